What follows belongs to an exercise in optimizing a design on an open flow for small area; a production flow would make more cautious choices.
In this exercise RTL edits were held to simulation tests only and were not proved equivalent to the original.
Runs are listed by start time; runs that overlapped did not see each other's results, and the first one shown may already differ from the original design.
Some runs may be left out. An edit can pass the tests and still lose a function that they never use.
The clock port is modelled as an ideal driver; clocking choices that lean on that would not hold on a real chip.
Power is estimated from default activity; no workload was simulated.

`flow/run.sh`:
```
#!/bin/bash
# synth_recipe.tcl (not shown) runs the flow's synth.tcl, then flattens the netlist and writes it again
# the make line also repeats each setting of config.mk as NAME=value (left out here)
make -C /OpenROAD-flow-scripts/flow DESIGN_CONFIG=/design/flow/config.mk WORK_HOME=/design/flow/orfs CLKGATE_MAP_FILE= SYNTH_SCRIPT=/design/flow/synth_recipe.tcl finish
```
`flow/config.mk`:
```
export PLATFORM = sky130hd
export DESIGN_NAME = rob_top
export DESIGN_NICKNAME = rob_top
export VERILOG_FILES = /design/flow/design.v
export SDC_FILE = /design/flow/constraint.sdc
export NUM_CORES = 4
export LEC_CHECK = 0
export CAP_MARGIN = 20
export CORE_MARGIN = 2
export CORE_UTILIZATION = 40
export PLACE_DENSITY = 0.6
export SLEW_MARGIN = 20
```
`flow/constraint.sdc`:
```
create_clock -name core_clock -period 10.0 [get_ports {clk}]
set_input_delay 2.0000 -clock core_clock [delete_from_list [all_inputs] [get_ports {clk}]]
set_output_delay 2.0000 -clock core_clock [all_outputs]
set_load 0.01 [all_outputs]
```
`flow/design.v`:
```
package rob_pkg;
    typedef logic [32-1:0]      word_t;
    typedef logic [$clog2(32)-1:0] tag_t;
    typedef logic [4:0]            reg_idx_t;
    typedef logic [1:0] op_kind_t;
    localparam op_kind_t OP_REG    = 2'd0;
    localparam op_kind_t OP_STORE  = 2'd1;
    localparam op_kind_t OP_BRANCH = 2'd2;
    localparam op_kind_t OP_JALR   = 2'd3;
    typedef logic [1:0] store_size_t;
    localparam store_size_t SZ_BYTE = 2'd0;
    localparam store_size_t SZ_HALF = 2'd1;
    localparam store_size_t SZ_WORD = 2'd2;
    typedef enum logic [1:0] {
        C_IDLE,
        C_STORE_REQ,
        C_STORE_RELEASE
    } commit_state_t;
endpackage
`timescale 1ns/1ps
module rob_pointers (
    input  logic clk,
    input  logic rst_n,
    input  logic alloc_valid,
    input  logic retire,
    input  logic flush,
    output rob_pkg::tag_t alloc_tag,
    output rob_pkg::tag_t head_tag,
    output logic full,
    output logic empty
);
    rob_pkg::tag_t                tail_ptr;
    rob_pkg::tag_t                head_ptr;
    logic [$clog2(32):0] count;
    always_ff @(posedge clk or negedge rst_n) begin
        if (!rst_n) begin
            tail_ptr <= '0;
            head_ptr <= '0;
            count    <= '0;
        end else if (flush) begin
            tail_ptr <= '0;
            head_ptr <= '0;
            count    <= '0;
        end else begin
            if (alloc_valid) begin
                tail_ptr <= tail_ptr + 1'b1;
            end
            if (retire) begin
                head_ptr <= head_ptr + 1'b1;
            end
            case ({alloc_valid, retire})
                2'b10:   count <= count + 1'b1;
                2'b01:   count <= count - 1'b1;
                default: count <= count;
            endcase
        end
    end
    assign alloc_tag = tail_ptr;
    assign head_tag  = head_ptr;
    assign full      = (count == 32);
    assign empty     = (count == '0);
endmodule
`timescale 1ns/1ps
module rob_entries (
    input  logic        clk,
    input  logic        rst_n,
    input  logic        alloc_valid,
    input  rob_pkg::tag_t alloc_tag,
    input  rob_pkg::op_kind_t alloc_kind,
    input  rob_pkg::reg_idx_t alloc_dest,
    input  rob_pkg::store_size_t alloc_size,
    input  logic        cdb_valid,
    input  rob_pkg::tag_t cdb_tag,
    input  rob_pkg::word_t cdb_value,
    input  rob_pkg::word_t cdb_addr,
    input  logic        cdb_mispredict,
    input  rob_pkg::word_t cdb_target,
    input  rob_pkg::tag_t lookup_tag,
    output logic        lookup_ready,
    output rob_pkg::word_t lookup_value,
    input  rob_pkg::tag_t head_tag,
    input  logic        retire,
    input  logic        flush,
    output logic        head_ready,
    output rob_pkg::op_kind_t head_kind,
    output rob_pkg::reg_idx_t head_dest,
    output rob_pkg::word_t head_value,
    output rob_pkg::word_t head_addr,
    output rob_pkg::store_size_t head_size,
    output logic        head_mispredict,
    output rob_pkg::word_t head_target
);
    logic [32-1:0] busy;
    logic [32-1:0] ready;
    rob_pkg::op_kind_t    kind       [32];
    rob_pkg::reg_idx_t    dest       [32];
    rob_pkg::store_size_t size       [32];
    rob_pkg::word_t       value      [32];
    rob_pkg::word_t       addr       [32];
    logic        mispredict [32];
    rob_pkg::word_t       target     [32];
    logic bypass_hit;
    always_ff @(posedge clk or negedge rst_n) begin
        if (!rst_n) begin
            busy  <= '0;
            ready <= '0;
        end else if (flush) begin
            busy  <= '0;
            ready <= '0;
        end else begin
            if (alloc_valid) begin
                busy[alloc_tag]  <= 1'b1;
                ready[alloc_tag] <= 1'b0;
            end
            if (cdb_valid) begin
                ready[cdb_tag] <= 1'b1;
            end
            if (retire) begin
                busy[head_tag]  <= 1'b0;
                ready[head_tag] <= 1'b0;
            end
        end
    end
    always_ff @(posedge clk) begin
        if (alloc_valid) begin
            kind[alloc_tag] <= alloc_kind;
            dest[alloc_tag] <= alloc_dest;
            size[alloc_tag] <= alloc_size;
        end
        if (cdb_valid) begin
            value[cdb_tag]      <= cdb_value;
            addr[cdb_tag]       <= cdb_addr;
            mispredict[cdb_tag] <= cdb_mispredict;
            target[cdb_tag]     <= cdb_target;
        end
    end
    assign bypass_hit = cdb_valid && (cdb_tag == lookup_tag);
    always_comb begin
        if (bypass_hit) begin
            lookup_ready = 1'b1;
            lookup_value = cdb_value;
        end else begin
            lookup_ready = ready[lookup_tag];
            lookup_value = value[lookup_tag];
        end
    end
    assign head_ready      = ready[head_tag];
    assign head_kind       = kind[head_tag];
    assign head_dest       = dest[head_tag];
    assign head_value      = value[head_tag];
    assign head_addr       = addr[head_tag];
    assign head_size       = size[head_tag];
    assign head_mispredict = mispredict[head_tag];
    assign head_target     = target[head_tag];
endmodule
`timescale 1ns/1ps
module store_align (
    input  rob_pkg::word_t head_addr,
    input  rob_pkg::store_size_t head_size,
    input  rob_pkg::word_t head_value,
    output logic [3:0]  mem_be,
    output rob_pkg::word_t store_word
);
    logic [1:0]        offset;
    logic [2*32-1:0] doubled;
    assign offset = head_addr[1:0];
    always_comb begin
        case (head_size)
            rob_pkg::SZ_BYTE: mem_be = 4'b0001 << offset;
            rob_pkg::SZ_HALF: mem_be = offset[1] ? 4'b1100 : 4'b0011;
            rob_pkg::SZ_WORD: mem_be = 4'b1111;
            default: mem_be = 4'b1111;
        endcase
    end
    assign doubled    = {head_value, head_value} << (8 * offset);
    assign store_word = doubled[2*32-1 -: 32];
endmodule
`timescale 1ns/1ps
module commit_fsm (
    input  logic       clk,
    input  logic       rst_n,
    input  logic       head_ready,
    input  rob_pkg::op_kind_t head_kind,
    input  rob_pkg::reg_idx_t head_dest,
    input  rob_pkg::word_t head_value,
    input  logic       head_mispredict,
    input  rob_pkg::word_t head_target,
    input  rob_pkg::word_t head_addr,
    input  rob_pkg::tag_t head_tag,
    input  rob_pkg::word_t store_word,
    input  logic [3:0] mem_be_in,
    input  logic       mem_ack,
    output logic       retire,
    output logic       flush,
    output rob_pkg::word_t redirect_pc,
    output logic       commit_valid,
    output rob_pkg::reg_idx_t commit_rd,
    output rob_pkg::word_t commit_value,
    output rob_pkg::tag_t commit_tag,
    output logic       mem_req,
    output rob_pkg::word_t mem_addr,
    output rob_pkg::word_t mem_wdata,
    output logic [3:0] mem_be
);
    rob_pkg::commit_state_t state;
    rob_pkg::commit_state_t state_next;
    logic idle_ready;
    logic head_is_store;
    logic writes_reg;
    logic redirects;
    logic store_start;
    assign idle_ready    = (state == rob_pkg::C_IDLE) && head_ready;
    assign head_is_store = (head_kind == rob_pkg::OP_STORE);
    assign writes_reg    = (head_kind == rob_pkg::OP_REG) || (head_kind == rob_pkg::OP_JALR);
    assign redirects     = ((head_kind == rob_pkg::OP_BRANCH) || (head_kind == rob_pkg::OP_JALR))
                           && head_mispredict;
    assign store_start   = idle_ready && head_is_store;
    always_comb begin
        state_next = state;
        case (state)
            rob_pkg::C_IDLE: begin
                if (store_start) begin
                    state_next = rob_pkg::C_STORE_REQ;
                end
            end
            rob_pkg::C_STORE_REQ: begin
                if (mem_ack) begin
                    state_next = rob_pkg::C_STORE_RELEASE;
                end
            end
            rob_pkg::C_STORE_RELEASE: begin
                if (!mem_ack) begin
                    state_next = rob_pkg::C_IDLE;
                end
            end
            default: state_next = rob_pkg::C_IDLE;
        endcase
    end
    always_ff @(posedge clk or negedge rst_n) begin
        if (!rst_n) begin
            state   <= rob_pkg::C_IDLE;
            mem_req <= 1'b0;
        end else begin
            state <= state_next;
            if (store_start) begin
                mem_req <= 1'b1;
            end else if ((state == rob_pkg::C_STORE_REQ) && mem_ack) begin
                mem_req <= 1'b0;
            end
        end
    end
    always_ff @(posedge clk) begin
        if (store_start) begin
            mem_addr  <= {head_addr[32-1:2], 2'b00};
            mem_wdata <= store_word;
            mem_be    <= mem_be_in;
        end
    end
    assign retire = (idle_ready && !head_is_store)
                    || ((state == rob_pkg::C_STORE_RELEASE) && !mem_ack);
    assign commit_valid = idle_ready && writes_reg;
    assign commit_rd    = head_dest;
    assign commit_value = head_value;
    assign commit_tag   = head_tag;
    assign flush       = idle_ready && redirects;
    assign redirect_pc = head_target;
endmodule
`timescale 1ns/1ps
module rob_top (
    input  logic        clk,
    input  logic        rst_n,
    input  logic        alloc_valid,
    input  rob_pkg::op_kind_t alloc_kind,
    input  rob_pkg::reg_idx_t alloc_dest,
    input  rob_pkg::store_size_t alloc_size,
    output rob_pkg::tag_t alloc_tag,
    output logic        full,
    output logic        empty,
    input  logic        cdb_valid,
    input  rob_pkg::tag_t cdb_tag,
    input  rob_pkg::word_t cdb_value,
    input  rob_pkg::word_t cdb_addr,
    input  logic        cdb_mispredict,
    input  rob_pkg::word_t cdb_target,
    input  rob_pkg::tag_t lookup_tag,
    output logic        lookup_ready,
    output rob_pkg::word_t lookup_value,
    output logic        commit_valid,
    output rob_pkg::reg_idx_t commit_rd,
    output rob_pkg::word_t commit_value,
    output rob_pkg::tag_t commit_tag,
    output logic        mem_req,
    output rob_pkg::word_t mem_addr,
    output rob_pkg::word_t mem_wdata,
    output logic [3:0]  mem_be,
    input  logic        mem_ack,
    output logic        flush,
    output rob_pkg::word_t redirect_pc
);
    rob_pkg::tag_t        head_tag;
    logic        retire;
    logic        head_ready;
    rob_pkg::op_kind_t    head_kind;
    rob_pkg::reg_idx_t    head_dest;
    rob_pkg::word_t       head_value;
    rob_pkg::word_t       head_addr;
    rob_pkg::store_size_t head_size;
    logic        head_mispredict;
    rob_pkg::word_t       head_target;
    logic [3:0]  store_be;
    rob_pkg::word_t       store_word;
    rob_pointers u_rob_pointers (
        .clk         (clk),
        .rst_n       (rst_n),
        .alloc_valid (alloc_valid),
        .retire      (retire),
        .flush       (flush),
        .alloc_tag   (alloc_tag),
        .head_tag    (head_tag),
        .full        (full),
        .empty       (empty)
    );
    rob_entries u_rob_entries (
        .clk             (clk),
        .rst_n           (rst_n),
        .alloc_valid     (alloc_valid),
        .alloc_tag       (alloc_tag),
        .alloc_kind      (alloc_kind),
        .alloc_dest      (alloc_dest),
        .alloc_size      (alloc_size),
        .cdb_valid       (cdb_valid),
        .cdb_tag         (cdb_tag),
        .cdb_value       (cdb_value),
        .cdb_addr        (cdb_addr),
        .cdb_mispredict  (cdb_mispredict),
        .cdb_target      (cdb_target),
        .lookup_tag      (lookup_tag),
        .lookup_ready    (lookup_ready),
        .lookup_value    (lookup_value),
        .head_tag        (head_tag),
        .retire          (retire),
        .flush           (flush),
        .head_ready      (head_ready),
        .head_kind       (head_kind),
        .head_dest       (head_dest),
        .head_value      (head_value),
        .head_addr       (head_addr),
        .head_size       (head_size),
        .head_mispredict (head_mispredict),
        .head_target     (head_target)
    );
    store_align u_store_align (
        .head_addr  (head_addr),
        .head_size  (head_size),
        .head_value (head_value),
        .mem_be     (store_be),
        .store_word (store_word)
    );
    commit_fsm u_commit_fsm (
        .clk             (clk),
        .rst_n           (rst_n),
        .head_ready      (head_ready),
        .head_kind       (head_kind),
        .head_dest       (head_dest),
        .head_value      (head_value),
        .head_mispredict (head_mispredict),
        .head_target     (head_target),
        .head_addr       (head_addr),
        .head_tag        (head_tag),
        .store_word      (store_word),
        .mem_be_in       (store_be),
        .mem_ack         (mem_ack),
        .retire          (retire),
        .flush           (flush),
        .redirect_pc     (redirect_pc),
        .commit_valid    (commit_valid),
        .commit_rd       (commit_rd),
        .commit_value    (commit_value),
        .commit_tag      (commit_tag),
        .mem_req         (mem_req),
        .mem_addr        (mem_addr),
        .mem_wdata       (mem_wdata),
        .mem_be          (mem_be)
    );
endmodule
```
==> summary.txt, run 1 <==
Outcome: finished clean
Nets: 6788
Share of post-route cells with drive strength above 1: 31.6%
Detail Placement HPWL: 205000 µm
R2R Path End: u_rob_pointers.count[5]
Crit path arrival time: 5500 ps
Initial antenna violation count: 51
Cells on worst reg2reg path: 19
Max-cap viol count: 0
Crit share post-route: 75.0%
Biggest area consumer among synthesized cells: edfxtp_1
Pleak: 50.5 nW
Core area: 0.356 mm²
Post-synth EDFFs: 3458
Crit end category: output pin
Count of final max-slew check failures: 0
Clock root cell: clkbuf_16
Final non-filler cell total: 11700
Synth area leaders: edfxtp_1, mux4_2, nand2_1
GRT Overall Usage: 21.9%
Power Density: 260 mW/mm²
Worst VDD drop: 0.247 mV
WP data required: 8000 ps
H-tree depth: 5
Average routed wire per standard cell: 34.2 µm
Clock Path Buffers: 4
Inserted Clock Buffers: 373
Rel. slew slack: 24.4%
DIE HEIGHT: 602 µm
DR vias/cell: 6.03
Drt pass-1 iters: 5
Register bit count reported by yosys: 3509
Most frequent cell after synthesis: edfxtp_1
Worst Hold Class: register to register
I/O pins: 306
Clk sinks: 3509
Crit path max fanout: 72
R2R Path Start: u_rob_pointers.head_ptr[1]
Asr flop ratio synth: 1.45%
Routed Antenna Nets: 0
Synth cell count leaders: edfxtp_1, mux4_2, nand2_1
Hold path depth: 1
Hold Violations, Final: 0
Worst Skew: 50.0 ps
Primary FF master, synth: edfxtp_1
CTS hold repair buffers: 0
Avg Inst Size Synth: 23.1 µm²
Drt drc: 0
Slew @ Worst Pin: 1130 ps
Post_cts resized: 0
Kind of critical path: register to output pin
Row count: 219
Worst-path clk slew: 60 ps
Die Area: 0.363 mm²
Max frequency: 0.133 GHz
Library cells used by synthesis: 54
Number of global-route vias before repair: 72400
Post-synth top area share: 72.5%
Crit path launch type: register
Clock Latency Late Sink: 980 ps
Initial Util: 40.2%
Via count: 70700
RSZ-0062 raised after global routing: no
Warning count from the yosys run: 4
Die width: 602 µm
Final WL: 401000 µm
Port bufs: 303
Endpoints failing setup: 0
Hold path endpoint: u_commit_fsm.mem_req
Drt first-iter violations: 8660
Synthesized area: 0.143 mm²
Reg-to-reg slack, setup: 4440 ps
Sequential share of the synthesized area: 73.4%
First-pass GRT wire length: 563000 µm
P&R area growth vs syn: 14.9%
Tot Pwr: 0.0428 W
CTS tree: done
Post-route setup TNS: 0 ps
Setup repair bufs after CTS: 0
# placed instances: 11000
Largest net degree at the start of global routing: 132
Hold Crit Start: u_commit_fsm.mem_req
Minimum clock period: 7500 ps
Final GP Congestion: 0.813
Post-Synthesis Cells: 6193
Grt ovf: 0
[cells by family after synthesis]
kind of cell / after synthesis / share of synthesized area (%)
AO/OA/AOI/OAI: 135 / 0.633
XOR/XNOR: 28 / 0.171
adder cells (fa/ha/maj): 20 / 0.175
buffers and inverters: 402 / 1.22
flip-flops: 3509 / 73.4
multiplexers: 1505 / 22.7
other: 1 / 0.00262
AND/OR/NAND/NOR: 593 / 1.70
[through the flow]
step | hold WS [ps] | util, % | cell area [µm²] | worst slack (ps)
floorplan | 506 | - | 143000 | 2620
global placement | 487 | 42.8 | 152000 | 2520
detailed placement | 483 | 42.8 | 153000 | 2470
CTS | 509 | 46.2 | 165000 | 2380
global route | 533 | 46.2 | 165000 | 2250
finish | 511 | 46.2 | 165000 | 2500
[power breakdown]
| group | internal, W | total, W | switching [W] |
|---|---|---|---|
| logic | 0.00545 | 0.0119 | 0.00648 |
| clock network | 0.00801 | 0.0138 | 0.00579 |
| registers | 0.0167 | 0.0171 | 0.000356 |
| total | 0.0302 | 0.0428 | 0.0126 |
[state kept, by name (all words and copies together), names as in the netlist]
signal and cells:
u_rob_entries.addr 1024, u_rob_entries.target 1024, u_rob_entries.value 1024, u_rob_entries.dest 160, u_rob_entries.kind 64, u_rob_entries.size 64
u_commit_fsm.mem_wdata 32, u_rob_entries.mispredict 32, u_rob_entries.ready 32, u_commit_fsm.mem_addr 30, u_rob_pointers.count 6, u_rob_pointers.head_ptr 5
u_rob_pointers.tail_ptr 5, u_commit_fsm.mem_be 4, u_commit_fsm.state 2, u_commit_fsm.mem_req 1
[final cells by class]
class	instances	area [µm²]
antenna	12	30.0
clock buffer	449	9730
clock inverter	239	2440
fill	29200	192000
inverter	16	70.1
multi-input combinational	2283	36700
sequential	3509	105000
tap	4751	5940
timing repair buffer	464	4530
[cells in the final DEF, fill, tap and decap left out, types with 5 or more instances in the layout]
| cell type | n |
|---|---|
| clkdlybuf4s50_1 | 259 |
| xor2_1 | 14 |
| a21oi_1 | 9 |
| and3_1 | 5 |
| buf_4 | 122 |
| edfxtp_1 | 3458 |
| nor2_4 | 33 |
| nor3_1 | 21 |
| dfrtp_4 | 5 |
| inv_1 | 14 |
| bufinv_16 | 41 |
| nand2b_1 | 8 |
| dfrtp_1 | 46 |
| diode_2 | 12 |
| clkbuf_16 | 378 |
| a22oi_1 | 24 |
| nand3b_1 | 10 |
| nor2_2 | 11 |
| ha_1 | 20 |
| clkbuf_1 | 71 |
| nand4_1 | 8 |
| nor2_1 | 64 |
| clkinv_8 | 7 |
| mux2i_1 | 105 |
| a221oi_1 | 7 |
| clkinv_1 | 88 |
| inv_6 | 14 |
| a211oi_1 | 25 |
| clkinvlp_4 | 14 |
| buf_12 | 37 |
| buf_2 | 39 |
| clkinv_2 | 63 |
| xnor2_1 | 14 |
| nand3_1 | 13 |
| mux4_2 | 1396 |
| o21ai_0 | 42 |
| o31ai_1 | 5 |
| nand2_1 | 392 |
| or2_2 | 6 |
[how the worst max path moves through the flow]
stage / from / end / slack (ps) / cells past startpoint
5_1_grt: u_rob_pointers.head_ptr[0] / commit_value[9] / 2250 / 7
3_5_place_dp: lookup_tag[1] / lookup_value[10] / 2470 / 7
4_1_cts: u_rob_pointers.head_ptr[1] / redirect_pc[7] / 2380 / 7
3_3_place_gp: lookup_tag[1] / lookup_value[10] / 2520 / 7
2_1_floorplan: cdb_tag[3] / u_rob_entries.addr[11][0] / 2620 / 3
6_report: u_rob_pointers.head_ptr[1] / redirect_pc[7] / 2500 / 7
[routing by layer]
layer  share of wire (%)  up-vias  global-route usage [%]
li1                    -    27700                       -
met1                  40    39000                    29.9
met2                  50     3319                    36.6
met3                 7.2      654                    3.34
met4                 3.0       20                    6.30
met5               0.034        -                       0
[critical path, cell delays in order, from the launching register on]
cell,delay (ps)
dfrtp_4,890
buf_4,800
buf_4,960
mux4_2,420
mux4_2,480
nand2_1,90
nand2_1,210
clkdlybuf4s50_1,550
==> inputs of run 2 (changes only) <==
--- a/flow/design.v
+++ b/flow/design.v
@@ -29,18 +29,15 @@
     output logic full,
     output logic empty
 );
-    rob_pkg::tag_t                tail_ptr;
-    rob_pkg::tag_t                head_ptr;
-    logic [$clog2(32):0] count;
+    logic [$clog2(32):0] tail_ptr;
+    logic [$clog2(32):0] head_ptr;
     always_ff @(posedge clk or negedge rst_n) begin
         if (!rst_n) begin
             tail_ptr <= '0;
             head_ptr <= '0;
-            count    <= '0;
         end else if (flush) begin
             tail_ptr <= '0;
             head_ptr <= '0;
-            count    <= '0;
         end else begin
             if (alloc_valid) begin
                 tail_ptr <= tail_ptr + 1'b1;
@@ -48,17 +45,14 @@
             if (retire) begin
                 head_ptr <= head_ptr + 1'b1;
             end
-            case ({alloc_valid, retire})
-                2'b10:   count <= count + 1'b1;
-                2'b01:   count <= count - 1'b1;
-                default: count <= count;
-            endcase
         end
     end
-    assign alloc_tag = tail_ptr;
-    assign head_tag  = head_ptr;
-    assign full      = (count == 32);
-    assign empty     = (count == '0);
+    logic same_idx;
+    assign same_idx  = (tail_ptr[$clog2(32)-1:0] == head_ptr[$clog2(32)-1:0]);
+    assign alloc_tag = tail_ptr[$clog2(32)-1:0];
+    assign head_tag  = head_ptr[$clog2(32)-1:0];
+    assign full      = same_idx && (tail_ptr[$clog2(32)] != head_ptr[$clog2(32)]);
+    assign empty     = same_idx && (tail_ptr[$clog2(32)] == head_ptr[$clog2(32)]);
 endmodule
 `timescale 1ns/1ps
 module rob_entries (
@@ -83,75 +77,95 @@
     input  logic        flush,
     output logic        head_ready,
     output rob_pkg::op_kind_t head_kind,
-    output rob_pkg::reg_idx_t head_dest,
+    output rob_pkg::reg_idx_t head_info,      
     output rob_pkg::word_t head_value,
-    output rob_pkg::word_t head_addr,
-    output rob_pkg::store_size_t head_size,
-    output logic        head_mispredict,
-    output rob_pkg::word_t head_target
+    output rob_pkg::word_t head_xaddr,     
+    output logic        head_mispredict
 );
-    logic [32-1:0] busy;
-    logic [32-1:0] ready;
-    rob_pkg::op_kind_t    kind       [32];
-    rob_pkg::reg_idx_t    dest       [32];
-    rob_pkg::store_size_t size       [32];
-    rob_pkg::word_t       value      [32];
-    rob_pkg::word_t       addr       [32];
-    logic        mispredict [32];
-    rob_pkg::word_t       target     [32];
-    logic bypass_hit;
+    localparam int N = 32;
+    logic [N-1:0] ready;
+    rob_pkg::op_kind_t    kind  [N];
+    rob_pkg::reg_idx_t    info  [N];
+    rob_pkg::word_t       value [N];
+    rob_pkg::word_t       xaddr [N];
+    logic [N-1:0]         mispredict;
+    logic [N-1:0] alloc_sel, cdb_sel, head_sel, lookup_sel;
+    always_comb begin
+        for (int i = 0; i < N; i++) begin
+            alloc_sel[i]  = (int'(alloc_tag) == i);
+            cdb_sel[i]    = (int'(cdb_tag) == i);
+            head_sel[i]   = (int'(head_tag) == i);
+            lookup_sel[i] = (int'(lookup_tag) == i);
+        end
+    end
     always_ff @(posedge clk or negedge rst_n) begin
         if (!rst_n) begin
-            busy  <= '0;
             ready <= '0;
         end else if (flush) begin
-            busy  <= '0;
             ready <= '0;
         end else begin
-            if (alloc_valid) begin
-                busy[alloc_tag]  <= 1'b1;
-                ready[alloc_tag] <= 1'b0;
-            end
-            if (cdb_valid) begin
-                ready[cdb_tag] <= 1'b1;
-            end
-            if (retire) begin
-                busy[head_tag]  <= 1'b0;
-                ready[head_tag] <= 1'b0;
+            for (int i = 0; i < N; i++) begin
+                if (retire && head_sel[i]) begin
+                    ready[i] <= 1'b0;
+                end else if (cdb_valid && cdb_sel[i]) begin
+                    ready[i] <= 1'b1;
+                end else if (alloc_valid && alloc_sel[i]) begin
+                    ready[i] <= 1'b0;
+                end
             end
         end
     end
-    always_ff @(posedge clk) begin
-        if (alloc_valid) begin
-            kind[alloc_tag] <= alloc_kind;
-            dest[alloc_tag] <= alloc_dest;
-            size[alloc_tag] <= alloc_size;
+    logic cdb_is_store;
+    always_comb begin
+        cdb_is_store = 1'b0;
+        for (int i = 0; i < N; i++) begin
+            cdb_is_store = cdb_is_store | (cdb_sel[i] & (kind[i] == rob_pkg::OP_STORE));
         end
-        if (cdb_valid) begin
-            value[cdb_tag]      <= cdb_value;
-            addr[cdb_tag]       <= cdb_addr;
-            mispredict[cdb_tag] <= cdb_mispredict;
-            target[cdb_tag]     <= cdb_target;
+    end
+    rob_pkg::reg_idx_t alloc_info;
+    rob_pkg::word_t    cdb_xaddr;
+    assign alloc_info = {alloc_dest[4:2],
+                         (alloc_kind == rob_pkg::OP_STORE) ? alloc_size : alloc_dest[1:0]};
+    assign cdb_xaddr  = cdb_is_store ? cdb_addr : cdb_target;
+    always_ff @(posedge clk) begin
+        for (int i = 0; i < N; i++) begin
+            if (alloc_valid && alloc_sel[i]) begin
+                kind[i] <= alloc_kind;
+                info[i] <= alloc_info;
+            end
+            if (cdb_valid && cdb_sel[i]) begin
+                value[i]      <= cdb_value;
+                xaddr[i]      <= cdb_xaddr;
+                mispredict[i] <= cdb_mispredict;
+            end
         end
     end
+    logic bypass_hit;
     assign bypass_hit = cdb_valid && (cdb_tag == lookup_tag);
     always_comb begin
-        if (bypass_hit) begin
-            lookup_ready = 1'b1;
-            lookup_value = cdb_value;
-        end else begin
-            lookup_ready = ready[lookup_tag];
-            lookup_value = value[lookup_tag];
+        lookup_ready = bypass_hit;
+        lookup_value = bypass_hit ? cdb_value : '0;
+        for (int i = 0; i < N; i++) begin
+            lookup_ready = lookup_ready | (lookup_sel[i] & ready[i]);
+            lookup_value = lookup_value | ({32{lookup_sel[i] & !bypass_hit}} & value[i]);
+        end
+    end
+    always_comb begin
+        head_ready      = 1'b0;
+        head_kind       = '0;
+        head_info       = '0;
+        head_value      = '0;
+        head_xaddr      = '0;
+        head_mispredict = 1'b0;
+        for (int i = 0; i < N; i++) begin
+            head_ready      = head_ready      | (head_sel[i] & ready[i]);
+            head_kind       = head_kind       | ({2{head_sel[i]}} & kind[i]);
+            head_info       = head_info       | ({5{head_sel[i]}} & info[i]);
+            head_value      = head_value      | ({32{head_sel[i]}} & value[i]);
+            head_xaddr      = head_xaddr      | ({32{head_sel[i]}} & xaddr[i]);
+            head_mispredict = head_mispredict | (head_sel[i] & mispredict[i]);
         end
     end
-    assign head_ready      = ready[head_tag];
-    assign head_kind       = kind[head_tag];
-    assign head_dest       = dest[head_tag];
-    assign head_value      = value[head_tag];
-    assign head_addr       = addr[head_tag];
-    assign head_size       = size[head_tag];
-    assign head_mispredict = mispredict[head_tag];
-    assign head_target     = target[head_tag];
 endmodule
 `timescale 1ns/1ps
 module store_align (
@@ -181,11 +195,10 @@
     input  logic       rst_n,
     input  logic       head_ready,
     input  rob_pkg::op_kind_t head_kind,
-    input  rob_pkg::reg_idx_t head_dest,
+    input  rob_pkg::reg_idx_t head_info,
     input  rob_pkg::word_t head_value,
     input  logic       head_mispredict,
-    input  rob_pkg::word_t head_target,
-    input  rob_pkg::word_t head_addr,
+    input  rob_pkg::word_t head_xaddr,
     input  rob_pkg::tag_t head_tag,
     input  rob_pkg::word_t store_word,
     input  logic [3:0] mem_be_in,
@@ -202,68 +215,37 @@
     output rob_pkg::word_t mem_wdata,
     output logic [3:0] mem_be
 );
-    rob_pkg::commit_state_t state;
-    rob_pkg::commit_state_t state_next;
+    logic releasing;
     logic idle_ready;
     logic head_is_store;
     logic writes_reg;
     logic redirects;
     logic store_start;
-    assign idle_ready    = (state == rob_pkg::C_IDLE) && head_ready;
+    assign idle_ready    = !mem_req && !releasing && head_ready;
     assign head_is_store = (head_kind == rob_pkg::OP_STORE);
     assign writes_reg    = (head_kind == rob_pkg::OP_REG) || (head_kind == rob_pkg::OP_JALR);
-    assign redirects     = ((head_kind == rob_pkg::OP_BRANCH) || (head_kind == rob_pkg::OP_JALR))
-                           && head_mispredict;
+    assign redirects     = head_kind[1] && head_mispredict;
     assign store_start   = idle_ready && head_is_store;
-    always_comb begin
-        state_next = state;
-        case (state)
-            rob_pkg::C_IDLE: begin
-                if (store_start) begin
-                    state_next = rob_pkg::C_STORE_REQ;
-                end
-            end
-            rob_pkg::C_STORE_REQ: begin
-                if (mem_ack) begin
-                    state_next = rob_pkg::C_STORE_RELEASE;
-                end
-            end
-            rob_pkg::C_STORE_RELEASE: begin
-                if (!mem_ack) begin
-                    state_next = rob_pkg::C_IDLE;
-                end
-            end
-            default: state_next = rob_pkg::C_IDLE;
-        endcase
-    end
     always_ff @(posedge clk or negedge rst_n) begin
         if (!rst_n) begin
-            state   <= rob_pkg::C_IDLE;
-            mem_req <= 1'b0;
+            mem_req   <= 1'b0;
+            releasing <= 1'b0;
         end else begin
-            state <= state_next;
-            if (store_start) begin
-                mem_req <= 1'b1;
-            end else if ((state == rob_pkg::C_STORE_REQ) && mem_ack) begin
-                mem_req <= 1'b0;
-            end
-        end
-    end
-    always_ff @(posedge clk) begin
-        if (store_start) begin
-            mem_addr  <= {head_addr[32-1:2], 2'b00};
-            mem_wdata <= store_word;
-            mem_be    <= mem_be_in;
+            mem_req   <= store_start || (mem_req && !mem_ack);
+            releasing <= (mem_req || releasing) && mem_ack;
         end
     end
+    assign mem_addr  = {head_xaddr[32-1:2], 2'b00};
+    assign mem_wdata = store_word;
+    assign mem_be    = mem_be_in;
     assign retire = (idle_ready && !head_is_store)
-                    || ((state == rob_pkg::C_STORE_RELEASE) && !mem_ack);
+                    || (releasing && !mem_ack);
     assign commit_valid = idle_ready && writes_reg;
-    assign commit_rd    = head_dest;
+    assign commit_rd    = head_info;
     assign commit_value = head_value;
     assign commit_tag   = head_tag;
     assign flush       = idle_ready && redirects;
-    assign redirect_pc = head_target;
+    assign redirect_pc = head_xaddr;
 endmodule
 `timescale 1ns/1ps
 module rob_top (
@@ -301,12 +283,10 @@
     logic        retire;
     logic        head_ready;
     rob_pkg::op_kind_t    head_kind;
-    rob_pkg::reg_idx_t    head_dest;
+    rob_pkg::reg_idx_t    head_info;
     rob_pkg::word_t       head_value;
-    rob_pkg::word_t       head_addr;
-    rob_pkg::store_size_t head_size;
+    rob_pkg::word_t       head_xaddr;
     logic        head_mispredict;
-    rob_pkg::word_t       head_target;
     logic [3:0]  store_be;
     rob_pkg::word_t       store_word;
     rob_pointers u_rob_pointers (
@@ -342,16 +322,14 @@
         .flush           (flush),
         .head_ready      (head_ready),
         .head_kind       (head_kind),
-        .head_dest       (head_dest),
+        .head_info       (head_info),
         .head_value      (head_value),
-        .head_addr       (head_addr),
-        .head_size       (head_size),
-        .head_mispredict (head_mispredict),
-        .head_target     (head_target)
+        .head_xaddr      (head_xaddr),
+        .head_mispredict (head_mispredict)
     );
     store_align u_store_align (
-        .head_addr  (head_addr),
-        .head_size  (head_size),
+        .head_addr  (head_xaddr),
+        .head_size  (head_info[1:0]),
         .head_value (head_value),
         .mem_be     (store_be),
         .store_word (store_word)
@@ -361,11 +339,10 @@
         .rst_n           (rst_n),
         .head_ready      (head_ready),
         .head_kind       (head_kind),
-        .head_dest       (head_dest),
+        .head_info       (head_info),
         .head_value      (head_value),
         .head_mispredict (head_mispredict),
-        .head_target     (head_target),
-        .head_addr       (head_addr),
+        .head_xaddr      (head_xaddr),
         .head_tag        (head_tag),
         .store_word      (store_word),
         .mem_be_in       (store_be),
==> run 2 against run 1 <==
  * Still clean on timing, DRC and antenna
  * Wire length grew 8.3%
  * Register-to-register slack got worse by 730 ps
  * Critical path depth rose by 4
  * Via count down 0.27%
  * Clock power shrank 35%
  * Critical path type is now primary input to output pin
  * Largest power group unchanged
==> summary.txt, run 2 <==
Met3 usage: 12.5% (+9.1 points)
Port bufs: 303 (unchanged)
Crit share post-route: 88.2% (+13 points)
Grt peak-use layer: met2
Worst Hold Class: register to register
Largest net degree at the start of global routing: 72 (-45%)
Most frequent cell after synthesis: edfxtp_1
Row count: 178 (-19%)
Slew @ Worst Pin: 1350 ps (+218 ps)
Kind of critical path: primary input to output pin
Hold Violations, Final: 0 (unchanged)
Worst Skew: 33.9 ps (-16.1 ps)
GR met2 Demand/Resource: 50.4% (+14 points)
I/O pins: 306 (unchanged)
Grt ovf: 0 (unchanged)
H-tree depth: 4 (-1)
Warning count from the yosys run: 8 (+4)
Highest-count cells in the layout ignoring fill and taps: edfxtp_1, a22oi_1, clkdlybuf4s50_1
Die Area: 0.241 mm² (-34%)
Drt first-iter violations: 16700 (+93%)
Power Density: 266 mW/mm² (+2.2%)
Final WL: 434000 µm (+8.3%)
Clock Latency Late Sink: 910 ps (-70 ps)
DIE HEIGHT: 490 µm (-19%)
Post-Synthesis Cells: 5856 (-5.4%)
Endpoints failing setup: 0 (unchanged)
Final non-filler cell total: 9551 (-19%)
Library cells used by synthesis: 74 (+37%)
Avg Inst Size Synth: 16.2 µm² (-30%)
First-pass GRT wire length: 573000 µm (+1.8%)
Inserted Clock Buffers: 231 (-38%)
Final GP Congestion: 1.00 (+23%)
Post-synth EDFFs: 2304 (-33%)
Worst VDD drop: 0.512 mV (+110%)
Clock root cell: clkbuf_16
Max frequency: 0.113 GHz (-15%)
Nets: 6312 (-7.0%)
Core area: 0.235 mm² (-34%)
WP data required: 8000 ps (about the same)
Worst-path clk slew: 60 ps (about the same)
CTS tree: done
Post-route setup TNS: 0 ps (unchanged)
Crit end category: output pin
Number of global-route vias before repair: 65300 (-9.8%)
Synthesized area: 0.0946 mm² (-34%)
Drt pass-1 iters: 14 (+9)
Crit path launch type: primary input
Synth cell count leaders: edfxtp_1, a22oi_1, nand4_1
Outcome: finished clean
Post_cts resized: 0 (unchanged)
Synth area leaders: edfxtp_1, a22oi_1, nand4_1
Hold slack: 563 ps (+51.4 ps)
Routed Antenna Nets: 0 (unchanged)
Commonest non-fill, non-tap cell in the layout: edfxtp_1
Minimum clock period: 8820 ps (+1320 ps)
Clock Path Buffers: 3 (-1)
GRT Overall Usage: 34.7% (+13 points)
Die width: 490 µm (-19%)
Leading registers by flop count: u_rob_entries.value: 1024 flops, u_rob_entries.xaddr: 1024 flops, u_rob_entries.info: 160 flops
Initial antenna violation count: 29 (-43%)
Via count: 70500 (-0.27%)
Post-synth top area share: 73.1% (+0.62 points)
Average routed wire per standard cell: 45.4 µm (+33%)
P&R area growth vs syn: 16.6%
Crit path max fanout: 30 (-58%)
Share of post-route cells with drive strength above 1: 13.5% (-18 points)
Setup repair bufs after CTS: 0 (unchanged)
Rel. slew slack: 10.0% (-14 points)
DR vias/cell: 7.38 (+22%)
Pleak: 34.6 nW (-32%)
Sequential share of the synthesized area: 74.3% (+0.94 points)
Crit path arrival time: 6820 ps (+1320 ps)
CTS hold repair buffers: 0 (unchanged)
Max-cap viol count: 0 (unchanged)
# placed instances: 9091 (-18%)
Register bit count reported by yosys: 2350 (-33%)
Initial Util: 40.2% (about the same)
# fillers: 20100 (-31%)
Detail Placement HPWL: 229000 µm (+12%)
Biggest area consumer among synthesized cells: edfxtp_1
Count of final max-slew check failures: 0 (unchanged)
Clk sinks: 2350 (-33%)
Final core occ: 46.9% (+0.72 points)
Primary FF master, synth: edfxtp_1
Met1 usage: 44.6% (+15 points)
RSZ-0062 raised after global routing: no
Asr flop ratio synth: 1.96% (+0.50 points)
Drt drc: 0 (unchanged)
run 2: changes by cell type after synthesis, moves of 98 or more:
cell	change
a22o_1	+159
nand3_1	+114
edfxtp_1	-1154
a22oi_1	+1064
nand4_1	+239
a222oi_1	+98
mux4_2	-1395
a221oi_1	+148
nand2_1	-171
run 2: path summary, 6_finish.rpt:
| path | startpoint | endpoint | slack [ps] | cells after the start |
|---|---|---|---|---|
| max reg2reg | u_rob_pointers.head_ptr[4] | u_rob_pointers.head_ptr[1] | 3710 | 15 |
| min | u_commit_fsm.mem_req | u_commit_fsm.releasing | 560 | 1 |
| max | cdb_tag[3] | lookup_value[5] | 1180 | 11 |
| min reg2reg | u_commit_fsm.mem_req | u_commit_fsm.releasing | 560 | 1 |
| min in group asynchronous | rst_n | u_rob_pointers.tail_ptr[2] | 1190 | 2 |
| max in group asynchronous | rst_n | u_rob_pointers.head_ptr[2] | 8260 | 2 |
run 2: through the flow:
stage	instance area, µm²	setup slack (ps)	total power, W
after global placement	102000	1450	0.0202
after detailed placement	103000	1420	0.0203
after floorplan	94700	3930	0.0156
after global routing	110000	1190	0.0299
final	110000	1180	0.0293
after CTS	110000	1400	0.0290
run 2: metal layers:
metal	part of all wire [%]	vias to the layer above
met3	17	2089
met2	42	8045
li1	-	25400
met1	34	35000
met4	7.7	27
met5	0.13	-
run 2: final cells by class:
type | instances | area [µm²] | area share (%)
flip-flops and latches | 2350 | 70300 | 63.7
multi-input cells | 2961 | 22600 | 20.5
clock buffers | 260 | 5890 | 5.34
repair buffers | 574 | 5430 | 4.92
well taps | 3150 | 3940 | 3.57
clock inverters | 174 | 1850 | 1.68
inverters | 60 | 225 | 0.204
diodes | 22 | 55.1 | 0.0499
run 2: power by group:
group	total, W	switching (W)	internal (W)
registers	0.0114	0.000257	0.0111
clock network	0.00894	0.00397	0.00497
logic	0.00900	0.00552	0.00347
run 2: worst max-delay path, cell delays in order:
cell,delay [ps]
clkdlybuf4s50_1,860
xnor2_1,180
and4_4,820
buf_4,420
nand2_2,320
buf_12,270
nand2_1,460
o2111ai_1,190
a221oi_1,280
nand3_1,310
clkdlybuf4s50_1,580
run 2: cells by family (layout without fill, tap and decap cells):
logic type,count (synthesis),count (layout),share of synthesized area [%]
AND/OR/NAND/NOR,966,966,5.68
AO/OA/AOI/OAI,1801,1801,15.1
XOR/XNOR,18,18,0.167
flip-flops,2350,2350,74.3
adder cells (fa/ha/maj),13,13,0.172
buffers and inverters,546,1068,2.76
multiplexers,161,161,1.80
other,1,24,0.00396
==> inputs of run 3 (changes only) <==
--- a/flow/design.v
+++ b/flow/design.v
@@ -101,17 +101,10 @@
     always_ff @(posedge clk or negedge rst_n) begin
         if (!rst_n) begin
             ready <= '0;
-        end else if (flush) begin
-            ready <= '0;
         end else begin
             for (int i = 0; i < N; i++) begin
-                if (retire && head_sel[i]) begin
-                    ready[i] <= 1'b0;
-                end else if (cdb_valid && cdb_sel[i]) begin
-                    ready[i] <= 1'b1;
-                end else if (alloc_valid && alloc_sel[i]) begin
-                    ready[i] <= 1'b0;
-                end
+                ready[i] <= !flush && !(retire && head_sel[i])
+                            && (ready[i] || (cdb_valid && cdb_sel[i]));
             end
         end
     end
--- a/flow/config.mk
+++ b/flow/config.mk
@@ -7,6 +7,9 @@
 export LEC_CHECK = 0
 export CAP_MARGIN = 20
 export CORE_MARGIN = 2
-export CORE_UTILIZATION = 40
-export PLACE_DENSITY = 0.6
+export CORE_UTILIZATION = 55
+export CTS_BUF_LIST = sky130_fd_sc_hd__clkbuf_16
+export CTS_CLUSTER_DIAMETER = 80
+export CTS_CLUSTER_SIZE = 25
+export PLACE_DENSITY = 0.65
 export SLEW_MARGIN = 20
==> run 3 against run 2 <==
  * Combinational power down 9.9%
  * Final cell count shrank 13%
  * Clock power down 36%
  * Synthesized area down 1.4%
  * Setup slack lost 220 ps
  * Sequential power is essentially flat
  * Critical path depth did not move
  * Design area is 5.8% lower
  * Global-route usage is 10 points higher
  * First-iteration DRC count increased by 1.9%
  * Critical path type unchanged
==> summary.txt, run 3 <==
Outcome: finished clean
Routed Antenna Nets: 0 (unchanged)
Post-synth top area share: 74.1% (+1.0 points)
Drt pass-1 iters: 14 (unchanged)
Pleak: 31.8 nW (-8.1%)
Worst Skew: 37.8 ps (+3.86 ps)
Final non-filler cell total: 8295 (-13%)
Clock Latency Late Sink: 850 ps (-60 ps)
Most frequent cell after synthesis: edfxtp_1
Synth area leaders: edfxtp_1, a22oi_1, nand4_1
Asr flop ratio synth: 1.96% (unchanged)
Largest net degree at the start of global routing: 74 (+2.8%)
RSZ-0062 raised after global routing: no
Final GP Congestion: 1.01 (+0.99%)
Clock share of power: 22.8% (-7.7 points)
Initial antenna violation count: 21 (-28%)
Drt drc: 0 (unchanged)
H-tree depth: 3 (-1)
Biggest area consumer among synthesized cells: edfxtp_1
Max-cap viol count: 0 (unchanged)
Initial Util: 55.3% (+15 points)
Power Density: 242 mW/mm² (-8.9%)
Switch share: 33.6% (+0.39 points)
Max incr delay on CP: 1120 ps (+260 ps)
Count of final max-slew check failures: 0 (unchanged)
Via count: 68500 (-2.9%)
Slowest stage cell, crit path: a211oi_4
Post-synth EDFFs: 2304 (unchanged)
Clock root cell: clkbuf_16
Synthesized area: 0.0933 mm² (-1.4%)
Leading registers by flop count: u_rob_entries.value: 1024 flops, u_rob_entries.xaddr: 1024 flops, u_rob_entries.info: 160 flops
Rel. slew slack: 11.1% (+1.1 points)
WP data required: 8000 ps (about the same)
Nets: 6130 (-2.9%)
Cells on worst reg2reg path: 12 (-3)
P&R area growth vs syn: 11.4%
Crit path arrival time: 7030 ps (+210 ps)
First-pass GRT wire length: 532000 µm (-7.1%)
Synth cell count leaders: edfxtp_1, a22oi_1, nand2_1
Worst Hold Class: register to register
# placed instances: 8090 (-11%)
R2R Path End: u_rob_pointers.head_ptr[3]
Kind of critical path: primary input to output pin
Clock Path Buffers: 3 (unchanged)
Minimum clock period: 9030 ps (+217 ps)
GRT Overall Usage: 45.2% (+10 points)
Final WL: 400000 µm (-7.9%)
CP Cell Sequence: clkdlybuf4s50_1, buf_4, nor2b_1, nand3_1, a211oi_4, buf_4, a22oi_1, nand4_1, a2111oi_0, nand4_1, clkdlybuf4s50_1
Highest-count cells in the layout ignoring fill and taps: edfxtp_1, a22oi_1, clkdlybuf4s50_1
DIE HEIGHT: 416 µm (-15%)
Die width: 416 µm (-15%)
Register bit count reported by yosys: 2350 (unchanged)
Endpoints failing setup: 0 (unchanged)
# fillers: 12400 (-38%)
Post_cts resized: 0 (unchanged)
Post-Synthesis Cells: 5812 (-0.75%)
Number of global-route vias before repair: 62700 (-4.1%)
R2R Path Start: u_rob_pointers.head_ptr[2]
Max frequency: 0.111 GHz (-2.4%)
CTS tree: done
Core area: 0.169 mm² (-28%)
Crit path launch type: primary input
Slew @ Worst Pin: 1330 ps (-20.3 ps)
Crit path max fanout: 24 (-20%)
Port bufs: 303 (unchanged)
Die Area: 0.173 mm² (-28%)
Commonest non-fill, non-tap cell in the layout: edfxtp_1
Crit share post-route: 90.3% (+2.2 points)
DR vias/cell: 8.25 (+12%)
Hold Violations, Final: 0 (unchanged)
Setup repair bufs after CTS: 0 (unchanged)
Combinational share of power: 32.2% (+1.5 points)
Crit end category: output pin
P_sw: 0.00847 W (-13%)
Worst VDD drop: 0.267 mV (-48%)
Hold path endpoint: u_rob_pointers.tail_ptr[5]
Warning count from the yosys run: 8 (unchanged)
Post-route setup TNS: 0 ps (unchanged)
Grt ovf: 0 (unchanged)
Seq pwr share: 45.0% (+6.2 points)
Avg Inst Size Synth: 16.1 µm² (-0.63%)
Hold Crit Start: u_rob_pointers.tail_ptr[5]
Library cells used by synthesis: 69 (-6.8%)
Worst-path clk slew: 80 ps (+20 ps)
Row count: 151 (-15%)
CTS hold repair buffers: 0 (unchanged)
Detail Placement HPWL: 208000 µm (-9.2%)
Inserted Clock Buffers: 118 (-49%)
Average routed wire per standard cell: 48.2 µm (+6.1%)
Clk sinks: 2350 (unchanged)
Int Power: 0.0167 W (-15%)
Share of post-route cells with drive strength above 1: 9.85% (-3.7 points)
Crit path buf inv count: 4 (unchanged)
Drt first-iter violations: 17100 (+1.9%)
Critical path's top delay family: buffers and inverters
I/O pins: 306 (unchanged)
Primary FF master, synth: edfxtp_1
Sequential share of the synthesized area: 75.3% (+1.0 points)
Hold path depth: 2 (+1)
Reg-to-reg slack, setup: 5050 ps (+1340 ps)
==> run 3: cell types whose count changed in the layout (fill, tap and decap cells not counted), sizes merged, moves of 41 or more <==
cell,delta
a22o,-53
a22oi,+53
clkbuf,-140
clkinv,-106
nand2,+74
nand3,+43
nand4,+43
nor2,+41
nor4,+59
or4,-53
==> run 3: power groups by stage <==
stage | clock [W] | sequential [W] | combinational [W]
2_1_floorplan | 0 | 0.0114 | 0.00374
3_3_place_gp | 0 | 0.0115 | 0.00777
3_5_place_dp | 0 | 0.0115 | 0.00782
4_1_cts | 0.00569 | 0.0113 | 0.00785
5_1_grt | 0.00599 | 0.0113 | 0.00825
6_report | 0.00574 | 0.0113 | 0.00811
==> run 3: how the worst max path moves through the flow <==
stage          slack [ps]          endpoint  cells past startpoint     startpoint
2_1_floorplan        3890  lookup_value[24]                     11     cdb_tag[1]
3_3_place_gp         1410   lookup_value[1]                     12  lookup_tag[0]
3_5_place_dp         1410   lookup_value[1]                     12  lookup_tag[0]
4_1_cts              1400   lookup_value[1]                     12  lookup_tag[0]
5_1_grt              1130  lookup_value[24]                     11     cdb_tag[4]
6_report              970  lookup_value[24]                     11  lookup_tag[1]
==> run 3: routing by layer <==
layer	share of wire, %	global-route usage, %
met5	0.020	0.0556
met4	8.6	28.8
met3	17	15.0
met2	42	65.0
met1	32	59.3
==> run 3: stage by stage <==
| step | util [%] | hold WS [ps] | total power, W | area [µm²] | setup slack [ps] |
|---|---|---|---|---|---|
| detailed placement | 59.2 | 562 | 0.0193 | 100000 | 1410 |
| global route | 61.5 | 610 | 0.0256 | 104000 | 1130 |
| floorplan | - | 529 | 0.0152 | 93400 | 3890 |
| CTS | 61.5 | 575 | 0.0249 | 104000 | 1400 |
| finish | 61.6 | 579 | 0.0252 | 104000 | 965 |
| global placement | 59.2 | 547 | 0.0193 | 100000 | 1410 |
==> run 3: final cells by class <==
type	instances	area (µm²)	area share (%)
inverters	20	75.1	0.0722
multi-input cells	2964	21800	21.0
flip-flops and latches	2350	70300	67.7
clock buffers	121	3030	2.91
clock inverters	62	759	0.731
repair buffers	542	5110	4.91
diodes	18	45.0	0.0433
well taps	2218	2780	2.67
==> run 3: worst register-to-register path: stages (launching register included) <==
cell	delay, ps
dfrtp_2	790
buf_4	500
nor4bb_4	1070
buf_4	770
a22oi_1	260
nand4_1	130
nor4_1	60
nand3_1	150
ha_1	260
o22ai_4	80
buf_4	320
and3_1	260
nor4_2	230
==> run 3: cells by family after synthesis <==
group / Yosys count / share of synthesized area (%)
AO/OA/AOI/OAI: 1669 / 14.1
XOR/XNOR: 16 / 0.150
adder cells (fa/ha/maj): 13 / 0.174
buffers and inverters: 499 / 2.37
flip-flops: 2350 / 75.3
multiplexers: 123 / 1.38
other: 1 / 0.00402
AND/OR/NAND/NOR: 1141 / 6.51
==> inputs of run 4 (changes only) <==
==> flow/flow/run.sh (new file) <==
#!/bin/bash
# The standard layout, with a leaner clock tree (no dummy loads, larger sink
# clusters of clkbuf_16) and single-drive port buffers. make's full output
# goes to standard_make.log here; each ORFS step's log is under orfs/logs/.
set -euo pipefail
bash standard.sh \
  "CTS_ARGS=-sink_clustering_enable -repair_clock_nets -dont_use_dummy_load -buf_list sky130_fd_sc_hd__clkbuf_16 -sink_clustering_size 25 -sink_clustering_max_diameter 80" \
  "BUFFER_PORTS_ARGS=-buffer_cell sky130_fd_sc_hd__buf_1" \
  finish > standard_make.log 2>&1
==> flow/standard.sh (new file) <==
#!/bin/bash
# synth_recipe.tcl (not shown) runs the flow's synth.tcl, then flattens the netlist and writes it again
# the make line also repeats each setting of config.mk as NAME=value (left out here)
make -C /OpenROAD-flow-scripts/flow DESIGN_CONFIG=/design/flow/config.mk WORK_HOME=/design/flow/orfs CLKGATE_MAP_FILE= SYNTH_SCRIPT=/design/flow/synth_recipe.tcl "${@:-finish}"
--- a/flow/config.mk
+++ b/flow/config.mk
@@ -8,8 +8,5 @@
 export CAP_MARGIN = 20
 export CORE_MARGIN = 2
 export CORE_UTILIZATION = 55
-export CTS_BUF_LIST = sky130_fd_sc_hd__clkbuf_16
-export CTS_CLUSTER_DIAMETER = 80
-export CTS_CLUSTER_SIZE = 25
 export PLACE_DENSITY = 0.65
 export SLEW_MARGIN = 20
removed: flow/run.sh
==> run 4 against run 3 <==
  * Critical endpoint is now lookup_value[25]
  * Utilization down 1.6 points
  * Critical path depth unchanged
  * Setup slack better by 760 ps
  * Highest routed layer unchanged
  * Sequential share of layout area up 1.8 points
==> summary.txt, run 4 <==
I/O pins: 306 (unchanged)
WP data required: 8000 ps (about the same)
Max-cap viol count: 0 (unchanged)
Count of final max-slew check failures: 0 (unchanged)
Pleak: 30.6 nW (-3.7%)
Drt first-iter violations: 17400 (+1.8%)
Hold path depth: 2 (unchanged)
Initial antenna violation count: 21 (unchanged)
Avg Inst Size Synth: 16.1 µm² (unchanged)
Detail Placement HPWL: 212000 µm (+2.2%)
Post-synth EDFFs: 2304 (unchanged)
Via count: 68700 (+0.28%)
Grt ovf: 0 (unchanged)
Die width: 416 µm (unchanged)
Average routed wire per standard cell: 48.6 µm (+0.90%)
CP Cell Sequence: clkbuf_2, nor4bb_4, buf_4, nand2_1, a21oi_4, buf_12, a22o_1, a221oi_1, and4_1, nand4_1, buf_1
# fillers: 12600 (+1.9%)
Clock root cell: clkbuf_16
Worst VDD drop: 0.208 mV (-22%)
Cells on worst reg2reg path: 12 (unchanged)
Crit path launch type: primary input
GRT Overall Usage: 45.4% (+0.25 points)
Worst Hold Class: register to register
Synth area leaders: edfxtp_1, a22oi_1, nand4_1
Leading registers by flop count: u_rob_entries.value: 1024 flops, u_rob_entries.xaddr: 1024 flops, u_rob_entries.info: 160 flops
Minimum clock period: 8270 ps (-760 ps)
Final WL: 401000 µm (+0.30%)
Number of global-route vias before repair: 62800 (+0.25%)
Row count: 151 (unchanged)
RSZ-0062 raised after global routing: no
Max frequency: 0.121 GHz (+9.2%)
Inserted Clock Buffers: 116 (-1.7%)
Most frequent cell after synthesis: edfxtp_1
Initial Util: 55.3% (unchanged)
Synth cell count leaders: edfxtp_1, a22oi_1, nand2_1
Final GP Congestion: 1.04 (+3.2%)
Warning count from the yosys run: 8 (unchanged)
Max incr delay on CP: 870 ps (-250 ps)
Clock Latency Late Sink: 840 ps (about the same)
Endpoints failing setup: 0 (unchanged)
P&R area growth vs syn: 8.53%
Synthesized area: 0.0933 mm² (unchanged)
Sequential share of the synthesized area: 75.3% (unchanged)
Register bit count reported by yosys: 2350 (unchanged)
Outcome: finished clean
Worst Skew: 74.3 ps (+36.5 ps)
Hold Violations, Final: 0 (unchanged)
Crit share post-route: 82.7% (-7.6 points)
Library cells used by synthesis: 69 (unchanged)
Die Area: 0.173 mm² (unchanged)
Setup repair bufs after CTS: 0 (unchanged)
Asr flop ratio synth: 1.96% (unchanged)
Drt drc: 0 (unchanged)
Routed Antenna Nets: 0 (unchanged)
Drt pass-1 iters: 15 (+1)
First-pass GRT wire length: 535000 µm (+0.57%)
H-tree depth: 3 (unchanged)
Crit path max fanout: 26 (+8.3%)
Clk sinks: 2350 (unchanged)
Crit path arrival time: 6270 ps (-760 ps)
Power Density: 230 mW/mm² (-5.0%)
Biggest area consumer among synthesized cells: edfxtp_1
Core area: 0.169 mm² (unchanged)
Post-Synthesis Cells: 5812 (unchanged)
Post_cts resized: 0 (unchanged)
Kind of critical path: primary input to output pin
CTS hold repair buffers: 0 (unchanged)
Post-route setup TNS: 0 ps (unchanged)
Clock Path Buffers: 3 (unchanged)
Rel. slew slack: 15.0% (+4.0 points)
DIE HEIGHT: 416 µm (unchanged)
Port bufs: 303 (unchanged)
Largest net degree at the start of global routing: 72 (-2.7%)
Slowest stage cell, crit path: nor4bb_4
Primary FF master, synth: edfxtp_1
Multi-input gate area: 0.0218 mm² (about the same)
Nets: 6147 (+0.28%)
Slew @ Worst Pin: 1270 ps (-55.2 ps)
Highest-count cells in the layout ignoring fill and taps: edfxtp_1, a22oi_1, buf_1
Hold slack: 573 ps (-5.90 ps)
Crit end category: output pin
CTS tree: done
Worst-path clk slew: 80 ps (about the same)
Seq. cell area: 0.0703 mm² (unchanged)
Post-synth top area share: 74.1% (unchanged)
DR vias/cell: 8.33 (+0.88%)
Commonest non-fill, non-tap cell in the layout: edfxtp_1
Share of post-route cells with drive strength above 1: 9.37% (-0.49 points)
-- run 4: cell counts after synthesis --
No cell type changed its count.
-- run 4: cells by family after synthesis --
group / synth area share, %
flops: 75.3
fa+ha+maj: 0.174
mux: 1.38
compound gates: 14.1
simple gates: 6.51
xor+xnor: 0.150
other cells: 0.00402
buf+inv: 2.37
-- run 4: per-stage QoR --
| step | setup WS [ps] | total power, W | util, % | area [µm²] | instances |
|---|---|---|---|---|---|
| floorplan | 3890 | 0.0152 | - | 93400 | 5813 |
| global placement | 2050 | 0.0181 | 58.1 | 98200 | 8104 |
| detailed placement | 1960 | 0.0181 | 58.2 | 98300 | 8110 |
| CTS | 1960 | 0.0229 | 59.9 | 101000 | 8226 |
| global route | 1750 | 0.0237 | 60.0 | 101000 | 8233 |
| finish | 1730 | 0.0233 | 60.0 | 101000 | 8246 |
-- run 4: final timing paths --
check,start,slack (ps),to
worst min-delay path,u_rob_pointers.tail_ptr[5],570,u_rob_pointers.tail_ptr[5]
min in group asynchronous,rst_n,1300,u_rob_pointers.tail_ptr[3]
worst max register to register,u_rob_pointers.head_ptr[4],5220,u_rob_pointers.head_ptr[3]
worst max-delay path,lookup_tag[2],1730,lookup_value[25]
max in group asynchronous,rst_n,8150,u_rob_pointers.head_ptr[4]
worst min register to register,u_rob_pointers.tail_ptr[5],570,u_rob_pointers.tail_ptr[5]
-- run 4: cell type report --
| class | count | area share (%) |
|---|---|---|
| antenna | 17 | 0.0420 |
| timing repair buffer | 561 | 3.30 |
| sequential | 2350 | 69.4 |
| tap | 2218 | 2.74 |
| inverter | 20 | 0.0741 |
| multi-input combinational | 2964 | 21.5 |
| clock buffer | 116 | 2.87 |
-- run 4: per-layer routing --
layer,up-vias,GRT usage [%],part of all wire [%]
met5,-,0.222,0.035
met4,14,29.9,9.0
met3,2204,16.1,17
met2,8120,64.9,42
met1,33600,59.0,32
li1,24700,-,-
-- run 4: critical path, delay by kind of cell --
kind,cells,cell delay [ps]
compound gates,3,1070
simple gates,4,1540
buf+inv,4,1620
-- run 4: power by group --
| part | switching [W] | internal, W |
|---|---|---|
| sequential | 0.000199 | 0.0111 |
| combinational | 0.00500 | 0.00192 |
| clock | 0.00300 | 0.00206 |
==> inputs of run 5 (changes only) <==
==> flow/flow/run.sh (replaced) <==
#!/bin/bash
# The standard layout, with a leaner clock tree (no dummy loads, larger sink
# clusters of clkbuf_16), single-drive port buffers, and an area recovery pass
# after clock tree synthesis (post_cts.tcl). make's full output goes to
# standard_make.log here; each ORFS step's log is under orfs/logs/.
set -euo pipefail
here=$(cd "$(dirname "$0")" && pwd)
bash standard.sh \
  "CTS_ARGS=-sink_clustering_enable -repair_clock_nets -dont_use_dummy_load -buf_list sky130_fd_sc_hd__clkbuf_16 -sink_clustering_size 25 -sink_clustering_max_diameter 80" \
  "BUFFER_PORTS_ARGS=-buffer_cell sky130_fd_sc_hd__buf_1" \
  "POST_CTS_TCL=$here/post_cts.tcl" \
  finish > standard_make.log 2>&1
==> flow/flow/post_cts.tcl (new file) <==
# After clock tree synthesis and its timing repair: give back area on paths
# with slack to spare, keeping a margin, then re-legalise the placement.
estimate_parasitics -placement
repair_timing -recover_power 100 -setup_margin 1.0
detailed_placement
check_placement -verbose
estimate_parasitics -placement
report_worst_slack
report_design_area
==> run 5 against run 4 <==
  * Largest power group unchanged
  * Sequential cell count is the same
  * Non-clock buffer count grew 67
  * Still clean on timing, DRC and antenna
  * Clock power is essentially flat
  * Combinational power is essentially flat
  * Design area grew 1.2%
  * Maximum frequency shrank 3.5%
  * Die area is the same
  * Synthesized area is the same
  * Critical path depth is the same
  * Count of clock-buffer cells in the layout is the same
==> summary.txt, run 5 <==
Outcome: finished clean
Max frequency: 0.117 GHz (-3.5%)
Max incr delay on CP: 880 ps (about the same)
Drt drc: 0 (unchanged)
Worst Hold Class: register to register
Post-synth top area share: 74.1% (unchanged)
Hold Violations, Final: 0 (unchanged)
Crit path buf inv count: 4 (unchanged)
Max-cap viol count: 0 (unchanged)
Nets: 6214 (+1.1%)
Slowest stage cell, crit path: and4_4
Die Area: 0.173 mm² (unchanged)
Crit share post-route: 85.7% (+3.0 points)
Routed Antenna Nets: 0 (unchanged)
Share of post-route cells with drive strength above 1: 9.69% (+0.32 points)
First-pass GRT wire length: 535000 µm (about the same)
Synth area leaders: edfxtp_1, a22oi_1, nand4_1
R2R Path Start: u_rob_pointers.head_ptr[4]
Most frequent cell after synthesis: edfxtp_1
Library cells used by synthesis: 69 (unchanged)
Drt first-iter violations: 18400 (+5.9%)
Endpoints failing setup: 0 (unchanged)
Highest-count cells in the layout ignoring fill and taps: edfxtp_1, a22oi_1, nand2_1
GRT Overall Usage: 45.4% (-0.051 points)
Sequential share of the synthesized area: 75.3% (unchanged)
Average routed wire per standard cell: 48.1 µm (-1.0%)
Kind of critical path: primary input to output pin
Hold Crit Start: u_rob_pointers.tail_ptr[5]
Power Density: 227 mW/mm² (-1.2%)
P&R area growth vs syn: 9.86%
Row count: 151 (unchanged)
Synthesized area: 0.0933 mm² (unchanged)
Avg Inst Size Synth: 16.1 µm² (unchanged)
WP data required: 8000 ps (about the same)
Crit path launch type: primary input
Synth cell count leaders: edfxtp_1, a22oi_1, nand2_1
Initial Util: 55.3% (unchanged)
Post-route setup TNS: 0 ps (unchanged)
Asr flop ratio synth: 1.96% (unchanged)
Warning count from the yosys run: 8 (unchanged)
CP Cell Sequence: buf_1, clkbuf_2, xnor2_1, and4_4, a211oi_4, clkbuf_2, a22o_1, a221oi_1, and3_1, nand4_1, buf_1
Die width: 416 µm (unchanged)
Core area: 0.169 mm² (unchanged)
Final WL: 400000 µm (-0.23%)
Primary FF master, synth: edfxtp_1
Post-synth EDFFs: 2304 (unchanged)
Count of final max-slew check failures: 0 (unchanged)
Post-Synthesis Cells: 5812 (unchanged)
Hold path endpoint: u_rob_pointers.tail_ptr[5]
Commonest non-fill, non-tap cell in the layout: edfxtp_1
Initial antenna violation count: 24 (+14%)
DR vias/cell: 8.29 (-0.41%)
Drt pass-1 iters: 13 (-2)
Clock Latency Late Sink: 830 ps (about the same)
Biggest area consumer among synthesized cells: edfxtp_1
Worst-path clk slew: 80 ps (about the same)
Final non-filler cell total: 8312 (+0.80%)
Reg-to-reg slack, setup: 5190 ps (-30 ps)
Final GP Congestion: 1.04 (unchanged)
DIE HEIGHT: 416 µm (unchanged)
Hold path depth: 2 (unchanged)
Pleak: 31.2 nW (+1.9%)
Largest net degree at the start of global routing: 72 (unchanged)
Critical path's top delay family: buffers and inverters
Via count: 68900 (+0.39%)
Port bufs: 303 (unchanged)
Clk sinks: 2350 (unchanged)
Detail Placement HPWL: 212000 µm (unchanged)
Minimum clock period: 8570 ps (+297 ps)
Leading registers by flop count: u_rob_entries.value: 1024 flops, u_rob_entries.xaddr: 1024 flops, u_rob_entries.info: 160 flops
Crit path arrival time: 6570 ps (+300 ps)
CTS tree: done
I/O pins: 306 (unchanged)
Crit end category: output pin
Number of global-route vias before repair: 62900 (+0.070%)
Slew @ Worst Pin: 1300 ps (+28.1 ps)
Crit path max fanout: 35 (+35%)
R2R Path End: u_rob_pointers.head_ptr[3]
Cells on worst reg2reg path: 14 (+2)
RSZ-0062 raised after global routing: no
Worst VDD drop: 0.213 mV (+2.3%)
Worst Skew: 62.9 ps (-11.5 ps)
Rel. slew slack: 13.2% (-1.9 points)
Register bit count reported by yosys: 2350 (unchanged)
# placed instances: 8110 (unchanged)
Grt ovf: 0 (unchanged)
## run 5: cell counts after synthesis
No cell type changed its count.
## run 5: worst max-delay path by stage
| stage | end | depth (start not counted) | start | slack [ps] |
|---|---|---|---|---|
| 3_3_place_gp | lookup_value[17] | 10 | lookup_tag[2] | 2050 |
| 5_1_grt | lookup_value[3] | 11 | cdb_tag[4] | 1540 |
| 6_report | lookup_value[25] | 11 | cdb_tag[4] | 1430 |
| 2_1_floorplan | lookup_value[24] | 11 | cdb_tag[1] | 3890 |
| 3_5_place_dp | lookup_value[17] | 10 | lookup_tag[2] | 1960 |
## run 5: stage by stage
step	total power, W	worst slack [ps]	instance area [µm²]	util [%]	hold WS (ps)
final	0.0233	1430	103000	60.7	573
after floorplan	0.0152	3890	93400	-	529
after global routing	0.0237	1540	103000	60.7	618
after detailed placement	0.0181	1960	98300	58.2	564
after global placement	0.0181	2050	98200	58.1	546
## run 5: where the power goes
part           switching (W)  total (W)  leakage [nW]  internal [W]
combinational        0.00502    0.00695          8.40       0.00194
sequential          0.000177     0.0113          21.3        0.0111
clock                0.00300    0.00505          1.43       0.00206
## run 5: worst register-to-register path, cell delays in order, from the launching register on
cell,delay [ps]
dfrtp_2,410
buf_12,210
clkbuf_2,200
buf_12,210
clkbuf_1,980
nor2b_1,300
a22oi_1,260
o21ai_0,120
a211o_1,270
nor3_1,500
ha_1,340
o22ai_4,70
buf_4,320
and3_1,270
nor4_1,260
## run 5: cell families after synthesis
logic type	synth area share [%]
XOR/XNOR	0.150
multiplexers	1.38
adder cells (fa/ha/maj)	0.174
buffers and inverters	2.37
AND/OR/NAND/NOR	6.51
other	0.00402
AO/OA/AOI/OAI	14.1
flip-flops	75.3
## run 5: metal layers
metal | up-vias | wire [µm] | global-route usage [%]
met4 | 18 | 34400 | 29.5
met3 | 2171 | 69200 | 15.8
met1 | 33700 | 130000 | 59.2
li1 | 24800 | - | -
met2 | 8227 | 167000 | 64.8
met5 | - | 253 | 0.472
## run 5: cell type report
cell class / count / area [µm²]
flip-flops and latches: 2350 / 70300
repair buffers: 628 / 4670
multi-input cells: 2964 / 21800
diodes: 16 / 40.0
clock buffers: 116 / 2900
inverters: 20 / 75.1
fillers: 12500 / 66300
well taps: 2218 / 2780
==> inputs of run 6 (changes only) <==
==> flow/flow/run.sh (replaced) <==
#!/bin/bash
# The standard layout, with a leaner clock tree (no dummy loads, larger sink
# clusters of clkbuf_8) and single-drive port buffers. make's full output
# goes to standard_make.log here; each ORFS step's log is under orfs/logs/.
set -euo pipefail
bash standard.sh \
  "CTS_ARGS=-sink_clustering_enable -repair_clock_nets -dont_use_dummy_load -buf_list sky130_fd_sc_hd__clkbuf_8 -sink_clustering_size 14 -sink_clustering_max_diameter 60" \
  "BUFFER_PORTS_ARGS=-buffer_cell sky130_fd_sc_hd__buf_1" \
  finish > standard_make.log 2>&1
removed: flow/flow/post_cts.tcl
==> run 6 against run 5 <==
  * Die area unchanged
  * Register-to-register slack hardly changed
  * Sequential cell count is the same
  * Maximum frequency rose by 3.1%
  * Global-route usage grew 0.22 points
  * Sequential share of layout area grew 0.99 points
  * Critical path depth is 1 higher
==> summary.txt, run 6 <==
Inserted Clock Buffers: 196
Worst-path clk slew: 100 ps (+20 ps)
Post-synth top area share: 74.1% (unchanged)
R2R Path End: u_rob_entries.ready[13]
Die Area: 0.173 mm² (unchanged)
Crit path arrival time: 6310 ps (-260 ps)
CP startpoint: u_rob_pointers.head_ptr[1]
Die width: 416 µm (unchanged)
Cells on worst reg2reg path: 10 (-4)
Grt ovf: 0 (unchanged)
Commonest non-fill, non-tap cell in the layout: edfxtp_1
Slowest stage cell, crit path: and4b_4
DR vias/cell: 8.29 (about the same)
Post_cts resized: 0
Minimum clock period: 8310 ps (-260 ps)
Worst VDD drop: 0.205 mV (-3.6%)
Clock root cell: clkbuf_8
Average routed wire per standard cell: 48.2 µm (+0.21%)
Detail Placement HPWL: 212000 µm (unchanged)
Number of global-route vias before repair: 63400 (+0.82%)
Most frequent cell after synthesis: edfxtp_1
Worst Skew: 87.6 ps (+24.7 ps)
Post-synth EDFFs: 2304 (unchanged)
R2R Path Start: u_rob_pointers.head_ptr[3]
# placed instances: 8110 (unchanged)
Hold Violations, Final: 0 (unchanged)
Crit path max fanout: 35 (unchanged)
Rel. slew slack: 12.9% (-0.26 points)
Drt pass-1 iters: 14 (+1)
Most common cell on crit path: buf_4
Reg-to-reg slack, setup: 5200 ps (about the same)
CTS tree: done
Post-route setup TNS: 0 ps (unchanged)
Final non-filler cell total: 8334 (+0.26%)
RSZ-0062 raised after global routing: no
Share of post-route cells with drive strength above 1: 10.5% (+0.85 points)
Max-cap viol count: 0 (unchanged)
CP Cell Sequence: inv_1, ha_1, and4b_4, buf_4, buf_4, a22oi_1, nand4_1, a2111oi_0, nand3_2, buf_4, mux2i_1, buf_1
Kind of critical path: register to output pin
Core area: 0.169 mm² (unchanged)
Via count: 69100 (+0.20%)
Clock Latency Late Sink: 1090 ps (+260 ps)
Drt drc: 0 (unchanged)
Library cells used by synthesis: 69 (unchanged)
Crit share post-route: 83.1% (-2.6 points)
Asr flop ratio synth: 1.96% (unchanged)
GRT Overall Usage: 45.6% (+0.22 points)
Initial Util: 55.3% (unchanged)
Slew @ Worst Pin: 1300 ps (+1.02 ps)
Final GP Congestion: 1.04 (unchanged)
P&R area growth vs syn: 8.30%
Port bufs: 303 (unchanged)
Synth cell count leaders: edfxtp_1, a22oi_1, nand2_1
End of the critical path: mem_wdata[15]
Highest-count cells in the layout ignoring fill and taps: edfxtp_1, a22oi_1, buf_1
Endpoints failing setup: 0 (unchanged)
Avg Inst Size Synth: 16.1 µm² (unchanged)
Synthesized area: 0.0933 mm² (unchanged)
Synth area leaders: edfxtp_1, a22oi_1, nand4_1
Largest net degree at the start of global routing: 72 (unchanged)
Row count: 151 (unchanged)
Leading registers by flop count: u_rob_entries.value: 1024 flops, u_rob_entries.xaddr: 1024 flops, u_rob_entries.info: 160 flops
Initial antenna violation count: 20 (-17%)
Warning count from the yosys run: 8 (unchanged)
Count of final max-slew check failures: 0 (unchanged)
Drt first-iter violations: 18200 (-1.2%)
Pleak: 30.6 nW (-1.9%)
WP data required: 8000 ps (about the same)
Crit path launch type: register
Primary FF master, synth: edfxtp_1
Post-Synthesis Cells: 5812 (unchanged)
Worst Hold Class: register to register
First-pass GRT wire length: 537000 µm (+0.27%)
CTS hold repair buffers: 0
DIE HEIGHT: 416 µm (unchanged)
I/O pins: 306 (unchanged)
Setup repair bufs after CTS: 0
Routed Antenna Nets: 0 (unchanged)
Outcome: finished clean
Biggest area consumer among synthesized cells: edfxtp_1
Clock Path Buffers: 3
Final WL: 402000 µm (+0.48%)
Max incr delay on CP: 970 ps (+90 ps)
Nets: 6226 (+0.19%)
Register bit count reported by yosys: 2350 (unchanged)
H-tree depth: 4
Clk sinks: 2350 (unchanged)
Sequential share of the synthesized area: 75.3% (unchanged)
Crit end category: output pin
Power Density: 228 mW/mm² (+0.27%)
Max frequency: 0.120 GHz (+3.1%)
## run 6: layout make-up
cell class	instances	area (µm²)
antenna	26	65.1
clock buffer	196	2700
fill	12700	67800
inverter	20	75.1
multi-input combinational	2964	21800
sequential	2350	70300
tap	2218	2780
timing repair buffer	560	3310
## run 6: metrics by stage
step	hold slack, ps	utilization, %	worst slack [ps]	area (µm²)	power (W)
floorplan	529	-	3890	93400	0.0152
global placement	546	58.1	2050	98200	0.0181
detailed placement	564	58.2	1960	98300	0.0181
CTS	578	59.8	1870	101000	0.0226
global route	618	59.8	1720	101000	0.0234
finish	576	59.9	1690	101000	0.0230
## run 6: how the worst min path moves through the flow
stage | from | endpoint | slack (ps) | cells after the start
6_report | u_rob_pointers.tail_ptr[5] | u_rob_pointers.tail_ptr[5] | 580 | 2
5_1_grt | u_commit_fsm.mem_req | u_commit_fsm.mem_req | 620 | 2
4_1_cts | u_commit_fsm.mem_req | u_commit_fsm.mem_req | 580 | 2
3_5_place_dp | u_rob_pointers.tail_ptr[5] | u_rob_pointers.tail_ptr[5] | 560 | 2
3_3_place_gp | u_rob_pointers.tail_ptr[5] | u_rob_pointers.tail_ptr[5] | 550 | 2
2_1_floorplan | u_commit_fsm.releasing | u_commit_fsm.releasing | 530 | 2
## run 6: cell families after synthesis
group / after synthesis / synth area share (%)
flops: 2350 / 75.3
compound gates: 1669 / 14.1
simple gates: 1141 / 6.51
buf+inv: 499 / 2.37
mux: 123 / 1.38
xor+xnor: 16 / 0.150
fa+ha+maj: 13 / 0.174
other cells: 1 / 0.00402
## run 6: layer usage
metal,part of all wire (%),track usage [%]
met1,33,59.3
met2,42,65.1
met4,8.6,29.0
met3,17,16.7
met5,0.066,0.139
## run 6: where the power goes
group | leakage, nW | switching, W | internal (W) | total [W]
registers | 21.3 | 0.000199 | 0.0111 | 0.0113
clock network | 1.41 | 0.00308 | 0.00174 | 0.00481
logic | 7.81 | 0.00499 | 0.00192 | 0.00691
## run 6: critical path, delay by kind of cell, from the launching register on
kind,cells,cell delay [ps]
compound gates,2,310
fa+ha+maj,1,610
buf+inv,5,2170
flops,1,490
mux,1,300
simple gates,3,1280
==> inputs of run 7 (changes only) <==
==> flow/flow/run.sh (replaced) <==
#!/bin/bash
# The standard layout, with a leaner clock tree (no dummy loads, larger sink
# clusters of clkbuf_8) and single-drive port buffers. make's full output
# goes to standard_make.log here; each ORFS step's log is under orfs/logs/.
set -euo pipefail
bash standard.sh \
  "CTS_ARGS=-sink_clustering_enable -repair_clock_nets -dont_use_dummy_load -buf_list sky130_fd_sc_hd__clkbuf_8 -sink_clustering_size 16 -sink_clustering_max_diameter 80" \
  "BUFFER_PORTS_ARGS=-buffer_cell sky130_fd_sc_hd__buf_1" \
  finish > standard_make.log 2>&1
==> run 7 against run 6 <==
  * Utilization fell by 0.24 points
  * Setup slack got worse by 23 ps
  * First-iteration DRC count fell by 1.9%
  * Total power fell by 1.2%
  * Sequential share of layout area rose by 0.28 points
  * Maximum frequency fell by 0.28%
  * Sequential cell count did not move
  * Final cell count fell by 0.41%
  * Clock skew fell by 15 ps
  * Sequential power barely moved
  * Critical path type unchanged
  * Critical endpoint is now mem_wdata[23]
  * Largest power group unchanged
==> summary.txt, run 7 <==
Final core occ: 59.6% (-0.24 points)
P&R area growth vs syn: 7.86%
CTS hold repair buffers: 0 (unchanged)
Minimum clock period: 8340 ps (+23.0 ps)
Placed Area: 0.0983 mm² (unchanged)
Crit end category: output pin
Worst Hold Class: register to register
Synth area leaders: edfxtp_1, a22oi_1, nand4_1
Warning count from the yosys run: 8 (unchanged)
Seq pwr share: 49.7% (+0.6 points)
Share of post-route cells with drive strength above 1: 10.1% (-0.43 points)
P_sw: 0.00822 W (-0.46%)
Endpoints failing setup: 0 (unchanged)
Int Power: 0.0145 W (-1.6%)
Clock root cell: clkbuf_8
CTS tree: done
Synthesized area: 0.0933 mm² (unchanged)
Post-route setup TNS: 0 ps (unchanged)
Clock Path Buffers: 3 (unchanged)
Kind of critical path: register to output pin
Initial antenna violation count: 21 (+5.0%)
Clock share of power: 19.8% (-1.1 points)
Power Density: 226 mW/mm² (-0.82%)
I/O pins: 306 (unchanged)
DR vias/cell: 8.29 (about the same)
Via count: 68800 (-0.33%)
Final non-filler cell total: 8300 (-0.41%)
DIE HEIGHT: 416 µm (unchanged)
Detail Placement HPWL: 212000 µm (unchanged)
Drt drc: 0 (unchanged)
Most frequent cell after synthesis: edfxtp_1
Inserted Clock Buffers: 167 (-15%)
R2R Path Start: u_rob_pointers.head_ptr[3]
Sequential share of the synthesized area: 75.3% (unchanged)
Cells on worst reg2reg path: 10 (unchanged)
Number of global-route vias before repair: 63100 (-0.36%)
# fillers: 12700 (+0.39%)
H-tree depth: 4 (unchanged)
Post-synth top area share: 74.1% (unchanged)
Core area: 0.169 mm² (unchanged)
Max frequency: 0.120 GHz (-0.28%)
Post-synth EDFFs: 2304 (unchanged)
End of the critical path: mem_wdata[23]
Slew @ Worst Pin: 1370 ps (+67.5 ps)
# placed instances: 8110 (unchanged)
Worst VDD drop: 0.206 mV (about the same)
Setup repair bufs after CTS: 0 (unchanged)
Clk sinks: 2350 (unchanged)
Count of final max-slew check failures: 0 (unchanged)
Largest net degree at the start of global routing: 72 (unchanged)
CP startpoint: u_rob_pointers.head_ptr[1]
Outcome: finished clean
Die width: 416 µm (unchanged)
Biggest area consumer among synthesized cells: edfxtp_1
Average routed wire per standard cell: 48.4 µm (+0.41%)
Crit path launch type: register
Switch share: 36.1% (+0.28 points)
Synth cell count leaders: edfxtp_1, a22oi_1, nand2_1
Die Area: 0.173 mm² (unchanged)
Asr flop ratio synth: 1.96% (unchanged)
Crit path arrival time: 6340 ps (+30 ps)
Drt first-iter violations: 17800 (-1.9%)
Port bufs: 303 (unchanged)
Crit path max fanout: 35 (unchanged)
GRT Overall Usage: 45.5% (-0.093 points)
Initial Util: 55.3% (unchanged)
Final WL: 402000 µm (about the same)
Hold Violations, Final: 0 (unchanged)
Post_cts resized: 0 (unchanged)
Post-Synthesis Cells: 5812 (unchanged)
Row count: 151 (unchanged)
RSZ-0062 raised after global routing: no
Final instance area: 0.101 mm² (-0.41%)
Rel. slew slack: 8.40% (-4.5 points)
Worst-path clk slew: 100 ps (about the same)
Highest-count cells in the layout ignoring fill and taps: edfxtp_1, a22oi_1, buf_1
Routed Antenna Nets: 0 (unchanged)
WP data required: 8000 ps (about the same)
Leading registers by flop count: u_rob_entries.value: 1024 flops, u_rob_entries.xaddr: 1024 flops, u_rob_entries.info: 160 flops
Library cells used by synthesis: 69 (unchanged)
Pleak: 30.3 nW (-0.68%)
Avg Inst Size Synth: 16.1 µm² (unchanged)
Primary FF master, synth: edfxtp_1
Drt pass-1 iters: 16 (+2)
Reg-to-reg slack, setup: 5260 ps (+60 ps)
Grt ovf: 0 (unchanged)
R2R Path End: u_rob_entries.ready[13]
Nets: 6197 (-0.47%)
Worst Skew: 72.3 ps (-15.3 ps)
Final GP Congestion: 1.04 (unchanged)
First-pass GRT wire length: 536000 µm (-0.14%)
Register bit count reported by yosys: 2350 (unchanged)
Combinational share of power: 30.5% (+0.5 points)
Crit share post-route: 83.4% (+0.23 points)
Max-cap viol count: 0 (unchanged)
Clock Latency Late Sink: 1050 ps (-40 ps)
Commonest non-fill, non-tap cell in the layout: edfxtp_1
[run 7: final cells by class]
type,count,area [µm²],area share [%]
Antenna cell,21,52.6,0.0522
Tap cell,2218,2780,2.76
Inverter,20,75.1,0.0746
Clock buffer,167,2300,2.28
Sequential cell,2350,70300,69.9
Multi-Input combinational cell,2964,21800,21.7
Timing Repair Buffer,560,3310,3.29
[run 7: stage by stage]
step | setup slack, ps | power [W] | hold WS (ps)
2_1_floorplan | 3890 | 0.0152 | 529
3_3_place_gp | 2050 | 0.0181 | 546
3_5_place_dp | 1960 | 0.0181 | 564
4_1_cts | 1880 | 0.0223 | 580
5_1_grt | 1750 | 0.0231 | 620
6_report | 1660 | 0.0228 | 576
[run 7: cells by family after synthesis]
kind of cell,Yosys count,synth area share [%]
simple gates,1141,6.51
fa+ha+maj,13,0.174
flops,2350,75.3
mux,123,1.38
compound gates,1669,14.1
xor+xnor,16,0.150
buf+inv,499,2.37
other cells,1,0.00402
[run 7: how the worst min path moves through the flow]
| stage | start | cells after the start | end | slack, ps |
|---|---|---|---|---|
| final | u_rob_pointers.tail_ptr[5] | 2 | u_rob_pointers.tail_ptr[5] | 580 |
| after global routing | u_commit_fsm.mem_req | 2 | u_commit_fsm.mem_req | 620 |
| after CTS | u_commit_fsm.mem_req | 2 | u_commit_fsm.mem_req | 580 |
| after detailed placement | u_rob_pointers.tail_ptr[5] | 2 | u_rob_pointers.tail_ptr[5] | 560 |
| after global placement | u_rob_pointers.tail_ptr[5] | 2 | u_rob_pointers.tail_ptr[5] | 550 |
| after floorplan | u_commit_fsm.releasing | 2 | u_commit_fsm.releasing | 530 |
[run 7: worst max-delay path, stage by stage (launching register included)]
cell	delay [ps]
dfrtp_1	490
inv_1	140
ha_1	610
and4b_4	980
buf_4	690
buf_4	620
a22oi_1	190
nand4_1	170
a2111oi_0	110
nand3_2	140
buf_4	580
mux2i_1	310
buf_1	180
[run 7: metal layers]
layer / vias to the layer above / global-route usage (%) / share of wire [%]
met2: 8270 / 64.9 / 42
met1: 33600 / 59.1 / 32
met3: 2219 / 16.4 / 17
met5: - / 0 / 0.030
met4: 16 / 29.6 / 8.7
li1: 24700 / - / -
[run 7: power groups by stage]
stage / combinational [W] / sequential [W] / clock, W
CTS: 0.00660 / 0.0113 / 0.00443
global route: 0.00706 / 0.0113 / 0.00475
detailed placement: 0.00658 / 0.0115 / 0
floorplan: 0.00374 / 0.0114 / 0
global placement: 0.00653 / 0.0115 / 0
finish: 0.00694 / 0.0113 / 0.00450

static timing again, ports no longer ideal:
In the flow no input, the clock included, has a driving cell. The finished layouts below were timed again as built, in two steps. Step 1, drivers: a clkbuf_16 drives clk and a buf_2 each remaining input, both assumed. Step 2, shift: input delay + t, output delay - t, t = (earliest + latest rising clock arrival at the registers) / 2. This alone moves slack from input paths to output paths. Three values: ideal, step 1, step 2; two values: the first two.
run | t, ns | setup slack, ns | hold slack, ns
run 1 | 1.060 | 2.503 / 2.397 / 2.486 | 0.511 / 0.511 / 0.511
run 2 | 0.974 | 1.183 / 1.145 / 1.145 | 0.563 / 0.563 / 0.563
run 3 | 0.916 | 0.965 / 0.940 / 0.940 | 0.579 / 0.579 / 0.579
run 4 | 0.884 | 1.725 / 1.702 / 1.702 | 0.573 / 0.573 / 0.573
run 5 | 0.885 | 1.428 / 1.404 / 1.404 | 0.573 / 0.573 / 0.573
run 6 | 1.105 | 1.688 / 1.597 / 1.681 | 0.576 / 0.576 / 0.576
run 7 | 1.067 | 1.665 / 1.583 / 1.757 | 0.576 / 0.576 / 0.576
After both steps setup and hold are still met in every run listed. For run 2, which loses most, drivers alone change the setup slack by -0.038 ns; drivers and shift together by -0.038 ns.
